What follows belongs to an exercise in optimizing a design on an open flow for small area; a production flow would make more cautious choices.
At most, simulation tests tie the RTL to the original design; equivalence was not proved.
The runs stand in the order in which they began. Some may have run side by side, so a run need not build on the results above it, and the first need not be the original design.
The series may have gaps, and a smaller design here may also do less where the tests do not look.
Function not checked in runs 3 to 5: the RTL went through the layout flow alone.
Power and IR drop assume default switching activity.

==> design.v <==
module reg_file_bypass #(
  parameter int DATA_W   = 32,
  parameter int ADDR_W   = 5,
  parameter int ZERO_REG = 1,
  parameter int BYPASS   = 1
) (
  input  logic              clk,
  input  logic              reset,
  input  logic              REIn,
  input  logic [ADDR_W-1:0] A1In,
  input  logic [ADDR_W-1:0] A2In,
  input  logic [ADDR_W-1:0] A3In,
  input  logic [DATA_W-1:0] WD3In,
  input  logic              WE3,
  input  logic              PendSetIn,
  input  logic [ADDR_W-1:0] PendAIn,
  output logic [DATA_W-1:0] RD1Out,
  output logic [DATA_W-1:0] RD2Out,
  output logic              Busy1Out,
  output logic              Busy2Out
);
  localparam int DEPTH = 2 ** ADDR_W;
  logic [DATA_W-1:0] mem [DEPTH];
  logic [DEPTH-1:0]  pend;
  logic [DEPTH-1:0]  pend_nx;
  logic              wok;
  logic              pok;
  logic [DATA_W-1:0] rd1_nx;
  logic [DATA_W-1:0] rd2_nx;
  always_comb begin
    wok = WE3;
    pok = PendSetIn;
    if (ZERO_REG != 0 && A3In == '0) wok = 1'b0;
    if (ZERO_REG != 0 && PendAIn == '0) pok = 1'b0;
  end
  function automatic logic [DATA_W-1:0] rd_val(
    input logic [ADDR_W-1:0] a
  );
    logic [DATA_W-1:0] v;
    v = mem[a];
    if (BYPASS != 0 && wok && A3In == a)
      v = WD3In;
    if (ZERO_REG != 0 && a == '0)
      v = '0;
    rd_val = v;
  endfunction
  always_comb begin
    pend_nx = pend;
    if (wok) pend_nx[A3In] = 1'b0;
    if (pok) pend_nx[PendAIn] = 1'b1;
  end
  always_comb begin
    rd1_nx = rd_val(A1In);
    rd2_nx = rd_val(A2In);
  end
  always_ff @(posedge clk or posedge reset) begin
    if (reset) begin
      for (int i = 0; i < DEPTH; i++) mem[i] <= '0;
      pend <= '0;
    end else begin
      if (wok) mem[A3In] <= WD3In;
      pend <= pend_nx;
    end
  end
  always_ff @(posedge clk or posedge reset) begin
    if (reset) begin
      RD1Out   <= '0;
      RD2Out   <= '0;
      Busy1Out <= 1'b0;
      Busy2Out <= 1'b0;
    end else if (REIn) begin
      RD1Out   <= rd1_nx;
      RD2Out   <= rd2_nx;
      Busy1Out <= pend_nx[A1In];
      Busy2Out <= pend_nx[A2In];
    end
  end
endmodule
==> run.sh <==
#!/bin/bash
# synth_recipe.tcl (not shown) runs the flow's synth.tcl, then flattens the netlist and writes it again
# the make line also repeats each setting of config.mk as NAME=value (left out here)
make -C /OpenROAD-flow-scripts/flow DESIGN_CONFIG=/design/flow/config.mk WORK_HOME=/design/flow/orfs CLKGATE_MAP_FILE= SYNTH_SCRIPT=/design/flow/synth_recipe.tcl finish
==> config.mk <==
export PLATFORM = sky130hd
export DESIGN_NAME = reg_file_bypass
export DESIGN_NICKNAME = reg_file_bypass
export VERILOG_FILES = /design/flow/design.v
export SDC_FILE = /design/flow/constraint.sdc
export NUM_CORES = 4
export LEC_CHECK = 0
export CAP_MARGIN = 20
export CORE_MARGIN = 2
export CORE_UTILIZATION = 40
export SLEW_MARGIN = 20
==> constraint.sdc <==
create_clock -name core_clock -period 4.0 [get_ports {clk}]
set_input_delay 0.8000 -clock core_clock [delete_from_list [all_inputs] [get_ports {clk}]]
set_output_delay 0.8000 -clock core_clock [all_outputs]
set_load 0.01 [all_outputs]
==> results.json, run 1 <==
{
  "finalClockSkew_ns": 0.0298,
  "hold_class": "primary input to asynchronous set/reset pin",
  "timing.critical_path.from_type": "primary input",
  "tightest_slew_ns": 1.10,
  "ys_seq_area_share_pct": 50.3,
  "reg_power_share_pct": 48.2,
  "fmaxAchievable_mhz": 286,
  "synth_enable_flop_cells": 0,
  "detailedRoute.firstIterationViolations": 7615,
  "core_um2": 135000,
  "tritoncts.num_buffers": 115,
  "powerDensity_nw_per_um2": 478,
  "worst_ep_arrival_time_ns": 4.13,
  "drt_first_pass_iters": 10,
  "max-vdd-ir-drop_uv": 385,
  "synthDominantAreaCellType": "sky130_fd_sc_hd__dfrtp_1",
  "postSynthNetCount": 4732,
  "ctsLongestPathBuffers": 3,
  "report.final.setup_viol": 0,
  "endpoint_kind": "flop",
  "reg2reg_depth": 7,
  "grt_overflow": 0,
  "grt_max_degree": 109,
  "power_frac_clock_pct": 35.6,
  "initial_antenna_violation_count": 13,
  "critPathMostFrequentCell": "sky130_fd_sc_hd__ha_1",
  "die-area_um2": 139000,
  "yosysTopAreaCellShare_pct": 50.3,
  "period_needed_ns": 3.50,
  "worst_path_max_delay_cell": "sky130_fd_sc_hd__clkdlybuf4s50_1",
  "synth.cell_area_um2": 54300,
  "netlist-cell-type-count": 72,
  "route.antenna.remaining_nets": 0,
  "yosys-top-cells-area": "sky130_fd_sc_hd__dfrtp_1, sky130_fd_sc_hd__mux2_2, sky130_fd_sc_hd__a22oi_1",
  "routedWlPerCell_um": 39.9,
  "synthCells": 4665,
  "core.rowCount": 135,
  "comb_power_share_pct": 16.2,
  "synthFlopType": "sky130_fd_sc_hd__dfrtp_1",
  "async_flop_share_pct": 100,
  "dpl.cell_count": 6634,
  "htreeDepth": 3,
  "yosys_register_bits": 1090,
  "area_delta_synth_final_pct": 22.3,
  "nNetsFinal": 5037,
  "post_cts_hold_buffer_count": 0,
  "p_int_w": 0.0224,
  "reg2reg_slack_ns": 1.52,
  "crit_path_cell_trace": "clkdlybuf4s50_1, inv_1, ha_1, nor2b_1, and2_1, ha_1, nor3b_1, buf_4, nand2_1, o31ai_1, o211ai_1, nor2_1, o311ai_0, nor4_1, nor3_1",
  "report.power.total_w": 0.0317,
  "post_drt_via_cell_ratio": 7.08,
  "final.period_utilization_pct": 87.4,
  "setup_repair_after_global_routing_missed_its_margin": "false",
  "max_cap_viol": 0,
  "dieWidth_um": 372,
  "r2r_end": "RD1Out[6]",
  "grt_pass1_vias": 47030,
  "start_util_pct": 40.2,
  "run_status": "finished clean",
  "total_routing_resource_utilization_after_global_routing_pct": 38.9,
  "post_synth.cell_area_avg_um2": 11.6,
  "detailedPlacementHpwl_um": 175000,
  "post_cts_resize_count": 0,
  "remaining_drc_errors": 0,
  "gp_routability_congestion": 0.999,
  "vias": 48548,
  "switching_power_w": 0.00936,
  "grt_pass1_wl_um": 378000,
  "number_of_warning_messages_in_the_yosys_log": 2,
  "cts_tree": "done",
  "post_route_cells_drive_above_1_share_pct": 36.5,
  "p_leak_nw": 29.4,
  "final_hold_viol_count": 0,
  "final_common_cell": "sky130_fd_sc_hd__dfrtp_1",
  "number_of_cells_in_the_finished_layout_apart_from_fillers": 6854,
  "path_clk_slew_ns": 0.07,
  "final_cell_mix": "sky130_fd_sc_hd__dfrtp_1, sky130_fd_sc_hd__mux2_2, sky130_fd_sc_hd__a22oi_1, sky130_fd_sc_hd__buf_4, sky130_fd_sc_hd__nand2_1",
  "source_to_sink_clock_delay_at_the_later_pin_of_the_worst_skew_pair_ns": 0.78,
  "r2r_start": "mem[31][6]",
  "critical_path.max_stage_delay_ns": 0.49,
  "worst_slew_margin_rel_pct": 26.1,
  "clockRootBuffer": "sky130_fd_sc_hd__clkbuf_16",
  "clock_sinks": 1090,
  "dieHeight_um": 372,
  "finalWirelength_um": 273000,
  "crit_path_max_fanout": 4,
  "critPathRequiredTime_ns": 4.64,
  "cts_setup_buffers": 0,
  "switching_share_pct": 29.5,
  "criticalPathCategory": "primary input to flop",
  "design.portCount": 123,
  "report.final.slew_viol_count": 0,
  "io_buffers": 122
}
synth_stat cells (40+ instances only):
cell                       instances
sky130_fd_sc_hd__a22oi_1         774
sky130_fd_sc_hd__mux2_2         1003
sky130_fd_sc_hd__nand3_1          91
sky130_fd_sc_hd__inv_1            77
sky130_fd_sc_hd__dfrtp_1        1090
sky130_fd_sc_hd__nor2_1          135
sky130_fd_sc_hd__o21ai_0          75
sky130_fd_sc_hd__a21oi_1          77
sky130_fd_sc_hd__mux2i_1          85
sky130_fd_sc_hd__nand2_1         207
sky130_fd_sc_hd__clkbuf_1        258
sky130_fd_sc_hd__o22ai_1          70
sky130_fd_sc_hd__nor3_1           57
sky130_fd_sc_hd__buf_2            73
sky130_fd_sc_hd__nand4_1         112
sky130_fd_sc_hd__a222oi_1         40
sky130_fd_sc_hd__buf_1           112
per-stage QoR:
stage / util (%) / TNS (ns) / hold WS [ns] / area, um2 / setup slack, ns
floorplan: - / - / 0.452 / 54300 / -11.84
global placement: 46.3 / -0.448 / 0.489 / 62500 / -0.249
detailed placement: 46.3 / -0.345 / 0.487 / 62500 / -0.225
CTS: 49.2 / 0 / 0.429 / 66400 / 0.551
global route: 49.1 / 0 / 0.460 / 66300 / 0.185
finish: 49.1 / 0 / 0.447 / 66400 / 0.503
worst max-delay path: cells and delay by family:
family,cells,cell delay [ns]
simple gates,7,1.43
compound gates,3,0.64
buf+inv,3,0.74
fa+ha+maj,2,0.51
layer usage:
metal	vias up	track usage (%)	wire length (um)	part of all wire, %
met2	4288	53.9	110000	40
met3	1314	14.8	40600	15
met4	18	23.0	20400	7.5
met1	24417	51.3	103000	38
met5	-	0.140	116	0.042
li1	18511	-	-	-
worst max-delay path by stage:
stage	to	slack (ns)	startpoint	cells past startpoint
5_1_grt	Busy1Out	0.19	A3In[0]	16
3_3_place_gp	Busy1Out	-0.25	A3In[0]	16
4_1_cts	Busy1Out	0.55	A3In[0]	15
6_report	Busy1Out	0.50	A3In[0]	15
3_5_place_dp	Busy1Out	-0.22	A3In[0]	15
2_1_floorplan	Busy1Out	-11.84	reset	1
cell families after synthesis:
family                   share of synthesized area (%)
multiplexers                                      22.4
buffers and inverters                             3.82
AO/OA/AOI/OAI                                     16.2
AND/OR/NAND/NOR                                   6.88
flip-flops                                        50.3
XOR/XNOR                                         0.194
adder cells (fa/ha/maj)                          0.231
power by group through the flow:
stage	clock, W	combinational (W)	sequential [W]
after floorplan	0	0.00316	0.0147
final	0.0113	0.00515	0.0153
after detailed placement	0	0.00505	0.0153
after CTS	0.0113	0.00507	0.0152
after global routing	0.0118	0.00548	0.0155
after global placement	0	0.00493	0.0153
flip-flops by register name (all words and copies together), names as in the netlist:
name / cells
mem: 992
RD1Out: 32
RD2Out: 32
pend: 32
Busy1Out: 1
Busy2Out: 1
area by class of cell:
type,count,area [um2]
Fill cell,12137,68800
Sequential cell,1090,27300
Multi-Input combinational cell,3051,25600
Timing Repair Buffer,634,7040
Clock buffer,160,3290
Tap cell,1781,2230
Clock inverter,53,606
Inverter,78,297
Antenna cell,7,17.5
==> inputs of run 2 (changes only) <==
==> design.v (replaced) <==
module rf_ao22 (
  input  logic a1, a2, b1, b2,
  output logic x
);
  assign x = (a1 & a2) | (b1 & b2);
endmodule
module rf_aoi222 (
  input  logic a1, a2, b1, b2, c1, c2,
  output logic y
);
  assign y = ~((a1 & a2) | (b1 & b2) | (c1 & c2));
endmodule
module rf_nand4 (
  input  logic a, b, c, d,
  output logic y
);
  assign y = ~(a & b & c & d);
endmodule
module rf_nand3 (
  input  logic a, b, c,
  output logic y
);
  assign y = ~(a & b & c);
endmodule
module rf_or3 (
  input  logic a, b, c,
  output logic x
);
  assign x = a | b | c;
endmodule
module rf_rdbit (
  input  logic [32:0] s,
  input  logic [32:0] d,
  output logic        x
);
  logic [10:0] y;
  logic [2:0]  p;
  for (genvar k = 0; k < 11; k++) begin : g_aoi
    rf_aoi222 u (.a1(s[3*k]), .a2(d[3*k]), .b1(s[3*k+1]), .b2(d[3*k+1]),
                 .c1(s[3*k+2]), .c2(d[3*k+2]), .y(y[k]));
  end
  rf_nand4 u_n0 (.a(y[0]), .b(y[1]), .c(y[2]),  .d(y[3]), .y(p[0]));
  rf_nand4 u_n1 (.a(y[4]), .b(y[5]), .c(y[6]),  .d(y[7]), .y(p[1]));
  rf_nand3 u_n2 (.a(y[8]), .b(y[9]), .c(y[10]),           .y(p[2]));
  rf_or3   u_o  (.a(p[0]), .b(p[1]), .c(p[2]), .x(x));
endmodule
module reg_file_bypass #(
  parameter int DATA_W   = 32,
  parameter int ADDR_W   = 5,
  parameter int ZERO_REG = 1,
  parameter int BYPASS   = 1
) (
  input  logic              clk,
  input  logic              reset,
  input  logic              REIn,
  input  logic [ADDR_W-1:0] A1In,
  input  logic [ADDR_W-1:0] A2In,
  input  logic [ADDR_W-1:0] A3In,
  input  logic [DATA_W-1:0] WD3In,
  input  logic              WE3,
  input  logic              PendSetIn,
  input  logic [ADDR_W-1:0] PendAIn,
  output logic [DATA_W-1:0] RD1Out,
  output logic [DATA_W-1:0] RD2Out,
  output logic              Busy1Out,
  output logic              Busy2Out
);
  localparam int DEPTH = 2 ** ADDR_W;
  logic [DATA_W-1:0] mem   [1:DEPTH-1];
  logic [DATA_W-1:0] mem_d [1:DEPTH-1];
  logic [DEPTH-1:1]  vld;
  logic [DEPTH-1:1]  pend;
  logic [DEPTH-1:1]  wsel;    
  logic [DEPTH-1:1]  whold;   
  logic [DEPTH-1:1]  psel;    
  logic [DEPTH-1:1]  pend_nx;
  logic [DEPTH-1:1]  s1, s2;  
  logic              hit1, hit2;
  logic              byp1, byp2, hold;
  logic [DATA_W-1:0] rd1_nx, rd2_nx;
  logic              b1_nx, b2_nx;
  always_comb begin
    hit1 = WE3 && (A3In == A1In);
    hit2 = WE3 && (A3In == A2In);
    for (int i = 1; i < DEPTH; i++) begin
      wsel[i]  = WE3 && (A3In == ADDR_W'(i));
      whold[i] = !(WE3 && (A3In == ADDR_W'(i)));
      psel[i]  = PendSetIn && (PendAIn == ADDR_W'(i));
      pend_nx[i] = psel[i] | (pend[i] & ~wsel[i]);
      s1[i] = REIn && (A1In == ADDR_W'(i)) && vld[i] && !hit1;
      s2[i] = REIn && (A2In == ADDR_W'(i)) && vld[i] && !hit2;
    end
    byp1 = REIn && hit1 && (A1In != '0);
    byp2 = REIn && hit2 && (A2In != '0);
    hold = !REIn;
    b1_nx = !REIn & Busy1Out;
    b2_nx = !REIn & Busy2Out;
    for (int i = 1; i < DEPTH; i++) begin
      b1_nx = b1_nx | (REIn && A1In == ADDR_W'(i) && pend_nx[i]);
      b2_nx = b2_nx | (REIn && A2In == ADDR_W'(i) && pend_nx[i]);
    end
  end
  for (genvar i = 1; i < DEPTH; i++) begin : g_row
    for (genvar b = 0; b < DATA_W; b++) begin : g_bit
      rf_ao22 u_w (.a1(wsel[i]), .a2(WD3In[b]), .b1(whold[i]), .b2(mem[i][b]),
                   .x(mem_d[i][b]));
    end
  end
  for (genvar b = 0; b < DATA_W; b++) begin : g_rd
    logic [32:0] t1s, t1d, t2s, t2d;
    for (genvar i = 1; i < DEPTH; i++) begin : g_t
      assign t1s[i-1] = s1[i];
      assign t1d[i-1] = mem[i][b];
      assign t2s[i-1] = s2[i];
      assign t2d[i-1] = mem[i][b];
    end
    assign t1s[31] = byp1;  assign t1d[31] = WD3In[b];
    assign t1s[32] = hold;  assign t1d[32] = RD1Out[b];
    assign t2s[31] = byp2;  assign t2d[31] = WD3In[b];
    assign t2s[32] = hold;  assign t2d[32] = RD2Out[b];
    rf_rdbit u_r1 (.s(t1s), .d(t1d), .x(rd1_nx[b]));
    rf_rdbit u_r2 (.s(t2s), .d(t2d), .x(rd2_nx[b]));
  end
  always_ff @(posedge clk) begin
    for (int i = 1; i < DEPTH; i++) mem[i] <= mem_d[i];
  end
  always_ff @(posedge clk or posedge reset) begin
    if (reset) begin
      vld  <= '0;
      pend <= '0;
    end else begin
      vld  <= vld | wsel;
      pend <= pend_nx;
    end
  end
  always_ff @(posedge clk or posedge reset) begin
    if (reset) begin
      RD1Out   <= '0;
      RD2Out   <= '0;
      Busy1Out <= 1'b0;
      Busy2Out <= 1'b0;
    end else begin
      RD1Out   <= rd1_nx;
      RD2Out   <= rd2_nx;
      Busy1Out <= b1_nx;
      Busy2Out <= b2_nx;
    end
  end
endmodule
--- a/config.mk
+++ b/config.mk
@@ -10,2 +10,4 @@
 export CORE_UTILIZATION = 40
 export SLEW_MARGIN = 20
+export SYNTH_HIERARCHICAL = 1
+export SYNTH_MINIMUM_KEEP_SIZE = 0
==> results.json, run 2 <==
{
  "run_status": "finished clean",
  "finalClockSkew_ns": 0.0356,
  "worst_slew_margin_rel_pct": 18.3,
  "post_synth_and_or_nand_nor_area_fraction_pct": 7.68,
  "report.final.setup_viol": 0,
  "remaining_drc_errors": 0,
  "p_leak_nw": 22.8,
  "post-synth-top-count-cell": "sky130_fd_sc_hd__a22o_1",
  "timing.critical_path.from_type": "primary input",
  "route.antenna.remaining_nets": 0,
  "number_of_cells_in_the_finished_layout_apart_from_fillers": 5723,
  "reg_top3": "mem x992, RD1Out x32, RD2Out x32",
  "switching_power_w": 0.00820,
  "min-delay-start": "vld[28]",
  "power_frac_clock_pct": 38.0,
  "yosys_register_bits": 1120,
  "hold_class": "flop to flop",
  "grt_pass1_wl_um": 296000,
  "final_common_cell": "sky130_fd_sc_hd__a22o_1",
  "nNetsFinal": 4262,
  "dieWidth_um": 334,
  "post_route_cells_drive_above_1_share_pct": 17.1,
  "area_delta_synth_final_pct": 25.4,
  "fmaxAchievable_mhz": 252,
  "die-area_um2": 112000,
  "start_util_pct": 40.2,
  "setup_repair_after_global_routing_missed_its_margin": "false",
  "cts_setup_buffers": 0,
  "core.rowCount": 121,
  "synth_enable_flop_cells": 0,
  "worst_ep_arrival_time_ns": 4.55,
  "r2r_end": "RD2Out[27]",
  "final_cell_mix": "sky130_fd_sc_hd__a22o_1, sky130_fd_sc_hd__dfxtp_1, sky130_fd_sc_hd__a222oi_1, sky130_fd_sc_hd__buf_4, sky130_fd_sc_hd__nand4_1",
  "globalRoute.busiestLayer": "met2",
  "timing.setup.tns_ns": 0,
  "report.final.slew_viol_count": 0,
  "initial_antenna_violation_count": 4,
  "use_met2_pct": 50.0,
  "source_to_sink_clock_delay_at_the_later_pin_of_the_worst_skew_pair_ns": 0.73,
  "drt_first_pass_iters": 17,
  "holdPathStages": 1,
  "reg2reg_depth": 5,
  "period_needed_ns": 3.97,
  "vias": 43806,
  "design.portCount": 123,
  "htreeDepth": 3,
  "number_of_warning_messages_in_the_yosys_log": 10,
  "synthDominantAreaCellType": "sky130_fd_sc_hd__dfxtp_1",
  "detailedPlacementHpwl_um": 130000,
  "gp_routability_congestion": 1.04,
  "ys_seq_area_share_pct": 53.0,
  "dpl_worst_slack_ns": -0.515,
  "synth_xor_xnor_area_share_pct": 0.241,
  "synthCells": 3607,
  "netlist-cell-type-count": 83,
  "synthFlopType": "sky130_fd_sc_hd__dfxtp_1",
  "routedWlPerCell_um": 36.3,
  "total_routing_resource_utilization_after_global_routing_pct": 35.6,
  "grt_max_degree": 129,
  "post_synth_mux_area_share_pct": 0.0460,
  "p_int_w": 0.0222,
  "gr-usage-met3_pct": 10.2,
  "largest_register_ff_count": 992,
  "critPathRequiredTime_ns": 4.58,
  "tritoncts.num_buffers": 116,
  "clock_sinks": 1120,
  "clockRootBuffer": "sky130_fd_sc_hd__clkbuf_16",
  "synth_compound_gate_area_share_pct": 37.8,
  "yosysTopAreaCellShare_pct": 45.6,
  "path_clk_slew_ns": 0.06,
  "dieHeight_um": 334,
  "r2r_start": "vld[16]",
  "synth.cell_area_um2": 43600,
  "register_name_with_the_most_flops": "mem",
  "main_combinational_cell_family_by_area_after_synthesis": "compound AO/OA/AOI/OAI gates",
  "synth_fa_ha_area_share_pct": 0,
  "tightest_slew_ns": 1.22,
  "powerDensity_nw_per_um2": 557,
  "yosys-top-cells-area": "sky130_fd_sc_hd__dfxtp_1, sky130_fd_sc_hd__a22o_1, sky130_fd_sc_hd__a222oi_1",
  "post_synth.cell_area_avg_um2": 12.1,
  "core_um2": 108000,
  "grt_pass1_vias": 41719,
  "switching_share_pct": 26.9,
  "io_buffers": 122,
  "grt.met1_usage_pct": 47.6,
  "synth_commonest_cells": "sky130_fd_sc_hd__a22o_1, sky130_fd_sc_hd__dfxtp_1, sky130_fd_sc_hd__a222oi_1, sky130_fd_sc_hd__nand4_1, sky130_fd_sc_hd__dfrtp_1",
  "max_cap_viol": 0,
  "final.period_utilization_pct": 99.2,
  "final_hold_viol_count": 0,
  "detailedRoute.firstIterationViolations": 9690,
  "finalWirelength_um": 208000,
  "comb_power_share_pct": 11.5,
  "criticalPathCategory": "primary input to flop",
  "postSynthNetCount": 3664,
  "worst_hold_path.endpoint": "vld[28]",
  "post_drt_via_cell_ratio": 7.65,
  "cts_tree": "done",
  "reg2reg_slack_ns": 1.52,
  "setup_ws_ns": 0.0305,
  "ctsLongestPathBuffers": 3,
  "crit_path_max_fanout": 12,
  "max-vdd-ir-drop_uv": 382,
  "grt_overflow": 0,
  "endpoint_kind": "flop",
  "reg_power_share_pct": 50.5,
  "async_flop_share_pct": 11.4,
  "dpl.cell_count": 5501
}
run 2: cell types whose count changed after synthesis, moves of 83 or more:
cell and change:
sky130_fd_sc_hd__mux2_2 -1003, sky130_fd_sc_hd__dfxtp_1 +992, sky130_fd_sc_hd__a22o_1 +971, sky130_fd_sc_hd__dfrtp_1 -962, sky130_fd_sc_hd__a22oi_1 -769, sky130_fd_sc_hd__a222oi_1 +664, sky130_fd_sc_hd__clkbuf_1 -247, sky130_fd_sc_hd__nand2_1 -141
sky130_fd_sc_hd__buf_1 -111, sky130_fd_sc_hd__nor2_1 -84, sky130_fd_sc_hd__mux2i_1 -83
run 2: cells by family (layout without fill, tap and decap cells):
family	after synthesis	count (layout)
AO/OA/AOI/OAI	1794	1794
buffers and inverters	104	803
other	0	3
flip-flops	1120	1120
multiplexers	2	2
AND/OR/NAND/NOR	575	575
XOR/XNOR	12	12
run 2: how the worst max path moves through the flow:
stage,start,end,slack (ns)
2_1_floorplan,REIn,RD1Out[0],0.11
3_3_place_gp,A3In[2],RD2Out[12],-0.52
3_5_place_dp,A3In[2],RD1Out[12],-0.52
4_1_cts,A3In[2],RD1Out[12],0.24
5_1_grt,A3In[2],RD1Out[15],0.01
6_report,A3In[2],RD1Out[15],0.03
run 2: metrics by stage:
step | power (W) | instance area (um2) | util (%) | hold WS [ns]
final | 0.0304 | 54600 | 50.4 | 0.473
after CTS | 0.0303 | 54600 | 50.4 | 0.473
after global placement | 0.0188 | 50500 | 46.6 | 0.455
after global routing | 0.0314 | 54600 | 50.4 | 0.493
after detailed placement | 0.0189 | 50500 | 46.6 | 0.455
after floorplan | 0.0171 | 43600 | - | 0.438
run 2: worst max-delay path: stages:
cell and delay (ns):
sky130_fd_sc_hd__clkdlybuf4s50_1 0.52, sky130_fd_sc_hd__xor2_1 0.21, sky130_fd_sc_hd__nor4_1 0.29, sky130_fd_sc_hd__nand3_1 0.23
sky130_fd_sc_hd__buf_4 0.21, sky130_fd_sc_hd__nand3_1 0.17, sky130_fd_sc_hd__nor3_1 0.14, sky130_fd_sc_hd__and3_2 0.29
sky130_fd_sc_hd__buf_12 0.17, sky130_fd_sc_hd__buf_4 0.17, sky130_fd_sc_hd__a222oi_1 0.37, sky130_fd_sc_hd__nand4_1 0.47
sky130_fd_sc_hd__or3_1 0.52
run 2: final cells by class:
cell class,instances,area [um2]
multi-input combinational,2383,20100
antenna,3,7.51
tap,1414,1770
clock buffer,182,3610
fill,9631,53800
timing repair buffer,541,5410
sequential,1120,23100
inverter,43,165
clock inverter,37,485
run 2: power groups by stage:
stage | registers [W] | logic [W] | clock network [W]
floorplan | 0.0148 | 0.00225 | 0
global placement | 0.0154 | 0.00333 | 0
detailed placement | 0.0154 | 0.00344 | 0
CTS | 0.0153 | 0.00345 | 0.0116
global route | 0.0156 | 0.00374 | 0.0121
finish | 0.0154 | 0.00350 | 0.0116
run 2: metal layers:
metal,vias to the layer above,wire (um),part of all wire (%)
li1,17675,-,-
met1,21452,77800,37
met2,3987,83700,40
met3,686,30700,15
met4,6,15500,7.5
met5,-,35,0.017
run 2: repair_timing:
action                                  4_1_cts  5_1_grt
endpoints found under the setup margin        0        2
endpoints found under the hold margin         0        0
gates resized for setup                       0        2
hold buffers                                  0        0
run 2: Yosys stat by module, one instance, submodules excluded, a selection:
| module | area [um2] | copies in the design | cells inside |
|---|---|---|---|
| rf_nand3 | 5.00 | 64 | 1 |
| rf_or3 | 6.26 | 64 | 1 |
| rf_aoi222 | 10.0 | 704 | 1 |
| rf_ao22 | 8.76 | 992 | 1 |
| rf_nand4 | 6.26 | 128 | 1 |
| reg_file_bypass | 26300 | 1 | 1655 |
==> inputs of run 3 (changes only) <==
--- a/design.v
+++ b/design.v
@@ -1,7 +1,7 @@
-module rf_ao22 (
+module rf_oai22 (
   input  logic a1, a2, b1, b2,
-  output logic x
-);
-  assign x = (a1 & a2) | (b1 & b2);
+  output logic y
+);
+  assign y = ~((a1 | a2) & (b1 | b2));
 endmodule
 module rf_aoi222 (
@@ -22,4 +22,22 @@
 );
   assign y = ~(a & b & c);
+endmodule
+module rf_nand2 (
+  input  logic a, b,
+  output logic y
+);
+  assign y = ~(a & b);
+endmodule
+module rf_nor2 (
+  input  logic a, b,
+  output logic y
+);
+  assign y = ~(a | b);
+endmodule
+module rf_nor3 (
+  input  logic a, b, c,
+  output logic y
+);
+  assign y = ~(a | b | c);
 endmodule
 module rf_or3 (
@@ -28,4 +46,10 @@
 );
   assign x = a | b | c;
+endmodule
+module rf_xor2 (
+  input  logic a, b,
+  output logic x
+);
+  assign x = a ^ b;
 endmodule
 module rf_rdbit (
@@ -67,33 +91,58 @@
 );
   localparam int DEPTH = 2 ** ADDR_W;
-  logic [DATA_W-1:0] mem   [1:DEPTH-1];
+  logic [DATA_W-1:0] mem   [1:DEPTH-1];   
   logic [DATA_W-1:0] mem_d [1:DEPTH-1];
-  logic [DEPTH-1:1]  vld;
+  logic              T;                   
+  logic [DATA_W-1:0] wdx;                 
+  logic [DEPTH-1:1]  nvld;                
   logic [DEPTH-1:1]  pend;
-  logic [DEPTH-1:1]  wsel;    
-  logic [DEPTH-1:1]  whold;   
-  logic [DEPTH-1:1]  psel;    
+  logic [DEPTH-1:1]  wsel, nwsel;         
   logic [DEPTH-1:1]  pend_nx;
-  logic [DEPTH-1:1]  s1, s2;  
+  logic [DEPTH-1:1]  s1, s2;              
+  logic [3:0]        npl1, npl2;          
+  logic [7:0]        nph1, nph2;          
   logic              hit1, hit2;
   logic              byp1, byp2, hold;
-  logic [DATA_W-1:0] rd1_nx, rd2_nx;
+  logic              any1, any2;
+  logic [DATA_W-1:0] rr1, rr2;            
+  logic [DATA_W-1:0] rr1_nx, rr2_nx;
+  logic              tr1, tr2;            
+  logic              tr1_nx, tr2_nx;
   logic              b1_nx, b2_nx;
+  always_comb begin
+    for (int i = 1; i < DEPTH; i++)
+      wsel[i] = WE3 && (A3In == ADDR_W'(i));
+  end
+  for (genvar i = 1; i < DEPTH; i++) begin : g_wdec
+    assign nwsel[i] = ~wsel[i];
+  end
   always_comb begin
     hit1 = WE3 && (A3In == A1In);
     hit2 = WE3 && (A3In == A2In);
-    for (int i = 1; i < DEPTH; i++) begin
-      wsel[i]  = WE3 && (A3In == ADDR_W'(i));
-      whold[i] = !(WE3 && (A3In == ADDR_W'(i)));
-      psel[i]  = PendSetIn && (PendAIn == ADDR_W'(i));
-      pend_nx[i] = psel[i] | (pend[i] & ~wsel[i]);
-      s1[i] = REIn && (A1In == ADDR_W'(i)) && vld[i] && !hit1;
-      s2[i] = REIn && (A2In == ADDR_W'(i)) && vld[i] && !hit2;
+    for (int j = 0; j < 4; j++) begin
+      npl1[j] = !(REIn && !hit1 && A1In[1:0] == 2'(j));
+      npl2[j] = !(REIn && !hit2 && A2In[1:0] == 2'(j));
+    end
+    for (int k = 0; k < 8; k++) begin
+      nph1[k] = !(A1In[4:2] == 3'(k));
+      nph2[k] = !(A2In[4:2] == 3'(k));
     end
     byp1 = REIn && hit1 && (A1In != '0);
     byp2 = REIn && hit2 && (A2In != '0);
     hold = !REIn;
-    b1_nx = !REIn & Busy1Out;
-    b2_nx = !REIn & Busy2Out;
+  end
+  for (genvar i = 1; i < DEPTH; i++) begin : g_rsel
+    rf_nor3 u_s1 (.a(npl1[i % 4]), .b(nph1[i / 4]), .c(nvld[i]), .y(s1[i]));
+    rf_nor3 u_s2 (.a(npl2[i % 4]), .b(nph2[i / 4]), .c(nvld[i]), .y(s2[i]));
+  end
+  always_comb begin
+    for (int i = 1; i < DEPTH; i++)
+      pend_nx[i] = (PendSetIn && PendAIn == ADDR_W'(i)) | (pend[i] & ~wsel[i]);
+    any1 = |s1;
+    any2 = |s2;
+    tr1_nx = REIn ? (T & (any1 | byp1)) : tr1;
+    tr2_nx = REIn ? (T & (any2 | byp2)) : tr2;
+    b1_nx  = !REIn & Busy1Out;
+    b2_nx  = !REIn & Busy2Out;
     for (int i = 1; i < DEPTH; i++) begin
       b1_nx = b1_nx | (REIn && A1In == ADDR_W'(i) && pend_nx[i]);
@@ -101,8 +150,11 @@
     end
   end
+  for (genvar b = 0; b < DATA_W; b++) begin : g_wdx
+    rf_xor2 u_x (.a(WD3In[b]), .b(T), .x(wdx[b]));
+  end
   for (genvar i = 1; i < DEPTH; i++) begin : g_row
     for (genvar b = 0; b < DATA_W; b++) begin : g_bit
-      rf_ao22 u_w (.a1(wsel[i]), .a2(WD3In[b]), .b1(whold[i]), .b2(mem[i][b]),
-                   .x(mem_d[i][b]));
+      rf_oai22 u_w (.a1(nwsel[i]), .a2(wdx[b]), .b1(wsel[i]), .b2(mem[i][b]),
+                    .y(mem_d[i][b]));
     end
   end
@@ -115,10 +167,12 @@
       assign t2d[i-1] = mem[i][b];
     end
-    assign t1s[31] = byp1;  assign t1d[31] = WD3In[b];
-    assign t1s[32] = hold;  assign t1d[32] = RD1Out[b];
-    assign t2s[31] = byp2;  assign t2d[31] = WD3In[b];
-    assign t2s[32] = hold;  assign t2d[32] = RD2Out[b];
-    rf_rdbit u_r1 (.s(t1s), .d(t1d), .x(rd1_nx[b]));
-    rf_rdbit u_r2 (.s(t2s), .d(t2d), .x(rd2_nx[b]));
+    assign t1s[31] = byp1;  assign t1d[31] = wdx[b];
+    assign t1s[32] = hold;  assign t1d[32] = rr1[b];
+    assign t2s[31] = byp2;  assign t2d[31] = wdx[b];
+    assign t2s[32] = hold;  assign t2d[32] = rr2[b];
+    rf_rdbit u_r1 (.s(t1s), .d(t1d), .x(rr1_nx[b]));
+    rf_rdbit u_r2 (.s(t2s), .d(t2d), .x(rr2_nx[b]));
+    rf_xor2 u_o1 (.a(rr1[b]), .b(tr1), .x(RD1Out[b]));
+    rf_xor2 u_o2 (.a(rr2[b]), .b(tr2), .x(RD2Out[b]));
   end
   always_ff @(posedge clk) begin
@@ -127,8 +181,10 @@
   always_ff @(posedge clk or posedge reset) begin
     if (reset) begin
-      vld  <= '0;
+      T    <= 1'b0;
+      nvld <= '1;
       pend <= '0;
     end else begin
-      vld  <= vld | wsel;
+      T    <= ~T;
+      nvld <= nvld & nwsel;
       pend <= pend_nx;
     end
@@ -136,11 +192,15 @@
   always_ff @(posedge clk or posedge reset) begin
     if (reset) begin
-      RD1Out   <= '0;
-      RD2Out   <= '0;
+      rr1      <= '0;
+      rr2      <= '0;
+      tr1      <= 1'b0;
+      tr2      <= 1'b0;
       Busy1Out <= 1'b0;
       Busy2Out <= 1'b0;
     end else begin
-      RD1Out   <= rd1_nx;
-      RD2Out   <= rd2_nx;
+      rr1      <= rr1_nx;
+      rr2      <= rr2_nx;
+      tr1      <= tr1_nx;
+      tr2      <= tr2_nx;
       Busy1Out <= b1_nx;
       Busy2Out <= b2_nx;
==> results.json, run 3 <==
{
  "max_cap_viol": 0,
  "grt_overflow": 0,
  "p_leak_nw": 20.9,
  "netlist-cell-type-count": 68,
  "post_route_cells_drive_above_1_share_pct": 20.7,
  "synth.cell_area_um2": 41900,
  "post-synth-top-count-cell": "sky130_fd_sc_hd__o22ai_1",
  "largest_register_ff_count": 992,
  "start_util_pct": 40.4,
  "reg_top3": "mem x992, rr1 x32, rr2 x32",
  "worst_slew_margin_rel_pct": 17.0,
  "grt_max_degree": 53,
  "yosysTopAreaCellShare_pct": 47.3,
  "nNetsFinal": 4503,
  "gp_routability_congestion": 0.982,
  "clockRootBuffer": "sky130_fd_sc_hd__clkbuf_16",
  "final_common_cell": "sky130_fd_sc_hd__o22ai_1",
  "period_needed_ns": 3.81,
  "synth_commonest_cells": "sky130_fd_sc_hd__o22ai_1, sky130_fd_sc_hd__dfxtp_1, sky130_fd_sc_hd__a222oi_1, sky130_fd_sc_hd__nand4_1, sky130_fd_sc_hd__xor2_1",
  "remaining_drc_errors": 0,
  "cts_tree": "done",
  "synthDominantAreaCellType": "sky130_fd_sc_hd__dfxtp_1",
  "finalWirelength_um": 201000,
  "core_um2": 104000,
  "detailedPlacementHpwl_um": 133000,
  "yosys-top-cells-area": "sky130_fd_sc_hd__dfxtp_1, sky130_fd_sc_hd__a222oi_1, sky130_fd_sc_hd__o22ai_1",
  "postSynthNetCount": 3717,
  "endpoint_kind": "output pin",
  "post_synth.cell_area_avg_um2": 11.5,
  "dieWidth_um": 328,
  "sequential_cell_area_um2": 23200,
  "yosys_register_bits": 1123,
  "design.portCount": 123,
  "synth_enable_flop_cells": 0,
  "post_cts_hold_buffer_count": 0,
  "report.final.setup_viol": 0,
  "final_hold_viol_count": 0,
  "ctsLongestPathBuffers": 3,
  "crit_path_max_fanout": 17,
  "hold_class": "flop to flop",
  "tightest_slew_ns": 1.24,
  "setup_repair_after_global_routing_missed_its_margin": "false",
  "r2r_start": "T",
  "min-delay-start": "mem[20][24]",
  "ys_seq_area_share_pct": 55.2,
  "area_delta_synth_final_pct": 31.6,
  "cts_setup_buffers": 0,
  "async_flop_share_pct": 11.7,
  "clock_sinks": 1123,
  "htreeDepth": 3,
  "post_dp_cell_area_um2": 50900,
  "synthCells": 3660,
  "top_routing_layer_used": "met5",
  "grt_pass1_wl_um": 290000,
  "area_of_the_multi_input_gates_um2": 19300,
  "drt_first_pass_iters": 14,
  "die-area_um2": 107000,
  "report.final.slew_viol_count": 0,
  "critPathRequiredTime_ns": 3.20,
  "synthFlopType": "sky130_fd_sc_hd__dfxtp_1",
  "number_of_warning_messages_in_the_yosys_log": 10,
  "post_cts_resize_count": 0,
  "worst_ep_arrival_time_ns": 3.01,
  "routedWlPerCell_um": 33.9,
  "grt_pass1_vias": 42367,
  "initial_antenna_violation_count": 3,
  "core.rowCount": 118,
  "critical_path.startpoint": "tr1",
  "detailedRoute.firstIterationViolations": 10804,
  "powerDensity_nw_per_um2": 585,
  "run_status": "finished clean",
  "finalCoreUtilization_pct": 53.2,
  "vias": 45006,
  "timing.setup.tns_ns": 0,
  "criticalPathCategory": "flop to output pin",
  "report.power.total_w": 0.0323,
  "register_name_with_the_most_flops": "mem",
  "max-vdd-ir-drop_uv": 423,
  "io_buffers": 122,
  "dieHeight_um": 328,
  "tritoncts.num_buffers": 114,
  "total_routing_resource_utilization_after_global_routing_pct": 35.8,
  "path_clk_slew_ns": 0.06,
  "final_cell_mix": "sky130_fd_sc_hd__o22ai_1, sky130_fd_sc_hd__dfxtp_1, sky130_fd_sc_hd__a222oi_1, sky130_fd_sc_hd__buf_4, sky130_fd_sc_hd__nand4_1",
  "route.antenna.remaining_nets": 0,
  "route.met3.wl_um": 28600,
  "postLayoutCellArea_um2": 55200,
  "fillCellCount": 9064,
  "met2_length_um": 81000,
  "fmaxAchievable_mhz": 263,
  "post_drt_via_cell_ratio": 7.60,
  "final.period_utilization_pct": 95.1,
  "source_to_sink_clock_delay_at_the_later_pin_of_the_worst_skew_pair_ns": 0.73,
  "timing.critical_path.from_type": "flop",
  "finalClockSkew_ns": 0.0396,
  "metal1_wirelength_um": 74500
}
## run 3: cell count changes after synthesis, sizes merged, moves of 24 or more
cell and change:
o22ai +984, nor2 -26, xor2 +96, dfstp +31, dfrtp -28, and3 -56
a22o -981, and2 +24, nand2b -31, nor3 +52, buf -41
## run 3: metrics by stage
step,worst slack [ns],hold WS (ns),instances
after floorplan,-0.0976,0.441,3660
after global placement,-0.506,0.449,5687
after detailed placement,-0.330,0.459,5705
after CTS,0.274,0.473,5919
after global routing,0.122,0.479,5924
final,0.194,0.472,5925
## run 3: worst max-delay path, stage by stage, from the launching register on
cell	delay, ns
sky130_fd_sc_hd__dfrtp_2	0.85
sky130_fd_sc_hd__buf_4	0.43
sky130_fd_sc_hd__xor2_1	0.38
sky130_fd_sc_hd__clkdlybuf4s50_1	0.62
## run 3: cells by family (layout without fill, tap and decap cells)
logic type      after synthesis  after routing  share of synthesized area, %
compound gates             1789           1789                          33.2
xor+xnor                    107            107                          2.23
buf+inv                      66            950                         0.668
flops                      1123           1123                          55.2
other cells                   0              1                             0
simple gates                575            575                          8.68
## run 3: modules after synthesis, one instance, submodules excluded, excerpt
module	cells	flip-flops and latches	times used	area, um2
rf_nand4	1	0	128	6.26
reg_file_bypass	1550	1123	1	25700
rf_nand3	1	0	64	5.00
rf_xor2	1	0	96	8.76
rf_oai22	1	0	992	6.26
rf_nor3	1	0	62	10.0
rf_aoi222	1	0	704	10.0
rf_or3	1	0	64	6.26
## run 3: worst paths after layout
check | end | slack [ns] | depth (start not counted)
worst max-delay path | RD1Out[31] | 0.19 | 3
worst min-delay path | mem[20][24] | 0.47 | 1
worst max register to register | mem[22][17] | 1.15 | 4
worst min register to register | mem[20][24] | 0.47 | 1
max in group asynchronous | nvld[18] | 2.58 | 3
min in group asynchronous | T | 0.59 | 2
## run 3: area by class of cell
class                      instances  area share [%]
sequential                      1123            42.0
multi-input combinational       2471            34.9
timing repair buffer             697            12.1
clock buffer                     164            6.02
tap                             1380            3.13
clock inverter                    50            1.52
inverter                          39           0.272
antenna                            1         0.00453
## run 3: report_power, final
part	total, W	internal (W)	leakage (nW)	switching [W]
combinational	0.00437	0.00219	8.86	0.00219
sequential	0.0162	0.0139	10.1	0.00224
clock	0.0118	0.00703	2.03	0.00475
## run 3: per-layer routing
layer	global-route usage [%]	vias up
met5	0	-
met1	48.8	21720
met3	8.36	795
li1	-	18368
met4	24.5	4
met2	50.1	4119
==> inputs of run 4 (changes only) <==
==> flow/run.sh (new file) <==
#!/bin/bash
# Own layout flow: the standard ORFS flow (standard.sh), with
#  - port buffers from the smallest buffer cell,
#  - clock tree without dummy loads, from small clock buffers,
#  - power recovery (downsizing gates with slack) after global routing.
# make's full output goes to flow_make.log in the work folder; ORFS's own
# per-step logs stay under orfs/logs.
set -euo pipefail
export BUFFER_PORTS_ARGS="-buffer_cell sky130_fd_sc_hd__buf_1"
export CTS_ARGS="-sink_clustering_enable -repair_clock_nets -dont_use_dummy_load -buf_list {sky130_fd_sc_hd__clkbuf_4 sky130_fd_sc_hd__clkbuf_8}"
export RECOVER_POWER=100
bash standard.sh finish > flow_make.log 2>&1
==> standard.sh (new file) <==
#!/bin/bash
# synth_recipe.tcl (not shown) runs the flow's synth.tcl, then flattens the netlist and writes it again
# the make line also repeats each setting of config.mk as NAME=value (left out here)
make -C /OpenROAD-flow-scripts/flow DESIGN_CONFIG=/design/flow/config.mk WORK_HOME=/design/flow/orfs CLKGATE_MAP_FILE= SYNTH_SCRIPT=/design/flow/synth_recipe.tcl "${@:-finish}"
--- a/config.mk
+++ b/config.mk
@@ -8,5 +8,6 @@
 export CAP_MARGIN = 20
 export CORE_MARGIN = 2
-export CORE_UTILIZATION = 40
+export CORE_UTILIZATION = 50
+export GPL_TIMING_DRIVEN = 0
 export SLEW_MARGIN = 20
 export SYNTH_HIERARCHICAL = 1
removed: run.sh
==> results.json, run 4 <==
{
  "synthCells": 3660,
  "netlist-cell-type-count": 68,
  "globalRoute.busiestLayer": "met2",
  "powerDensity_nw_per_um2": 559,
  "critPathRequiredTime_ns": 4.62,
  "reg_top3": "mem x992, rr1 x32, rr2 x32",
  "critPathMostFrequentCell": "sky130_fd_sc_hd__clkbuf_1",
  "reg2reg_slack_ns": 0.25,
  "ys_seq_area_share_pct": 55.2,
  "gr-usage-met3_pct": 16.3,
  "path_clk_slew_ns": 0.06,
  "dieHeight_um": 294,
  "vias": 44847,
  "final_hold_viol_count": 0,
  "synth_enable_flop_cells": 0,
  "report.final.slew_viol_count": 496,
  "htreeDepth": 4,
  "core.rowCount": 106,
  "grt.met1_usage_pct": 58.4,
  "synth.cell_area_um2": 41900,
  "route.antenna.remaining_nets": 0,
  "worst_slew_margin_rel_pct": -55.7,
  "yosys_register_bits": 1123,
  "tightest_slew_ns": 2.33,
  "yosys-top-cells-area": "sky130_fd_sc_hd__dfxtp_1, sky130_fd_sc_hd__a222oi_1, sky130_fd_sc_hd__o22ai_1",
  "routedWlPerCell_um": 39.4,
  "whs_ns": 0.401,
  "detailedPlacementHpwl_um": 140000,
  "setup_ws_ns": -0.236,
  "run_status": "failed layout checks",
  "postLayoutCellArea_um2": 50300,
  "report.final.setup_viol": 163,
  "synthFlopType": "sky130_fd_sc_hd__dfxtp_1",
  "max_cap_viol": 19,
  "finalWirelength_um": 208000,
  "crit_path_cell_trace": "clkbuf_1, clkbuf_1, and4b_1, nand2_1, inv_1, buf_16, o22ai_1",
  "io_buffers": 120,
  "total_routing_resource_utilization_after_global_routing_pct": 46.6,
  "p_leak_nw": 18.4,
  "worst_path_max_delay_cell": "sky130_fd_sc_hd__inv_1",
  "fmaxAchievable_mhz": 236,
  "die-area_um2": 86200,
  "timing.critical_path.from_type": "primary input",
  "core_um2": 83400,
  "post_synth.cell_area_avg_um2": 11.5,
  "tritoncts.num_buffers": 179,
  "final.period_utilization_pct": 106,
  "largest_register_ff_count": 992,
  "period_needed_ns": 4.24,
  "gp_routability_congestion": 1.05,
  "number_of_warning_messages_in_the_yosys_log": 10,
  "worst_ep_arrival_time_ns": 4.85,
  "source_to_sink_clock_delay_at_the_later_pin_of_the_worst_skew_pair_ns": 0.86,
  "criticalPathCategory": "primary input to flop",
  "postSynthNetCount": 3717,
  "number_of_cells_in_the_finished_layout_apart_from_fillers": 5276,
  "final_common_cell": "sky130_fd_sc_hd__o22ai_1",
  "post_dp_cell_area_um2": 49100,
  "area_delta_synth_final_pct": 20.0,
  "max-vdd-ir-drop_uv": 407,
  "post-synth-top-count-cell": "sky130_fd_sc_hd__o22ai_1",
  "grt_pass1_vias": 43865,
  "grt_overflow": 0,
  "initial_antenna_violation_count": 6,
  "so.violations": "max-capacitance violations, max-slew violations, negative setup slack",
  "grt_max_degree": 43,
  "detailedRoute.firstIterationViolations": 10412,
  "hold_class": "primary input to flop",
  "start_util_pct": 50.3,
  "report.power.total_w": 0.0281,
  "nNetsFinal": 4250,
  "clock_sinks": 1123,
  "async_flop_share_pct": 11.7,
  "yosysTopAreaCellShare_pct": 47.3,
  "ctsLongestPathBuffers": 3,
  "use_met2_pct": 65.9,
  "final_cell_mix": "sky130_fd_sc_hd__o22ai_1, sky130_fd_sc_hd__dfxtp_1, sky130_fd_sc_hd__a222oi_1, sky130_fd_sc_hd__clkbuf_8, sky130_fd_sc_hd__nand4_1",
  "drt_first_pass_iters": 13,
  "dieWidth_um": 294,
  "post_route_cells_drive_above_1_share_pct": 12.8,
  "critical_path.max_stage_delay_ns": 1.26,
  "finalClockSkew_ns": 0.0516,
  "design.portCount": 123,
  "dpl.cell_count": 5086,
  "synth_commonest_cells": "sky130_fd_sc_hd__o22ai_1, sky130_fd_sc_hd__dfxtp_1, sky130_fd_sc_hd__a222oi_1, sky130_fd_sc_hd__nand4_1, sky130_fd_sc_hd__xor2_1",
  "post_drt_via_cell_ratio": 8.50,
  "cts_tree": "done",
  "endpoint_kind": "flop",
  "crit_path_max_fanout": 35,
  "clockRootBuffer": "sky130_fd_sc_hd__clkbuf_8",
  "grt_pass1_wl_um": 297000,
  "remaining_drc_errors": 0,
  "register_name_with_the_most_flops": "mem",
  "synthDominantAreaCellType": "sky130_fd_sc_hd__dfxtp_1",
  "setup_repair_after_global_routing_missed_its_margin": "false"
}
==> run 4: logic make-up (layout without fill, tap and decap cells) <==
group           count (synthesis)  count (layout)  synth area share, %
flops                        1123            1123                 55.2
other cells                     0               5                    0
compound gates               1789            1789                 33.2
xor+xnor                      107             107                 2.23
buf+inv                        66             597                0.668
simple gates                  575             575                 8.68
==> run 4: worst paths after layout <==
path	start	endpoint	depth (start not counted)
min	PendAIn[4]	pend[19]	3
max	WE3	mem[29][22]	7
min reg2reg	mem[20][30]	mem[20][30]	1
min in group asynchronous	reset	rr2[19]	3
max reg2reg	T	rr2[27]	6
max in group asynchronous	reset	rr2[12]	5
==> run 4: layer usage <==
metal | part of all wire, % | vias up | wire (um)
met5 | 0.021 | - | 44
met2 | 40 | 4615 | 84200
li1 | - | 17748 | -
met3 | 17 | 999 | 34500
met1 | 34 | 21479 | 70600
met4 | 9.0 | 6 | 18600
==> run 4: layout make-up <==
class | instances | area (um2)
Tap cell | 1080 | 1350
Multi-Input combinational cell | 2471 | 19100
Buffer | 27 | 125
Antenna cell | 5 | 12.5
Fill cell | 6771 | 33100
Clock buffer | 179 | 2460
Inverter | 39 | 150
Sequential cell | 1123 | 23200
Timing Repair Buffer | 352 | 3920
==> run 4: report_power, final <==
part           leakage [nW]  internal (W)  switching, W
Clock                  1.29       0.00393       0.00417
Sequential             10.1        0.0139       0.00214
Combinational          7.04       0.00173       0.00223
Total                  18.4        0.0196       0.00854
==> run 4: through the flow <==
stage                     setup WS [ns]  TNS (ns)  util, %
after floorplan                 -0.0976     -4.62        -
after global placement            -4.06  -1526.99     52.5
after detailed placement          -1.04    -55.20     58.8
after CTS                        0.0738         0     61.9
after global routing             0.0193         0     60.3
final                            -0.236    -11.52     60.3
==> run 4: per-module statistics from Yosys (local to each module, per instance), a selection <==
| module | cell area (um2) | cells inside |
|---|---|---|
| rf_nand3 | 5.00 | 1 |
| rf_or3 | 6.26 | 1 |
| rf_xor2 | 8.76 | 1 |
| rf_aoi222 | 10.0 | 1 |
| rf_nor3 | 10.0 | 1 |
| rf_oai22 | 6.26 | 1 |
| reg_file_bypass | 25700 | 1550 |
| rf_nand4 | 6.26 | 1 |
==> run 4: critical path, delay by kind of cell <==
family / cells / cell delay, ns
compound gates: 1 / 0.09
buf+inv: 4 / 2.34
simple gates: 2 / 1.59
==> run 4: repair_timing <==
action,CTS,global route
setup buffers,5,0
endpoints found under the setup margin,31,38
resized for setup,5,4
hold buffers,1,0
pin swaps,3,1
hold endpoints to repair,15,0
==> inputs of run 5 (changes only) <==
==> design.v (replaced) <==
module rf_oai22 (
  input  logic a1, a2, b1, b2,
  output logic y
);
  assign y = ~((a1 | a2) & (b1 | b2));
endmodule
module rf_aoi222 (
  input  logic a1, a2, b1, b2, c1, c2,
  output logic y
);
  assign y = ~((a1 & a2) | (b1 & b2) | (c1 & c2));
endmodule
module rf_nand3 (
  input  logic a, b, c,
  output logic y
);
  assign y = ~(a & b & c);
endmodule
module rf_nand2 (
  input  logic a, b,
  output logic y
);
  assign y = ~(a & b);
endmodule
module rf_nor2 (
  input  logic a, b,
  output logic y
);
  assign y = ~(a | b);
endmodule
module rf_inv (
  input  logic a,
  output logic y
);
  assign y = ~a;
endmodule
module rf_nor3 (
  input  logic a, b, c,
  output logic y
);
  assign y = ~(a | b | c);
endmodule
module rf_aoi31 (
  input  logic a1, a2, a3, b1,
  output logic y
);
  assign y = ~((a1 & a2 & a3) | b1);
endmodule
module rf_ao221 (
  input  logic a1, a2, b1, b2, c1,
  output logic x
);
  assign x = (a1 & a2) | (b1 & b2) | c1;
endmodule
module rf_and4 (
  input  logic a, b, c, d,
  output logic x
);
  assign x = a & b & c & d;
endmodule
module rf_and3 (
  input  logic a, b, c,
  output logic x
);
  assign x = a & b & c;
endmodule
module rf_xor2 (
  input  logic a, b,
  output logic x
);
  assign x = a ^ b;
endmodule
module rf_rdbit (
  input  logic [30:0] s,
  input  logic [30:0] d,
  input  logic        hit,
  input  logic        sb, db,    
  input  logic        sh, dh,    
  output logic        x
);
  logic [10:0] y;
  logic [2:0]  q;
  logic        na;
  for (genvar k = 0; k < 10; k++) begin : g_aoi
    rf_aoi222 u (.a1(s[3*k]), .a2(d[3*k]), .b1(s[3*k+1]), .b2(d[3*k+1]),
                 .c1(s[3*k+2]), .c2(d[3*k+2]), .y(y[k]));
  end
  rf_nand2 u_l  (.a(s[30]), .b(d[30]), .y(y[10]));
  rf_and4  u_a0 (.a(y[0]), .b(y[1]), .c(y[2]),  .d(y[3]), .x(q[0]));
  rf_and4  u_a1 (.a(y[4]), .b(y[5]), .c(y[6]),  .d(y[7]), .x(q[1]));
  rf_and3  u_a2 (.a(y[8]), .b(y[9]), .c(y[10]),           .x(q[2]));
  rf_aoi31 u_m  (.a1(q[0]), .a2(q[1]), .a3(q[2]), .b1(hit), .y(na));
  rf_ao221 u_o  (.a1(sb), .a2(db), .b1(sh), .b2(dh), .c1(na), .x(x));
endmodule
module reg_file_bypass #(
  parameter int DATA_W   = 32,
  parameter int ADDR_W   = 5,
  parameter int ZERO_REG = 1,
  parameter int BYPASS   = 1
) (
  input  logic              clk,
  input  logic              reset,
  input  logic              REIn,
  input  logic [ADDR_W-1:0] A1In,
  input  logic [ADDR_W-1:0] A2In,
  input  logic [ADDR_W-1:0] A3In,
  input  logic [DATA_W-1:0] WD3In,
  input  logic              WE3,
  input  logic              PendSetIn,
  input  logic [ADDR_W-1:0] PendAIn,
  output logic [DATA_W-1:0] RD1Out,
  output logic [DATA_W-1:0] RD2Out,
  output logic              Busy1Out,
  output logic              Busy2Out
);
  localparam int DEPTH = 2 ** ADDR_W;
  localparam int NG    = 4;                
  localparam int GW    = DATA_W / NG;      
  logic [DATA_W-1:0] mem   [1:DEPTH-1];   
  logic [DATA_W-1:0] mem_d [1:DEPTH-1];
  logic              T;                   
  logic [DATA_W-1:0] wdx   [NG];          
  logic [DEPTH-1:1]  vld;                 
  logic [DEPTH-1:1]  d1, d2;              
  logic [DEPTH-1:1]  pend;
  logic [DEPTH-1:1]  wsel;                
  logic [DEPTH-1:1]  wrow  [NG];          
  logic [DEPTH-1:1]  nwrow [NG];
  logic [3:0]        wl, nwl;             
  logic [7:0]        wh, nwh;             
  logic [DEPTH-1:1]  pend_nx;
  logic [DEPTH-1:1]  s1 [NG];             
  logic [DEPTH-1:1]  s2 [NG];
  logic [3:0]        npl1, npl2;          
  logic [7:0]        ph1, ph2;            
  logic              hit1, hit2;
  logic              nhit1, nhit2, nre, z1, z2;
  logic [NG-1:0]     byp1, byp2, hold;
  logic [NG-1:0]     hit1g, hit2g;        
  logic              any1, any2;         
  logic              pa1, pa2;           
  logic [DATA_W-1:0] rr1, rr2;            
  logic [DATA_W-1:0] rr1_nx, rr2_nx;
  logic              tr1, tr2;            
  logic              tr1_nx, tr2_nx;
  logic              b1_nx, b2_nx;
  always_comb begin
    for (int j = 0; j < 4; j++) begin
      wl[j]  = WE3 && A3In[1:0] == 2'(j);
      nwl[j] = !wl[j];
    end
    for (int k = 0; k < 8; k++) begin
      wh[k]  = A3In[4:2] == 3'(k);
      nwh[k] = !wh[k];
    end
    for (int i = 1; i < DEPTH; i++)
      wsel[i] = WE3 && (A3In == ADDR_W'(i));
  end
  always_comb begin
    hit1 = WE3 && (A3In == A1In);
    hit2 = WE3 && (A3In == A2In);
    for (int j = 0; j < 4; j++) begin
      npl1[j] = !(REIn && A1In[1:0] == 2'(j));
      npl2[j] = !(REIn && A2In[1:0] == 2'(j));
    end
    for (int k = 0; k < 8; k++) begin
      ph1[k] = A1In[4:2] == 3'(k);
      ph2[k] = A2In[4:2] == 3'(k);
    end
    nhit1 = !hit1;
    nhit2 = !hit2;
    nre   = !REIn;
    z1    = A1In == '0;
    z2    = A2In == '0;
  end
  for (genvar i = 1; i < DEPTH; i++) begin : g_rrow
    rf_nand2 u_d1 (.a(ph1[i / 4]), .b(vld[i]), .y(d1[i]));
    rf_nand2 u_d2 (.a(ph2[i / 4]), .b(vld[i]), .y(d2[i]));
  end
  for (genvar g = 0; g < NG; g++) begin : g_grp
    for (genvar i = 1; i < DEPTH; i++) begin : g_row
      rf_nor2  u_we  (.a(nwl[i % 4]), .b(nwh[i / 4]), .y(wrow[g][i]));
      rf_nand2 u_nwe (.a(wl[i % 4]),  .b(wh[i / 4]),  .y(nwrow[g][i]));
      rf_nor2  u_s1  (.a(npl1[i % 4]), .b(d1[i]), .y(s1[g][i]));
      rf_nor2  u_s2  (.a(npl2[i % 4]), .b(d2[i]), .y(s2[g][i]));
    end
    rf_inv  u_h1 (.a(nhit1), .y(hit1g[g]));
    rf_inv  u_h2 (.a(nhit2), .y(hit2g[g]));
    rf_nor3 u_b1 (.a(nre), .b(nhit1), .c(z1), .y(byp1[g]));
    rf_nor3 u_b2 (.a(nre), .b(nhit2), .c(z2), .y(byp2[g]));
    rf_inv  u_h  (.a(REIn), .y(hold[g]));
  end
  always_comb begin
    for (int i = 1; i < DEPTH; i++)
      pend_nx[i] = (PendSetIn && PendAIn == ADDR_W'(i)) | (pend[i] & ~wsel[i]);
    any1 = 1'b0;
    any2 = 1'b0;
    pa1  = 1'b0;
    pa2  = 1'b0;
    for (int i = 1; i < DEPTH; i++) begin
      any1 = any1 | (A1In == ADDR_W'(i) && vld[i]);
      any2 = any2 | (A2In == ADDR_W'(i) && vld[i]);
      pa1  = pa1  | (A1In == ADDR_W'(i) && pend[i]);
      pa2  = pa2  | (A2In == ADDR_W'(i) && pend[i]);
    end
    tr1_nx = REIn ? (T & (any1 | (hit1 && !z1))) : tr1;
    tr2_nx = REIn ? (T & (any2 | (hit2 && !z2))) : tr2;
    b1_nx  = REIn ? ((PendSetIn && PendAIn == A1In && !z1) || (pa1 && !hit1)) : Busy1Out;
    b2_nx  = REIn ? ((PendSetIn && PendAIn == A2In && !z2) || (pa2 && !hit2)) : Busy2Out;
  end
  for (genvar r = 0; r < NG; r++) begin : g_wdx
    for (genvar b = 0; b < DATA_W; b++) begin : g_bit
      rf_xor2 u_x (.a(WD3In[b]), .b(T), .x(wdx[r][b]));
    end
  end
  for (genvar i = 1; i < DEPTH; i++) begin : g_row
    for (genvar b = 0; b < DATA_W; b++) begin : g_bit
      rf_oai22 u_w (.a1(nwrow[b / GW][i]), .a2(wdx[i / 8][b]),
                    .b1(wrow[b / GW][i]),  .b2(mem[i][b]), .y(mem_d[i][b]));
    end
  end
  for (genvar b = 0; b < DATA_W; b++) begin : g_rd
    logic [30:0] t1s, t1d, t2s, t2d;
    for (genvar i = 1; i < DEPTH; i++) begin : g_t
      assign t1s[i-1] = s1[b / GW][i];
      assign t1d[i-1] = mem[i][b];
      assign t2s[i-1] = s2[b / GW][i];
      assign t2d[i-1] = mem[i][b];
    end
    rf_rdbit u_r1 (.s(t1s), .d(t1d), .hit(hit1g[b / GW]),
                   .sb(byp1[b / GW]), .db(wdx[0][b]), .sh(hold[b / GW]), .dh(rr1[b]),
                   .x(rr1_nx[b]));
    rf_rdbit u_r2 (.s(t2s), .d(t2d), .hit(hit2g[b / GW]),
                   .sb(byp2[b / GW]), .db(wdx[0][b]), .sh(hold[b / GW]), .dh(rr2[b]),
                   .x(rr2_nx[b]));
    rf_xor2 u_o1 (.a(rr1[b]), .b(tr1), .x(RD1Out[b]));
    rf_xor2 u_o2 (.a(rr2[b]), .b(tr2), .x(RD2Out[b]));
  end
  always_ff @(posedge clk) begin
    for (int i = 1; i < DEPTH; i++) mem[i] <= mem_d[i];
  end
  always_ff @(posedge clk or posedge reset) begin
    if (reset) begin
      T    <= 1'b0;
      vld  <= '0;
      pend <= '0;
    end else begin
      T    <= ~T;
      vld  <= vld | wsel;
      pend <= pend_nx;
    end
  end
  always_ff @(posedge clk or posedge reset) begin
    if (reset) begin
      rr1      <= '0;
      rr2      <= '0;
      tr1      <= 1'b0;
      tr2      <= 1'b0;
      Busy1Out <= 1'b0;
      Busy2Out <= 1'b0;
    end else begin
      rr1      <= rr1_nx;
      rr2      <= rr2_nx;
      tr1      <= tr1_nx;
      tr2      <= tr2_nx;
      Busy1Out <= b1_nx;
      Busy2Out <= b2_nx;
    end
  end
endmodule
==> flow/run.sh (replaced) <==
#!/bin/bash
# Own layout flow: the standard ORFS flow (standard.sh, which runs the
# standard synthesis unchanged), with
#  - port buffers from the smallest buffer cell,
#  - a clock tree from clkbuf_8 leaf buffers of up to 12 sinks each, without
#    dummy loads,

# make's full output goes to flow_make.log in the work folder; ORFS's own
# per-step logs stay under orfs/logs.
set -euo pipefail
export BUFFER_PORTS_ARGS="-buffer_cell sky130_fd_sc_hd__buf_1"
export CTS_ARGS="-sink_clustering_enable -repair_clock_nets -dont_use_dummy_load -buf_list {sky130_fd_sc_hd__clkbuf_8} -sink_clustering_size 12 -sink_clustering_max_diameter 60"

bash standard.sh finish > flow_make.log 2>&1
==> results.json, run 5 <==
{
  "cts_setup_buffers": 0,
  "initial_antenna_violation_count": 24,
  "setup_repair_after_global_routing_missed_its_margin": "false",
  "switching_power_w": 0.00875,
  "drt_first_pass_iters": 12,
  "postSynthNetCount": 4409,
  "clock_sinks": 1123,
  "critPathTopFamily": "simple AND/OR/NAND/NOR gates",
  "worst_path_max_delay_cell": "sky130_fd_sc_hd__or2_4",
  "post_synth.cell_area_avg_um2": 10.4,
  "p_int_w": 0.0181,
  "hold_class": "primary input to flop",
  "design.portCount": 123,
  "yosys-top-cells-area": "sky130_fd_sc_hd__dfxtp_1, sky130_fd_sc_hd__a222oi_1, sky130_fd_sc_hd__o22ai_1",
  "ctsLongestPathBuffers": 3,
  "r2r_start": "vld[28]",
  "run_status": "failed layout checks",
  "dieHeight_um": 305,
  "tightest_slew_ns": 1.27,
  "total_routing_resource_utilization_after_global_routing_pct": 46.1,
  "routedWlPerCell_um": 38.7,
  "netlist-cell-type-count": 78,
  "period_needed_ns": 4.24,
  "max_cap_viol": 0,
  "start_util_pct": 50.4,
  "critical_path.max_stage_delay_ns": 0.92,
  "grt_max_degree": 41,
  "fillCellCount": 8222,
  "cts_tree": "done",
  "timing.setup.tns_ns": -0.601,
  "critPathRequiredTime_ns": 4.68,
  "core_um2": 90000,
  "reg_top3": "mem x992, rr1 x32, rr2 x32",
  "number_of_warning_messages_in_the_yosys_log": 15,
  "yosysTopAreaCellShare_pct": 43.7,
  "critical_path.startpoint": "REIn",
  "grt_pass1_vias": 43781,
  "core.rowCount": 110,
  "synthDominantAreaCellType": "sky130_fd_sc_hd__dfxtp_1",
  "path_clk_slew_ns": 0.08,
  "min-delay-start": "PendAIn[2]",
  "worst_slew_margin_rel_pct": 15.4,
  "crit_path_max_fanout": 32,
  "dieWidth_um": 305,
  "timing.critical_path.from_type": "primary input",
  "synthFlopType": "sky130_fd_sc_hd__dfxtp_1",
  "so.violations": "negative setup slack",
  "tritoncts.num_buffers": 111,
  "ys_seq_area_share_pct": 51.0,
  "source_to_sink_clock_delay_at_the_later_pin_of_the_worst_skew_pair_ns": 0.84,
  "report.final.slew_viol_count": 0,
  "power_frac_clock_pct": 23.6,
  "grt_overflow": 0,
  "clockRootBuffer": "sky130_fd_sc_hd__clkbuf_8",
  "io_buffers": 111,
  "detailedRoute.firstIterationViolations": 11266,
  "dpl_worst_slack_ns": -0.900,
  "post-synth-top-count-cell": "sky130_fd_sc_hd__o22ai_1",
  "synthCells": 4352,
  "comb_power_share_pct": 15.4,
  "post_drt_via_cell_ratio": 8.25,
  "yosys_register_bits": 1123,
  "gp_routability_congestion": 0.984,
  "grt_pass1_wl_um": 315000,
  "final.period_utilization_pct": 106,
  "reg_power_share_pct": 61.0,
  "finalClockSkew_ns": 0.0896,
  "route.antenna.remaining_nets": 0,
  "fmaxAchievable_mhz": 236,
  "criticalPathCategory": "primary input to flop",
  "p_leak_nw": 16.5,
  "worst_ep_arrival_time_ns": 4.92,
  "setup_ws_ns": -0.244,
  "synth_enable_flop_cells": 0,
  "synth_commonest_cells": "sky130_fd_sc_hd__o22ai_1, sky130_fd_sc_hd__dfxtp_1, sky130_fd_sc_hd__a222oi_1, sky130_fd_sc_hd__nor2_1, sky130_fd_sc_hd__nand2_1",
  "report.final.setup_viol": 5,
  "powerDensity_nw_per_um2": 540,
  "largest_register_ff_count": 992,
  "crit_path_cell_trace": "buf_2, inv_2, or2_4, nor2_1, a222oi_1, and4_1, a31oi_1, a221o_1",
  "area_delta_synth_final_pct": 9.59,
  "final_common_cell": "sky130_fd_sc_hd__o22ai_1",
  "post_route_cells_drive_above_1_share_pct": 5.53,
  "remaining_drc_errors": 0,
  "switching_share_pct": 32.5,
  "register_name_with_the_most_flops": "mem",
  "final_cell_mix": "sky130_fd_sc_hd__o22ai_1, sky130_fd_sc_hd__dfxtp_1, sky130_fd_sc_hd__a222oi_1, sky130_fd_sc_hd__nor2_1, sky130_fd_sc_hd__nand2_1",
  "max-vdd-ir-drop_uv": 327,
  "async_flop_share_pct": 11.7,
  "final_hold_viol_count": 0,
  "finalWirelength_um": 226000,
  "die-area_um2": 93200,
  "critPathBufInv": 2,
  "endpoint_kind": "flop",
  "nNetsFinal": 4672,
  "synth.cell_area_um2": 45400,
  "htreeDepth": 3,
  "detailedPlacementHpwl_um": 150000,
  "vias": 48049
}
run 5: cell count changes in the layout (fill, tap and decap cells not counted), moves of 66 or more:
cell	change
sky130_fd_sc_hd__nor2_1	+362
sky130_fd_sc_hd__nand2_1	+219
sky130_fd_sc_hd__nand4_1	-129
sky130_fd_sc_hd__and4_1	+126
sky130_fd_sc_hd__xor2_1	+108
sky130_fd_sc_hd__buf_8	-86
sky130_fd_sc_hd__a31oi_1	+70
sky130_fd_sc_hd__clkbuf_8	-68
sky130_fd_sc_hd__and3_1	+66
sky130_fd_sc_hd__nand3_1	-66
run 5: final timing paths:
kind | depth (start not counted) | endpoint | slack [ns]
hold / removal | 3 | pend[12] | 0.47
setup reg to reg | 6 | rr2[16] | 0.64
max in group asynchronous | 5 | pend[18] | 2.79
setup / recovery | 8 | rr2[20] | -0.24
hold reg to reg | 1 | mem[20][25] | 0.48
min in group asynchronous | 3 | vld[5] | 0.52
run 5: what timing repair did:
action / in CTS / in global routing
endpoints found under the setup margin: 5 / 7
hold buffers: 1 / 0
resized for setup: 1 / 4
endpoints found under the hold margin: 6 / 0
run 5: metrics by stage:
stage / total power [W] / cells / area (um2) / hold slack (ns) / util [%]
after floorplan: 0.0183 / 4352 / 45400 / 0.441 / -
after global placement: 0.0202 / 5639 / 47300 / 0.448 / 52.5
after detailed placement: 0.0204 / 5677 / 48100 / 0.459 / 53.4
after CTS: 0.0265 / 5789 / 49600 / 0.428 / 55.2
after global routing: 0.0277 / 5796 / 49700 / 0.487 / 55.2
final: 0.0269 / 5827 / 49800 / 0.474 / 55.3
run 5: per-module statistics from Yosys (local to each module, per instance), excerpt:
module	cell area (um2)	flip-flops and latches	cells
reg_file_bypass	26100	1123	1566
rf_and3	6.26	0	1
rf_and4	8.76	0	1
rf_aoi31	6.26	0	1
rf_nand2	3.75	0	1
rf_oai22	6.26	0	1
rf_xor2	8.76	0	1
run 5: cell families (layout without fill, tap and decap cells):
group,after synthesis,count (layout),synth area share [%]
AOI/OAI and AO/OA,1905,1905,32.4
xor gates and xnor gates,212,212,4.09
buffers and inverters,83,344,0.923
DFF,1123,1123,51.0
muxes,23,23,0.581
other,0,38,0
and+or+nand+nor,1006,1006,11.1
run 5: cell type report:
type                       instances  area (um2)  share of cell area, %
tap                             1176        1470                   2.96
buffer                            43         280                  0.563
timing repair buffer             150        1070                   2.16
antenna                           38        95.1                  0.191
inverter                          40         171                  0.344
multi-input combinational       3146       22000                   44.2
sequential                      1123       23100                   46.5
clock buffer                     111        1530                   3.07
run 5: layer usage:
metal | up-vias | part of all wire, % | track usage [%]
met5 | - | 0.038 | 0.207
met4 | 6 | 7.4 | 29.3
met3 | 960 | 15 | 18.9
met2 | 4526 | 40 | 64.1
met1 | 23169 | 37 | 59.0
li1 | 19388 | - | -
run 5: power by group through the flow:
stage / clock network, W / registers (W) / logic, W
6_report: 0.00635 / 0.0164 / 0.00415
3_5_place_dp: 0 / 0.0164 / 0.00396
3_3_place_gp: 0 / 0.0164 / 0.00375
4_1_cts: 0.00636 / 0.0162 / 0.00394
2_1_floorplan: 0 / 0.0157 / 0.00258
5_1_grt: 0.00674 / 0.0166 / 0.00434
run 5: tightest hold or removal path: stages:
cell	delay [ns]
sky130_fd_sc_hd__clkbuf_1	0.21
sky130_fd_sc_hd__nand3_1	0.13
sky130_fd_sc_hd__nand2_1	0.05
==> inputs of run 6 (changes only) <==
--- a/design.v
+++ b/design.v
@@ -117,14 +117,18 @@
   localparam int NG    = 4;                
   localparam int GW    = DATA_W / NG;      
+  localparam int NW    = 2;                
+  localparam int WW    = DATA_W / NW;      
+  localparam int NX    = 2;                
+  localparam int XR    = DEPTH / NX;       
   logic [DATA_W-1:0] mem   [1:DEPTH-1];   
   logic [DATA_W-1:0] mem_d [1:DEPTH-1];
   logic              T;                   
-  logic [DATA_W-1:0] wdx   [NG];          
+  logic [DATA_W-1:0] wdx   [NX];          
   logic [DEPTH-1:1]  vld;                 
   logic [DEPTH-1:1]  d1, d2;              
   logic [DEPTH-1:1]  pend;
   logic [DEPTH-1:1]  wsel;                
-  logic [DEPTH-1:1]  wrow  [NG];          
-  logic [DEPTH-1:1]  nwrow [NG];
+  logic [DEPTH-1:1]  wrow  [NW];          
+  logic [DEPTH-1:1]  nwrow [NW];
   logic [3:0]        wl, nwl;             
   logic [7:0]        wh, nwh;             
@@ -132,5 +136,7 @@
   logic [DEPTH-1:1]  s1 [NG];             
   logic [DEPTH-1:1]  s2 [NG];
-  logic [3:0]        npl1, npl2;          
+  logic [3:0]        npl1 [NG];           
+  logic [3:0]        npl2 [NG];           
+  logic [1:0]        a1t, a1c, a2t, a2c;  
   logic [7:0]        ph1, ph2;            
   logic              hit1, hit2;
@@ -157,10 +163,12 @@
       wsel[i] = WE3 && (A3In == ADDR_W'(i));
   end
+  assign a1t = A1In[1:0];
+  assign a1c = ~A1In[1:0];
+  assign a2t = A2In[1:0];
+  assign a2c = ~A2In[1:0];
   always_comb begin
     hit1 = WE3 && (A3In == A1In);
     hit2 = WE3 && (A3In == A2In);
     for (int j = 0; j < 4; j++) begin
-      npl1[j] = !(REIn && A1In[1:0] == 2'(j));
-      npl2[j] = !(REIn && A2In[1:0] == 2'(j));
     end
     for (int k = 0; k < 8; k++) begin
@@ -178,10 +186,20 @@
     rf_nand2 u_d2 (.a(ph2[i / 4]), .b(vld[i]), .y(d2[i]));
   end
-  for (genvar g = 0; g < NG; g++) begin : g_grp
+  for (genvar g = 0; g < NW; g++) begin : g_wgrp
     for (genvar i = 1; i < DEPTH; i++) begin : g_row
       rf_nor2  u_we  (.a(nwl[i % 4]), .b(nwh[i / 4]), .y(wrow[g][i]));
       rf_nand2 u_nwe (.a(wl[i % 4]),  .b(wh[i / 4]),  .y(nwrow[g][i]));
-      rf_nor2  u_s1  (.a(npl1[i % 4]), .b(d1[i]), .y(s1[g][i]));
-      rf_nor2  u_s2  (.a(npl2[i % 4]), .b(d2[i]), .y(s2[g][i]));
+    end
+  end
+  for (genvar g = 0; g < NG; g++) begin : g_grp
+    for (genvar i = 1; i < DEPTH; i++) begin : g_row
+      rf_nor2  u_s1  (.a(npl1[g][i % 4]), .b(d1[i]), .y(s1[g][i]));
+      rf_nor2  u_s2  (.a(npl2[g][i % 4]), .b(d2[i]), .y(s2[g][i]));
+    end
+    for (genvar j = 0; j < 4; j++) begin : g_pl
+      rf_nand3 u_p1 (.a(REIn), .b(j[1] ? a1t[1] : a1c[1]), .c(j[0] ? a1t[0] : a1c[0]),
+                     .y(npl1[g][j]));
+      rf_nand3 u_p2 (.a(REIn), .b(j[1] ? a2t[1] : a2c[1]), .c(j[0] ? a2t[0] : a2c[0]),
+                     .y(npl2[g][j]));
     end
     rf_inv  u_h1 (.a(nhit1), .y(hit1g[g]));
@@ -209,5 +227,5 @@
     b2_nx  = REIn ? ((PendSetIn && PendAIn == A2In && !z2) || (pa2 && !hit2)) : Busy2Out;
   end
-  for (genvar r = 0; r < NG; r++) begin : g_wdx
+  for (genvar r = 0; r < NX; r++) begin : g_wdx
     for (genvar b = 0; b < DATA_W; b++) begin : g_bit
       rf_xor2 u_x (.a(WD3In[b]), .b(T), .x(wdx[r][b]));
@@ -216,6 +234,6 @@
   for (genvar i = 1; i < DEPTH; i++) begin : g_row
     for (genvar b = 0; b < DATA_W; b++) begin : g_bit
-      rf_oai22 u_w (.a1(nwrow[b / GW][i]), .a2(wdx[i / 8][b]),
-                    .b1(wrow[b / GW][i]),  .b2(mem[i][b]), .y(mem_d[i][b]));
+      rf_oai22 u_w (.a1(nwrow[b / WW][i]), .a2(wdx[i / XR][b]),
+                    .b1(wrow[b / WW][i]),  .b2(mem[i][b]), .y(mem_d[i][b]));
     end
   end
--- a/config.mk
+++ b/config.mk
@@ -10,4 +10,5 @@
 export CORE_UTILIZATION = 50
 export GPL_TIMING_DRIVEN = 0
+export SETUP_SLACK_MARGIN = 0.3
 export SLEW_MARGIN = 20
 export SYNTH_HIERARCHICAL = 1
==> results.json, run 6 <==
{
  "run_status": "failed layout checks",
  "so.violations": "negative setup slack",
  "post_route_cells_drive_above_1_share_pct": 9.73,
  "max_cap_viol": 0,
  "synthCells": 4214,
  "grt_pass1_vias": 43141,
  "gp_routability_congestion": 1.08,
  "design.portCount": 123,
  "dpl_worst_slack_ns": -1.15,
  "vias": 46603,
  "routedWlPerCell_um": 38.9,
  "final_cell_mix": "sky130_fd_sc_hd__o22ai_1, sky130_fd_sc_hd__dfxtp_1, sky130_fd_sc_hd__a222oi_1, sky130_fd_sc_hd__nor2_1, sky130_fd_sc_hd__nand2_1",
  "timing.critical_path.from_type": "primary input",
  "main_combinational_cell_family_by_area_after_synthesis": "compound AO/OA/AOI/OAI gates",
  "async_flop_share_pct": 11.7,
  "remaining_drc_errors": 0,
  "post_synth_and_or_nand_nor_area_fraction_pct": 10.8,
  "grt_pass1_wl_um": 312000,
  "clockRootBuffer": "sky130_fd_sc_hd__clkbuf_8",
  "finalClockSkew_ns": 0.120,
  "synth.cell_area_um2": 44500,
  "core_um2": 88200,
  "cts_tree": "done",
  "final.period_utilization_pct": 100,
  "grt_overflow": 0,
  "area_delta_synth_final_pct": 12.4,
  "core.rowCount": 109,
  "p_leak_nw": 16.6,
  "post_cts_hold_buffer_count": 0,
  "max-vdd-ir-drop_uv": 385,
  "detailedRoute.firstIterationViolations": 10615,
  "post_synth_mux_area_share_pct": 0.355,
  "yosys_register_bits": 1123,
  "dieHeight_um": 302,
  "final_common_cell": "sky130_fd_sc_hd__o22ai_1",
  "die-area_um2": 91300,
  "post-synth-top-count-cell": "sky130_fd_sc_hd__o22ai_1",
  "synth_xor_xnor_area_share_pct": 2.90,
  "report.final.setup_viol": 1,
  "start_util_pct": 50.4,
  "drt_first_pass_iters": 15,
  "critPathRequiredTime_ns": 4.69,
  "endpoint_kind": "flop",
  "post_drt_via_cell_ratio": 8.17,
  "tightest_slew_ns": 1.13,
  "setup_repair_after_global_routing_missed_its_margin": "true",
  "yosysTopAreaCellShare_pct": 44.7,
  "tritoncts.num_buffers": 108,
  "yosys-top-cells-area": "sky130_fd_sc_hd__dfxtp_1, sky130_fd_sc_hd__a222oi_1, sky130_fd_sc_hd__o22ai_1",
  "detailedPlacementHpwl_um": 159000,
  "largest_register_ff_count": 992,
  "synth_commonest_cells": "sky130_fd_sc_hd__o22ai_1, sky130_fd_sc_hd__dfxtp_1, sky130_fd_sc_hd__a222oi_1, sky130_fd_sc_hd__nor2_1, sky130_fd_sc_hd__nand2_1",
  "total_routing_resource_utilization_after_global_routing_pct": 46.7,
  "setup_ws_ns": -0.00408,
  "finalWirelength_um": 222000,
  "worst_slew_margin_rel_pct": 24.6,
  "ctsLongestPathBuffers": 3,
  "powerDensity_nw_per_um2": 534,
  "synth_enable_flop_cells": 0,
  "register_name_with_the_most_flops": "mem",
  "report.power.total_w": 0.0267,
  "path_clk_slew_ns": 0.09,
  "post_dp_cell_area_um2": 48200,
  "criticalPathCategory": "primary input to flop",
  "dieWidth_um": 302,
  "ys_seq_area_share_pct": 52.0,
  "source_to_sink_clock_delay_at_the_later_pin_of_the_worst_skew_pair_ns": 0.83,
  "netlist-cell-type-count": 65,
  "synthDominantAreaCellType": "sky130_fd_sc_hd__dfxtp_1",
  "grt_max_degree": 34,
  "timing.setup.tns_ns": -0.00408,
  "synthFlopType": "sky130_fd_sc_hd__dfxtp_1",
  "clock_sinks": 1123,
  "worst_ep_arrival_time_ns": 4.69,
  "postLayoutCellArea_um2": 50000,
  "postSynthNetCount": 4271,
  "nNetsFinal": 4583,
  "reg_top3": "mem x992, rr1 x32, rr2 x32",
  "post_synth.cell_area_avg_um2": 10.6,
  "report.final.slew_viol_count": 0,
  "htreeDepth": 3,
  "hold_class": "primary input to asynchronous set/reset pin",
  "number_of_warning_messages_in_the_yosys_log": 17,
  "synth_fa_ha_area_share_pct": 0,
  "period_needed_ns": 4.00,
  "whs_ns": 0.0660,
  "route.antenna.remaining_nets": 0,
  "crit_path_max_fanout": 17,
  "fmaxAchievable_mhz": 250,
  "final_hold_viol_count": 0,
  "initial_antenna_violation_count": 11,
  "io_buffers": 114,
  "synth_compound_gate_area_share_pct": 33.1
}
-- run 6: changes by cell type after synthesis, sizes merged, moves of 5 or more --
cell    before  now
or4          0    5
nand3b       6   12
buf         32   26
mux2i       14    9
clkbuf      11   18
xor2       202  132
a21oi        3   11
and3b        7    2
nand3       14   48
nand2      294  235
nor2       387  327
xnor2       10   15
-- run 6: worst paths after layout --
kind | startpoint | end | slack [ns] | cells past startpoint
setup / recovery | A1In[1] | rr1[17] | -0.004 | 8
min in group core_clock | PendAIn[2] | pend[12] | 0.46 | 3
max in group asynchronous | reset | T | 2.89 | 5
setup reg to reg | vld[11] | rr2[22] | 0.73 | 6
hold / removal | reset | vld[2] | 0.07 | 2
hold reg to reg | mem[2][0] | mem[2][0] | 0.48 | 1
-- run 6: cell families after synthesis --
| kind of cell | count (synthesis) |
|---|---|
| compound gates | 1912 |
| mux | 15 |
| flops | 1123 |
| simple gates | 930 |
| xor+xnor | 147 |
| buf+inv | 87 |
-- run 6: Yosys stat by module (local to each module, per instance), excerpt --
module | times used | cells inside | area, um2 | flops+latches
rf_nand2 | 188 | 1 | 3.75 | 0
rf_and4 | 128 | 1 | 8.76 | 0
rf_aoi31 | 64 | 1 | 6.26 | 0
rf_and3 | 64 | 1 | 6.26 | 0
rf_ao221 | 64 | 1 | 10.0 | 0
rf_nor3 | 8 | 1 | 10.0 | 0
reg_file_bypass | 1 | 1584 | 26000 | 1123
rf_inv | 12 | 1 | 3.75 | 0
rf_nor2 | 310 | 1 | 3.75 | 0
rf_xor2 | 128 | 1 | 8.76 | 0
rf_oai22 | 992 | 1 | 6.26 | 0
rf_aoi222 | 640 | 1 | 10.0 | 0
rf_nand3 | 32 | 1 | 5.00 | 0
-- run 6: worst max-delay path, stage by stage --
cell	delay, ns
sky130_fd_sc_hd__buf_2	0.58
sky130_fd_sc_hd__inv_2	0.48
sky130_fd_sc_hd__nand3_1	0.74
sky130_fd_sc_hd__nor2_1	0.36
sky130_fd_sc_hd__a222oi_1	0.81
sky130_fd_sc_hd__and4_1	0.42
sky130_fd_sc_hd__a31oi_1	0.19
sky130_fd_sc_hd__a221o_1	0.29
-- run 6: what timing repair did --
| action | in CTS | in global routing |
|---|---|---|
| pin swaps | 1 | 4 |
| setup endpoints to repair | 42 | 53 |
| resized for setup | 10 | 41 |
| setup buffers | 0 | 2 |
-- run 6: metrics by stage --
step                instances  utilization [%]
floorplan                4214                -
global placement         5493             52.5
detailed placement       5578             54.7
CTS                      5686             56.4
global route             5692             56.6
finish                   5701             56.6
-- run 6: cell type report --
type / instances / area, um2
Tap cell: 1165 / 1460
Buffer: 44 / 215
Multi-Input combinational cell: 3004 / 21800
Clock buffer: 108 / 1490
Inverter: 43 / 175
Fill cell: 7847 / 38300
Timing Repair Buffer: 202 / 1620
Sequential cell: 1123 / 23100
Antenna cell: 12 / 30.0
-- run 6: power by group --
group	total, W	internal (W)	switching (W)
Clock	0.00626	0.00239	0.00387
Combinational	0.00398	0.00176	0.00222
Sequential	0.0165	0.0140	0.00251
Total	0.0267	0.0181	0.00860
-- run 6: metal layers --
layer	vias up	track usage (%)	routed length [um]	part of all wire, %
li1	18989	-	-	-
met1	22477	57.5	78000	35
met2	4169	69.0	93400	42
met3	956	15.6	30600	14
met4	12	32.4	19400	8.7
met5	-	0.880	209	0.094
==> inputs of run 7 (changes only) <==
--- a/config.mk
+++ b/config.mk
@@ -10,5 +10,5 @@
 export CORE_UTILIZATION = 50
 export GPL_TIMING_DRIVEN = 0
-export SETUP_SLACK_MARGIN = 0.3
+export SETUP_SLACK_MARGIN = 0.5
 export SLEW_MARGIN = 20
 export SYNTH_HIERARCHICAL = 1
==> results.json, run 7 <==
{
  "htreeDepth": 3,
  "criticalPathCategory": "primary input to flop",
  "finalCoreUtilization_pct": 57.0,
  "clockRootBuffer": "sky130_fd_sc_hd__clkbuf_8",
  "cts_tree": "done",
  "start_util_pct": 50.4,
  "final_cell_mix": "sky130_fd_sc_hd__o22ai_1, sky130_fd_sc_hd__dfxtp_1, sky130_fd_sc_hd__a222oi_1, sky130_fd_sc_hd__nand2_1, sky130_fd_sc_hd__nor2_1",
  "fmaxAchievable_mhz": 271,
  "synth_enable_flop_cells": 0,
  "grt_pass1_vias": 43132,
  "post_synth.cell_area_avg_um2": 10.6,
  "worst_slew_margin_rel_pct": 28.4,
  "initial_antenna_violation_count": 13,
  "async_flop_share_pct": 11.7,
  "postLayoutCellArea_um2": 50300,
  "path_depth": 8,
  "critical_path.max_stage_delay_ns": 0.80,
  "worst_ep_arrival_time_ns": 4.43,
  "powerDensity_nw_per_um2": 531,
  "final_common_cell": "sky130_fd_sc_hd__o22ai_1",
  "clock_sinks": 1123,
  "critPathRequiredTime_ns": 4.74,
  "timing.critical_path.from_type": "primary input",
  "remaining_drc_errors": 0,
  "synth.cell_area_um2": 44500,
  "finalClockSkew_ns": 0.127,
  "report.final.setup_viol": 0,
  "yosys-top-cells-area": "sky130_fd_sc_hd__dfxtp_1, sky130_fd_sc_hd__a222oi_1, sky130_fd_sc_hd__o22ai_1",
  "whs_ns": 0.0615,
  "reg_top3": "mem x992, rr1 x32, rr2 x32",
  "synthFlopType": "sky130_fd_sc_hd__dfxtp_1",
  "drt_first_pass_iters": 13,
  "tightest_slew_ns": 1.07,
  "yosys_register_bits": 1123,
  "setup_ws_ns": 0.311,
  "area_of_the_multi_input_gates_um2": 22100,
  "finalWirelength_um": 221000,
  "grt_overflow": 0,
  "io_buffers": 114,
  "post_cts_hold_buffer_count": 0,
  "total_routing_resource_utilization_after_global_routing_pct": 46.7,
  "grt_pass1_wl_um": 312000,
  "dieHeight_um": 302,
  "final_hold_viol_count": 0,
  "synthDominantAreaCellType": "sky130_fd_sc_hd__dfxtp_1",
  "vias": 46561,
  "max_cap_viol": 0,
  "critPathTopFamily": "simple AND/OR/NAND/NOR gates",
  "post-synth-top-count-cell": "sky130_fd_sc_hd__o22ai_1",
  "path_clk_slew_ns": 0.08,
  "area_delta_synth_final_pct": 13.1,
  "largest_register_ff_count": 992,
  "hold_class": "primary input to asynchronous set/reset pin",
  "gp_routability_congestion": 1.08,
  "report.power.total_w": 0.0267,
  "fillCellCount": 7808,
  "detailedPlacementHpwl_um": 159000,
  "route.antenna.remaining_nets": 0,
  "detailedRoute.firstIterationViolations": 10501,
  "number_of_warning_messages_in_the_yosys_log": 17,
  "run_status": "finished clean",
  "critPathBufInv": 2,
  "die-area_um2": 91300,
  "report.final.slew_viol_count": 0,
  "sequential_cell_area_um2": 23100,
  "reg2reg_depth": 6,
  "ctsLongestPathBuffers": 3,
  "crit_path_cell_trace": "clkbuf_4, inv_2, nand3_1, nor2_1, a222oi_1, and4_1, a31oi_1, a221o_1",
  "worst_path_max_delay_cell": "sky130_fd_sc_hd__nand3_1",
  "tritoncts.num_buffers": 108,
  "nNetsFinal": 4589,
  "setup_repair_after_global_routing_missed_its_margin": "true",
  "post_route_cells_drive_above_1_share_pct": 11.9,
  "post_dp_cell_area_um2": 48200,
  "final.period_utilization_pct": 92.2,
  "register_name_with_the_most_flops": "mem",
  "max-vdd-ir-drop_uv": 383,
  "ys_seq_area_share_pct": 52.0,
  "period_needed_ns": 3.69,
  "routedWlPerCell_um": 38.8,
  "grt_max_degree": 34,
  "netlist-cell-type-count": 65,
  "endpoint_kind": "flop",
  "synthCells": 4214,
  "dpl_worst_slack_ns": -1.15,
  "core_um2": 88200,
  "p_leak_nw": 16.6,
  "postSynthNetCount": 4271,
  "post_drt_via_cell_ratio": 8.16,
  "source_to_sink_clock_delay_at_the_later_pin_of_the_worst_skew_pair_ns": 0.84,
  "design.portCount": 123,
  "dieWidth_um": 302,
  "synth_commonest_cells": "sky130_fd_sc_hd__o22ai_1, sky130_fd_sc_hd__dfxtp_1, sky130_fd_sc_hd__a222oi_1, sky130_fd_sc_hd__nor2_1, sky130_fd_sc_hd__nand2_1",
  "yosysTopAreaCellShare_pct": 44.7,
  "core.rowCount": 109,
  "crit_path_max_fanout": 17
}
[run 7: metal layers]
layer  track usage, %  part of all wire (%)  vias up
met5                0                 0.091        -
met4             32.1                   8.4       12
met3             15.7                    14      924
met2             69.1                    43     3991
met1             57.6                    35    22597
li1                 -                     -    19037
[run 7: worst paths after layout]
path,slack (ns),to,from
min in group core_clock,0.45,pend[20],PendSetIn
worst min-delay path,0.06,vld[2],reset
worst max register to register,0.88,rr2[16],vld[5]
worst max-delay path,0.31,rr1[19],A1In[1]
worst min register to register,0.48,mem[2][12],mem[2][12]
max in group asynchronous,2.89,T,reset
[run 7: worst register-to-register path, cell delays in order, from the launching register on]
cell and delay, ns:
sky130_fd_sc_hd__dfrtp_1 0.56, sky130_fd_sc_hd__nand2_1 0.53, sky130_fd_sc_hd__nor2_1 0.79, sky130_fd_sc_hd__a222oi_1 0.20, sky130_fd_sc_hd__and4_1 0.22, sky130_fd_sc_hd__a31oi_1 0.56
sky130_fd_sc_hd__a221o_1 0.20
[run 7: repair_timing]
item | 4_1_cts | 5_1_grt
pin swaps | 4 | 8
gates resized for setup | 46 | 108
setup endpoints to repair | 60 | 63
setup buffers | 0 | 8
endpoints found under the hold margin | 0 | 0
[run 7: kinds of logic after synthesis]
family	Yosys count	share of synthesized area [%]
AO/OA/AOI/OAI	1912	33.1
flip-flops	1123	52.0
AND/OR/NAND/NOR	930	10.8
XOR/XNOR	147	2.90
buffers and inverters	87	0.830
multiplexers	15	0.355
[run 7: stage by stage]
stage                      TNS, ns  std cells
after detailed placement    -45.27       5578
after floorplan                  0       4214
final                            0       5708
after global routing             0       5698
after global placement    -2024.31       5493
after CTS                        0       5686
[run 7: power by group]
part | switching [W] | internal, W
Sequential | 0.00251 | 0.0140
Clock | 0.00387 | 0.00239
Combinational | 0.00224 | 0.00177
[run 7: Yosys stat by module, one instance, submodules excluded, excerpt]
module,flops+latches,cells inside,copies in the design
rf_xor2,0,1,128
rf_inv,0,1,12
rf_aoi31,0,1,64
rf_aoi222,0,1,640
rf_nor3,0,1,8
rf_and3,0,1,64
rf_nand2,0,1,188
rf_and4,0,1,128
rf_nor2,0,1,310
rf_nand3,0,1,32
reg_file_bypass,1123,1584,1
rf_oai22,0,1,992
rf_ao221,0,1,64
[run 7: layout make-up]
type                    count  share of cell area (%)
inverters                  43                   0.361
diodes                     13                  0.0647
well taps                1165                    2.90
repair buffers            208                    3.29
flip-flops and latches   1123                    46.0
plain buffers              44                   0.435
multi-input cells        3004                    44.0
clock buffers             108                    2.96
==> inputs of run 8 (changes only) <==
--- a/design.v
+++ b/design.v
@@ -119,5 +119,5 @@
   localparam int NW    = 2;                
   localparam int WW    = DATA_W / NW;      
-  localparam int NX    = 2;                
+  localparam int NX    = 1;                
   localparam int XR    = DEPTH / NX;       
   logic [DATA_W-1:0] mem   [1:DEPTH-1];   
==> flow/run.sh (replaced) <==
#!/bin/bash
# Own layout flow: the standard ORFS flow (standard.sh, which runs the
# standard synthesis unchanged), with
#  - port buffers from the smallest buffer cell,
#  - a clock tree from clkbuf_8 leaf buffers of up to 14 sinks each, without
#    dummy loads,

# make's full output goes to flow_make.log in the work folder; ORFS's own
# per-step logs stay under orfs/logs.
set -euo pipefail
export BUFFER_PORTS_ARGS="-buffer_cell sky130_fd_sc_hd__buf_1"
export CTS_ARGS="-sink_clustering_enable -repair_clock_nets -dont_use_dummy_load -buf_list {sky130_fd_sc_hd__clkbuf_8} -sink_clustering_size 14 -sink_clustering_max_diameter 80"

bash standard.sh finish > flow_make.log 2>&1
==> results.json, run 8 <==
{
  "fmaxAchievable_mhz": 274,
  "final_common_cell": "sky130_fd_sc_hd__o22ai_1",
  "report.power.total_w": 0.0263,
  "report.final.setup_viol": 0,
  "synthDominantAreaCellType": "sky130_fd_sc_hd__dfxtp_1",
  "postSynthNetCount": 4239,
  "gr-usage-met3_pct": 21.2,
  "period_needed_ns": 3.65,
  "post-synth-top-count-cell": "sky130_fd_sc_hd__o22ai_1",
  "run_status": "finished clean",
  "ctsLongestPathBuffers": 3,
  "worst_ep_arrival_time_ns": 4.36,
  "finalWirelength_um": 221000,
  "core.rowCount": 109,
  "finalCoreUtilization_pct": 57.4,
  "drt_first_pass_iters": 14,
  "largest_register_ff_count": 992,
  "die-area_um2": 90800,
  "max-vdd-ir-drop_uv": 356,
  "setup_repair_after_global_routing_missed_its_margin": "true",
  "core_um2": 88000,
  "io_buffers": 114,
  "source_to_sink_clock_delay_at_the_later_pin_of_the_worst_skew_pair_ns": 0.82,
  "ys_seq_area_share_pct": 52.4,
  "final_hold_viol_count": 0,
  "yosysTopAreaCellShare_pct": 44.9,
  "endpoint_kind": "flop",
  "r2r_start": "vld[19]",
  "nNetsFinal": 4514,
  "cts_tree": "done",
  "grt_pass1_vias": 42581,
  "critical_path.startpoint": "A2In[4]",
  "start_util_pct": 50.2,
  "endpoint": "rr2[20]",
  "netlist-cell-type-count": 65,
  "htreeDepth": 3,
  "p_leak_nw": 16.5,
  "r2r_end": "rr2[20]",
  "dieHeight_um": 301,
  "synth.cell_area_um2": 44200,
  "post_drt_via_cell_ratio": 8.28,
  "post_route_cells_drive_above_1_share_pct": 13.4,
  "yosys_register_bits": 1123,
  "worst_slew_margin_rel_pct": 25.9,
  "detailedRoute.firstIterationViolations": 11648,
  "register_name_with_the_most_flops": "mem",
  "criticalPathCategory": "primary input to flop",
  "synth_commonest_cells": "sky130_fd_sc_hd__o22ai_1, sky130_fd_sc_hd__dfxtp_1, sky130_fd_sc_hd__a222oi_1, sky130_fd_sc_hd__nor2_1, sky130_fd_sc_hd__nand2_1",
  "reg2reg_depth": 6,
  "yosys-top-cells-area": "sky130_fd_sc_hd__dfxtp_1, sky130_fd_sc_hd__a222oi_1, sky130_fd_sc_hd__o22ai_1",
  "routedWlPerCell_um": 39.4,
  "clockRootBuffer": "sky130_fd_sc_hd__clkbuf_8",
  "route.antenna.remaining_nets": 0,
  "dieWidth_um": 301,
  "post_synth.cell_area_avg_um2": 10.6,
  "tightest_slew_ns": 1.11,
  "total_routing_resource_utilization_after_global_routing_pct": 46.9,
  "initial_antenna_violation_count": 11,
  "max_cap_viol": 0,
  "clock_sinks": 1123,
  "area_delta_synth_final_pct": 14.2,
  "gp_routability_congestion": 1.05,
  "hold_class": "flop to flop",
  "post_dp_cell_area_um2": 48100,
  "globalRoute.busiestLayer": "met1",
  "detailedPlacementHpwl_um": 154000,
  "tritoncts.num_buffers": 90,
  "critPathRequiredTime_ns": 4.71,
  "synthFlopType": "sky130_fd_sc_hd__dfxtp_1",
  "report.final.slew_viol_count": 0,
  "finalClockSkew_ns": 0.0726,
  "crit_path_max_fanout": 10,
  "async_flop_share_pct": 11.7,
  "path_clk_slew_ns": 0.09,
  "remaining_drc_errors": 0,
  "reg2reg_slack_ns": 0.90,
  "fillCellCount": 7761,
  "powerDensity_nw_per_um2": 521,
  "design.portCount": 123,
  "whs_ns": 0.478,
  "number_of_cells_in_the_finished_layout_apart_from_fillers": 5625,
  "use_met2_pct": 62.3,
  "number_of_warning_messages_in_the_yosys_log": 17,
  "vias": 46586,
  "postLayoutCellArea_um2": 50400,
  "grt_overflow": 0,
  "timing.critical_path.from_type": "primary input",
  "synthCells": 4182,
  "grt_pass1_wl_um": 311000,
  "final.period_utilization_pct": 91.2,
  "reg_top3": "mem x992, rr1 x32, rr2 x32",
  "grt_max_degree": 36,
  "final_cell_mix": "sky130_fd_sc_hd__o22ai_1, sky130_fd_sc_hd__dfxtp_1, sky130_fd_sc_hd__a222oi_1, sky130_fd_sc_hd__nor2_2, sky130_fd_sc_hd__nand2_1",
  "grt.met1_usage_pct": 62.8,
  "synth_enable_flop_cells": 0,
  "dpl.cell_count": 5519
}
## run 8: power by group
group	leakage, nW	internal (W)	switching [W]
logic	5.68	0.00181	0.00240
registers	10.1	0.0139	0.00236
clock network	0.647	0.00201	0.00378
total	16.5	0.0178	0.00854
## run 8: worst min-delay path by stage
stage                     from    endpoint  slack, ns  depth (start not counted)
global placement    mem[29][1]  mem[29][1]       0.45                          1
finish               mem[2][1]   mem[2][1]       0.48                          1
detailed placement  mem[14][4]  mem[14][4]       0.46                          1
CTS                 PendAIn[2]    pend[12]       0.46                          3
floorplan           mem[11][0]  mem[11][0]       0.44                          1
global route        PendAIn[2]    pend[12]       0.48                          3
## run 8: cells by family (layout without fill, tap and decap cells)
kind of cell	count (synthesis)	in the layout	share of synthesized area [%]
AOI/OAI and AO/OA	1912	1912	33.3
xor gates and xnor gates	115	115	2.28
buffers and inverters	87	360	0.835
DFF	1123	1123	52.4
muxes	15	15	0.357
other	0	5	0
and+or+nand+nor	930	930	10.9
## run 8: through the flow
stage / setup WS [ns] / setup TNS (ns)
final: 0.351 / 0
after global routing: 0.453 / 0
after CTS: 0.441 / 0
after detailed placement: -0.736 / -38.57
after global placement: -2.49 / -1963.92
after floorplan: 0.934 / 0
## run 8: modules after synthesis, one instance, submodules excluded, excerpt
| module | flip-flops and latches | copies in the design | cells | cell area, um2 |
|---|---|---|---|---|
| rf_aoi31 | 0 | 64 | 1 | 6.26 |
| rf_nor3 | 0 | 8 | 1 | 10.0 |
| rf_ao221 | 0 | 64 | 1 | 10.0 |
| reg_file_bypass | 1123 | 1 | 1584 | 26000 |
| rf_nand2 | 0 | 188 | 1 | 3.75 |
| rf_inv | 0 | 12 | 1 | 3.75 |
| rf_xor2 | 0 | 96 | 1 | 8.76 |
| rf_and3 | 0 | 64 | 1 | 6.26 |
| rf_nand3 | 0 | 32 | 1 | 5.00 |
| rf_and4 | 0 | 128 | 1 | 8.76 |
## run 8: cell type report
| cell class | count | area [um2] | share of cell area (%) |
|---|---|---|---|
| Antenna cell | 5 | 12.5 | 0.0248 |
| Buffer | 44 | 215 | 0.427 |
| Clock buffer | 90 | 1240 | 2.46 |
| Inverter | 43 | 183 | 0.362 |
| Multi-Input combinational cell | 2972 | 22400 | 44.5 |
| Sequential cell | 1123 | 23100 | 45.9 |
| Tap cell | 1165 | 1460 | 2.89 |
| Timing Repair Buffer | 183 | 1750 | 3.46 |
## run 8: routing by layer
layer,vias to the layer above,share of wire (%)
met2,4134,39
li1,18858,-
met1,22800,37
met4,22,6.3
met5,-,0.16
met3,772,17
## run 8: what timing repair did
| item | 4_1_cts | 5_1_grt |
|---|---|---|
| cloned | 0 | 0 |
| setup buffers | 1 | 9 |
| gates resized for setup | 51 | 283 |
| endpoints found under the setup margin | 64 | 73 |
| pin swaps | 1 | 11 |
| hold buffers | 1 | 0 |
| endpoints found under the hold margin | 5 | 0 |
## run 8: critical path: stages
cell                       delay, ns
sky130_fd_sc_hd__buf_1          0.09
sky130_fd_sc_hd__buf_2          0.21
sky130_fd_sc_hd__clkbuf_1       0.42
sky130_fd_sc_hd__buf_2          0.34
sky130_fd_sc_hd__nor2_1         0.16
sky130_fd_sc_hd__nand2_2        0.36
sky130_fd_sc_hd__nor2_2         0.17
sky130_fd_sc_hd__a222oi_1       0.60
sky130_fd_sc_hd__and4_1         0.55
sky130_fd_sc_hd__a31oi_1        0.32
sky130_fd_sc_hd__a221o_1        0.34
==> inputs of run 9 (changes only) <==
--- a/design.v
+++ b/design.v
@@ -119,5 +119,5 @@
   localparam int NW    = 2;                
   localparam int WW    = DATA_W / NW;      
-  localparam int NX    = 1;                
+  localparam int NX    = 2;                
   localparam int XR    = DEPTH / NX;       
   logic [DATA_W-1:0] mem   [1:DEPTH-1];   
==> results.json, run 9 <==
{
  "run_status": "finished clean",
  "core_um2": 88200,
  "post-synth-top-count-cell": "sky130_fd_sc_hd__o22ai_1",
  "initial_antenna_violation_count": 10,
  "largest_register_ff_count": 992,
  "reg2reg_depth": 6,
  "number_of_cells_in_the_finished_layout_apart_from_fillers": 5680,
  "endpoint_kind": "flop",
  "reg_top3": "mem x992, rr1 x32, rr2 x32",
  "grt_pass1_vias": 42885,
  "post_route_cells_drive_above_1_share_pct": 11.5,
  "reg_power_share_pct": 62.7,
  "report.final.setup_viol": 0,
  "vias": 46616,
  "clock_sinks": 1123,
  "critPathRequiredTime_ns": 4.66,
  "final_common_cell": "sky130_fd_sc_hd__o22ai_1",
  "comb_power_share_pct": 15.2,
  "switching_share_pct": 32.5,
  "dpl.cell_count": 5578,
  "register_name_with_the_most_flops": "mem",
  "synth.cell_area_um2": 44500,
  "criticalPathCategory": "primary input to flop",
  "timing.critical_path.from_type": "primary input",
  "setup_repair_after_global_routing_missed_its_margin": "true",
  "netlist-cell-type-count": 65,
  "path_clk_slew_ns": 0.10,
  "drt_first_pass_iters": 14,
  "synthFlopType": "sky130_fd_sc_hd__dfxtp_1",
  "htreeDepth": 3,
  "crit_path_cell_trace": "buf_1, buf_2, clkbuf_1, buf_2, nor2_1, nand2_1, nor2_4, a222oi_1, and4_1, a31oi_1, a221o_1",
  "start_util_pct": 50.4,
  "yosys_register_bits": 1123,
  "yosys-top-cells-area": "sky130_fd_sc_hd__dfxtp_1, sky130_fd_sc_hd__a222oi_1, sky130_fd_sc_hd__o22ai_1",
  "area_delta_synth_final_pct": 12.4,
  "ctsLongestPathBuffers": 3,
  "dieWidth_um": 302,
  "dieHeight_um": 302,
  "critical_path.max_stage_delay_ns": 0.76,
  "die-area_um2": 91300,
  "power_frac_clock_pct": 22.0,
  "tritoncts.num_buffers": 90,
  "io_buffers": 114,
  "worst_path_max_delay_cell": "sky130_fd_sc_hd__a222oi_1",
  "grt_overflow": 0,
  "remaining_drc_errors": 0,
  "source_to_sink_clock_delay_at_the_later_pin_of_the_worst_skew_pair_ns": 0.81,
  "route.antenna.remaining_nets": 0,
  "total_routing_resource_utilization_after_global_routing_pct": 46.7,
  "ys_seq_area_share_pct": 52.0,
  "number_of_warning_messages_in_the_yosys_log": 17,
  "design.portCount": 123,
  "synthCells": 4214,
  "tightest_slew_ns": 1.28,
  "crit_path_max_fanout": 10,
  "worst_slew_margin_rel_pct": 14.7,
  "report.final.slew_viol_count": 0,
  "finalWirelength_um": 222000,
  "post_synth.cell_area_avg_um2": 10.6,
  "worst_ep_arrival_time_ns": 4.43,
  "setup_ws_ns": 0.236,
  "powerDensity_nw_per_um2": 525,
  "post_drt_via_cell_ratio": 8.21,
  "reg2reg_slack_ns": 0.84,
  "endpoint": "rr2[16]",
  "r2r_start": "vld[5]",
  "grt_max_degree": 34,
  "final.period_utilization_pct": 94.1,
  "clockRootBuffer": "sky130_fd_sc_hd__clkbuf_8",
  "grt_pass1_wl_um": 312000,
  "dpl_worst_slack_ns": -1.15,
  "synth_commonest_cells": "sky130_fd_sc_hd__o22ai_1, sky130_fd_sc_hd__dfxtp_1, sky130_fd_sc_hd__a222oi_1, sky130_fd_sc_hd__nor2_1, sky130_fd_sc_hd__nand2_1",
  "postSynthNetCount": 4271,
  "finalCoreUtilization_pct": 56.7,
  "period_needed_ns": 3.76,
  "max-vdd-ir-drop_uv": 395,
  "yosysTopAreaCellShare_pct": 44.7,
  "gp_routability_congestion": 1.08,
  "critPathMostFrequentCell": "sky130_fd_sc_hd__buf_2",
  "r2r_end": "rr2[16]",
  "critPathTopFamily": "compound AO/OA/AOI/OAI gates",
  "path_depth": 11,
  "finalClockSkew_ns": 0.0850,
  "switching_power_w": 0.00852,
  "nNetsFinal": 4566,
  "async_flop_share_pct": 11.7,
  "core.rowCount": 109,
  "post_cts_hold_buffer_count": 0,
  "synthDominantAreaCellType": "sky130_fd_sc_hd__dfxtp_1",
  "final_hold_viol_count": 0,
  "critical_path.startpoint": "A2In[4]",
  "hold_class": "primary input to asynchronous set/reset pin",
  "fmaxAchievable_mhz": 266,
  "detailedRoute.firstIterationViolations": 10740,
  "critPathBufInv": 4,
  "cts_tree": "done",
  "routedWlPerCell_um": 39.0,
  "final_cell_mix": "sky130_fd_sc_hd__o22ai_1, sky130_fd_sc_hd__dfxtp_1, sky130_fd_sc_hd__a222oi_1, sky130_fd_sc_hd__nand2_1, sky130_fd_sc_hd__nor2_1",
  "p_leak_nw": 16.5,
  "synth_enable_flop_cells": 0,
  "max_cap_viol": 0,
  "p_int_w": 0.0177,
  "detailedPlacementHpwl_um": 159000
}
run 9: cell types whose count changed in the layout (fill, tap and decap cells not counted), moves of 17 or more:
| cell | before | now |
|---|---|---|
| sky130_fd_sc_hd__and4_1 | 107 | 124 |
| sky130_fd_sc_hd__buf_16 | 22 | 2 |
| sky130_fd_sc_hd__buf_6 | 3 | 50 |
| sky130_fd_sc_hd__nand2_1 | 189 | 213 |
| sky130_fd_sc_hd__nand2_2 | 45 | 19 |
| sky130_fd_sc_hd__nor2_1 | 95 | 168 |
| sky130_fd_sc_hd__nor2_2 | 193 | 155 |
| sky130_fd_sc_hd__nor2_4 | 39 | 4 |
| sky130_fd_sc_hd__xor2_2 | 0 | 58 |
| sky130_fd_sc_hd__xor2_4 | 32 | 6 |
run 9: worst min-delay path by stage:
| stage | from | cells after the start | slack (ns) | to |
|---|---|---|---|---|
| 6_report | reset | 2 | 0.09 | pend[15] |
| 5_1_grt | reset | 2 | 0.14 | vld[2] |
| 4_1_cts | reset | 2 | 0.08 | pend[13] |
| 3_5_place_dp | mem[2][0] | 1 | 0.46 | mem[2][0] |
| 3_3_place_gp | mem[8][25] | 1 | 0.45 | mem[8][25] |
| 2_1_floorplan | mem[11][0] | 1 | 0.44 | mem[11][0] |
run 9: cells by family after synthesis:
group	after synthesis	synth area share, %
flops	1123	52.0
simple gates	930	10.8
xor+xnor	147	2.90
buf+inv	87	0.830
mux	15	0.355
compound gates	1912	33.1
run 9: timing repair:
item,CTS,global route
pin swaps,4,7
resized for setup,58,97
setup endpoints to repair,62,62
setup buffers,2,2
run 9: layout make-up:
cell class / count / area [um2]
fillers: 7825 / 38200
flip-flops and latches: 1123 / 23100
multi-input cells: 3004 / 22100
repair buffers: 203 / 1600
well taps: 1165 / 1460
clock buffers: 90 / 1240
plain buffers: 44 / 215
inverters: 43 / 181
diodes: 8 / 20.0
run 9: stage by stage:
stage                     hold WS [ns]  power (W)  instance area (um2)  setup TNS, ns
final                           0.0898     0.0262                50000              0
after global routing             0.136     0.0271                50000              0
after floorplan                  0.441     0.0182                44500              0
after CTS                       0.0841     0.0259                49700              0
after detailed placement         0.459     0.0203                48200         -45.27
after global placement           0.448     0.0200                46400       -2024.31
run 9: per-module statistics from Yosys (local to each module, per instance), a selection:
| module | cells inside | flip-flops and latches | copies in the design |
|---|---|---|---|
| reg_file_bypass | 1584 | 1123 | 1 |
| rf_and3 | 1 | 0 | 64 |
| rf_and4 | 1 | 0 | 128 |
| rf_ao221 | 1 | 0 | 64 |
| rf_aoi222 | 1 | 0 | 640 |
| rf_aoi31 | 1 | 0 | 64 |
| rf_inv | 1 | 0 | 12 |
| rf_nand3 | 1 | 0 | 32 |
| rf_nor2 | 1 | 0 | 310 |
| rf_nor3 | 1 | 0 | 8 |
| rf_oai22 | 1 | 0 | 992 |
| rf_xor2 | 1 | 0 | 128 |
run 9: worst register-to-register path, stage by stage, from the launching register on:
cell	delay [ns]
sky130_fd_sc_hd__dfrtp_1	0.55
sky130_fd_sc_hd__nand2_1	0.54
sky130_fd_sc_hd__nor2_1	0.80
sky130_fd_sc_hd__a222oi_1	0.21
sky130_fd_sc_hd__and4_1	0.23
sky130_fd_sc_hd__a31oi_1	0.59
sky130_fd_sc_hd__a221o_1	0.20
run 9: per-layer routing:
layer	vias up	share of wire [%]	global-route usage [%]
met5	-	0	0
met4	0	8.8	31.4
met3	907	14	14.9
met2	4129	42	69.5
met1	22623	35	57.8
li1	18957	-	-
run 9: power groups by stage:
stage	combinational [W]	clock, W	sequential (W)
2_1_floorplan	0.00253	0	0.0157
3_3_place_gp	0.00353	0	0.0165
3_5_place_dp	0.00383	0	0.0165
4_1_cts	0.00382	0.00578	0.0163
5_1_grt	0.00423	0.00616	0.0167
6_report	0.00400	0.00579	0.0165
==> inputs of run 10 (changes only) <==
--- a/config.mk
+++ b/config.mk
@@ -8,5 +8,5 @@
 export CAP_MARGIN = 20
 export CORE_MARGIN = 2
-export CORE_UTILIZATION = 50
+export CORE_UTILIZATION = 55
 export GPL_TIMING_DRIVEN = 0
 export SETUP_SLACK_MARGIN = 0.5
==> results.json, run 10 <==
{
  "run_status": "finished clean",
  "initial_antenna_violation_count": 10,
  "ys_seq_area_share_pct": 52.0,
  "clockRootBuffer": "sky130_fd_sc_hd__clkbuf_8",
  "final_cell_mix": "sky130_fd_sc_hd__o22ai_1, sky130_fd_sc_hd__dfxtp_1, sky130_fd_sc_hd__a222oi_1, sky130_fd_sc_hd__nand2_1, sky130_fd_sc_hd__nor2_2",
  "post-synth-top-count-cell": "sky130_fd_sc_hd__o22ai_1",
  "htreeDepth": 3,
  "remaining_drc_errors": 0,
  "netlist-cell-type-count": 65,
  "detailedPlacementHpwl_um": 154000,
  "route.antenna.remaining_nets": 0,
  "final_hold_viol_count": 0,
  "post_route_cells_drive_above_1_share_pct": 12.2,
  "p_leak_nw": 16.5,
  "vias": 47234,
  "grt_overflow": 0,
  "r2r_start": "vld[27]",
  "max_cap_viol": 0,
  "synth.cell_area_um2": 44500,
  "worst_slew_margin_rel_pct": 13.6,
  "finalClockSkew_ns": 0.0576,
  "tritoncts.num_buffers": 90,
  "powerDensity_nw_per_um2": 521,
  "report.power.total_w": 0.0261,
  "synth_commonest_cells": "sky130_fd_sc_hd__o22ai_1, sky130_fd_sc_hd__dfxtp_1, sky130_fd_sc_hd__a222oi_1, sky130_fd_sc_hd__nor2_1, sky130_fd_sc_hd__nand2_1",
  "endpoint_kind": "flop",
  "start_util_pct": 55.4,
  "timing.critical_path.from_type": "primary input",
  "timing.setup.tns_ns": 0,
  "criticalPathCategory": "primary input to flop",
  "postSynthNetCount": 4271,
  "crit_path_max_fanout": 17,
  "synth_enable_flop_cells": 0,
  "synthDominantAreaCellType": "sky130_fd_sc_hd__dfxtp_1",
  "final.period_utilization_pct": 92.2,
  "gp_routability_congestion": 1.08,
  "r2r_end": "rr1[29]",
  "report.final.setup_viol": 0,
  "critPathRequiredTime_ns": 4.69,
  "grt_pass1_wl_um": 304000,
  "reg2reg_depth": 6,
  "nNetsFinal": 4566,
  "reg_top3": "mem x992, rr1 x32, rr2 x32",
  "max-vdd-ir-drop_uv": 356,
  "routedWlPerCell_um": 39.0,
  "register_name_with_the_most_flops": "mem",
  "reg2reg_slack_ns": 1.05,
  "dieHeight_um": 288,
  "hold_class": "primary input to asynchronous set/reset pin",
  "drt_first_pass_iters": 12,
  "core_um2": 80300,
  "cts_tree": "done",
  "post_drt_via_cell_ratio": 8.47,
  "path_clk_slew_ns": 0.10,
  "report.final.slew_viol_count": 0,
  "fmaxAchievable_mhz": 271,
  "design.portCount": 123,
  "synthFlopType": "sky130_fd_sc_hd__dfxtp_1",
  "core.rowCount": 104,
  "post_synth.cell_area_avg_um2": 10.6,
  "number_of_warning_messages_in_the_yosys_log": 17,
  "total_routing_resource_utilization_after_global_routing_pct": 50.1,
  "clock_sinks": 1123,
  "period_needed_ns": 3.69,
  "fillCellCount": 6703,
  "io_buffers": 114,
  "synthCells": 4214,
  "detailedRoute.firstIterationViolations": 11694,
  "tightest_slew_ns": 1.29,
  "async_flop_share_pct": 11.7,
  "yosysTopAreaCellShare_pct": 44.7,
  "die-area_um2": 83100,
  "ctsLongestPathBuffers": 3,
  "grt_pass1_vias": 42684,
  "yosys_register_bits": 1123,
  "source_to_sink_clock_delay_at_the_later_pin_of_the_worst_skew_pair_ns": 0.78,
  "grt_max_degree": 36,
  "final_common_cell": "sky130_fd_sc_hd__o22ai_1",
  "yosys-top-cells-area": "sky130_fd_sc_hd__dfxtp_1, sky130_fd_sc_hd__a222oi_1, sky130_fd_sc_hd__o22ai_1",
  "finalWirelength_um": 217000,
  "worst_ep_arrival_time_ns": 4.38,
  "dieWidth_um": 288,
  "largest_register_ff_count": 992,
  "area_delta_synth_final_pct": 12.7,
  "setup_repair_after_global_routing_missed_its_margin": "true"
}
[run 10: cell type report]
type	count	area [um2]	share of cell area, %
sequential	1123	23100	46.2
antenna	8	20.0	0.0399
timing repair buffer	203	1680	3.35
multi-input combinational	3004	22300	44.5
inverter	43	178	0.354
tap	1060	1330	2.65
clock buffer	90	1240	2.47
buffer	44	219	0.437
[run 10: cell families after synthesis]
| family | count (synthesis) | share of synthesized area [%] |
|---|---|---|
| compound gates | 1912 | 33.1 |
| xor+xnor | 147 | 2.90 |
| flops | 1123 | 52.0 |
| buf+inv | 87 | 0.830 |
| mux | 15 | 0.355 |
| simple gates | 930 | 10.8 |
[run 10: worst max-delay path by stage]
stage	start	endpoint	slack, ns	cells after the start
2_1_floorplan	T	rr1[0]	0.61	2
3_3_place_gp	A3In[2]	mem[10][0]	-1.99	5
3_5_place_dp	A1In[0]	rr1[24]	-0.84	8
4_1_cts	A2In[4]	rr2[24]	0.50	11
5_1_grt	A1In[2]	rr1[29]	0.44	10
6_report	A1In[1]	rr1[26]	0.31	8
[run 10: critical path: stages]
cell and delay [ns]:
sky130_fd_sc_hd__clkdlybuf4s15_2 0.42, sky130_fd_sc_hd__inv_2 0.43, sky130_fd_sc_hd__nand3_1 0.73, sky130_fd_sc_hd__nor2_2 0.81
sky130_fd_sc_hd__a222oi_1 0.22, sky130_fd_sc_hd__and4_1 0.33, sky130_fd_sc_hd__a31oi_1 0.42, sky130_fd_sc_hd__a221o_1 0.19
[run 10: power breakdown]
group / total, W / switching (W) / internal [W]
Clock: 0.00576 / 0.00375 / 0.00201
Combinational: 0.00406 / 0.00229 / 0.00177
Sequential: 0.0163 / 0.00234 / 0.0139
Total: 0.0261 / 0.00838 / 0.0177
[run 10: stage by stage]
stage | util, % | setup slack (ns) | cell area, um2 | instances | hold slack (ns)
after floorplan | - | 0.608 | 44500 | 4214 | 0.441
after global placement | 57.6 | -1.99 | 46200 | 5388 | 0.449
after detailed placement | 59.9 | -0.840 | 48100 | 5464 | 0.458
after CTS | 61.7 | 0.502 | 49600 | 5554 | 0.135
after global routing | 62.4 | 0.445 | 50100 | 5573 | 0.179
final | 62.4 | 0.310 | 50100 | 5575 | 0.131
[run 10: Yosys stat by module, one instance, submodules excluded, excerpt]
module / cells inside / flip-flops and latches / times used
rf_oai22: 1 / 0 / 992
rf_ao221: 1 / 0 / 64
rf_nor2: 1 / 0 / 310
rf_and4: 1 / 0 / 128
rf_nor3: 1 / 0 / 8
rf_and3: 1 / 0 / 64
rf_xor2: 1 / 0 / 128
rf_inv: 1 / 0 / 12
rf_nand2: 1 / 0 / 188
rf_nand3: 1 / 0 / 32
[run 10: timing repair]
item,4_1_cts,5_1_grt
setup endpoints to repair,56,98
hold buffers,0,0
setup buffers,0,12
pin swaps,0,14
gates resized for setup,72,138
[run 10: routing by layer]
layer | vias up | share of wire, % | GRT usage, %
met5 | - | 0.083 | 0.739
met4 | 10 | 6.6 | 24.8
met3 | 907 | 18 | 25.1
met2 | 4473 | 39 | 67.9
met1 | 22871 | 36 | 65.3
li1 | 18973 | - | -
==> inputs of run 11 (changes only) <==
--- a/config.mk
+++ b/config.mk
@@ -8,6 +8,7 @@
 export CAP_MARGIN = 20
 export CORE_MARGIN = 2
-export CORE_UTILIZATION = 55
+export CORE_UTILIZATION = 50
 export GPL_TIMING_DRIVEN = 0
+export PLACE_DENSITY = 0.7
 export SETUP_SLACK_MARGIN = 0.5
 export SLEW_MARGIN = 20
==> results.json, run 11 <==
{
  "crit_path_cell_trace": "clkdlybuf4s15_2, inv_2, nand3_1, nor2_1, a222oi_1, and4_1, a31oi_1, a221o_1",
  "p_leak_nw": 16.4,
  "dieWidth_um": 302,
  "worst_ep_arrival_time_ns": 4.30,
  "synth_commonest_cells": "sky130_fd_sc_hd__o22ai_1, sky130_fd_sc_hd__dfxtp_1, sky130_fd_sc_hd__a222oi_1, sky130_fd_sc_hd__nor2_1, sky130_fd_sc_hd__nand2_1",
  "core_um2": 88200,
  "io_buffers": 114,
  "tightest_slew_ns": 1.11,
  "synthFlopType": "sky130_fd_sc_hd__dfxtp_1",
  "dieHeight_um": 302,
  "post_route_cells_drive_above_1_share_pct": 10.4,
  "period_needed_ns": 3.64,
  "ys_seq_area_share_pct": 52.0,
  "tritoncts.num_buffers": 90,
  "area_delta_synth_final_pct": 12.0,
  "synth_enable_flop_cells": 0,
  "synthDominantAreaCellType": "sky130_fd_sc_hd__dfxtp_1",
  "source_to_sink_clock_delay_at_the_later_pin_of_the_worst_skew_pair_ns": 0.79,
  "powerDensity_nw_per_um2": 525,
  "postSynthNetCount": 4271,
  "max-vdd-ir-drop_uv": 352,
  "yosysTopAreaCellShare_pct": 44.7,
  "synth.cell_area_um2": 44500,
  "drt_first_pass_iters": 14,
  "r2r_start": "vld[16]",
  "critical_path.startpoint": "A1In[1]",
  "final.period_utilization_pct": 91.1,
  "endpoint": "rr1[10]",
  "clockRootBuffer": "sky130_fd_sc_hd__clkbuf_8",
  "start_util_pct": 50.4,
  "cts_tree": "done",
  "whs_ns": 0.0562,
  "design.portCount": 123,
  "nNetsFinal": 4535,
  "post_drt_via_cell_ratio": 8.39,
  "post_synth.cell_area_avg_um2": 10.6,
  "critPathRequiredTime_ns": 4.66,
  "grt_pass1_vias": 43604,
  "report.final.setup_viol": 0,
  "max_cap_viol": 0,
  "reg_top3": "mem x992, rr1 x32, rr2 x32",
  "remaining_drc_errors": 0,
  "routedWlPerCell_um": 38.1,
  "cts_setup_buffers": 0,
  "htreeDepth": 3,
  "finalCoreUtilization_pct": 56.5,
  "path_clk_slew_ns": 0.09,
  "worst_slew_margin_rel_pct": 25.6,
  "number_of_warning_messages_in_the_yosys_log": 17,
  "hold_class": "primary input to asynchronous set/reset pin",
  "finalClockSkew_ns": 0.0651,
  "grt_pass1_wl_um": 306000,
  "grt_overflow": 0,
  "final_cell_mix": "sky130_fd_sc_hd__o22ai_1, sky130_fd_sc_hd__dfxtp_1, sky130_fd_sc_hd__a222oi_1, sky130_fd_sc_hd__nand2_1, sky130_fd_sc_hd__nor2_1",
  "worst_path_max_delay_cell": "sky130_fd_sc_hd__a222oi_1",
  "detailedPlacementHpwl_um": 147000,
  "detailedRoute.firstIterationViolations": 12455,
  "largest_register_ff_count": 992,
  "yosys_register_bits": 1123,
  "post-synth-top-count-cell": "sky130_fd_sc_hd__o22ai_1",
  "crit_path_max_fanout": 17,
  "ctsLongestPathBuffers": 3,
  "finalWirelength_um": 215000,
  "report.power.total_w": 0.0262,
  "final_common_cell": "sky130_fd_sc_hd__o22ai_1",
  "route.antenna.remaining_nets": 0,
  "initial_antenna_violation_count": 5,
  "criticalPathCategory": "primary input to flop",
  "clock_sinks": 1123,
  "fmaxAchievable_mhz": 274,
  "synthCells": 4214,
  "post_cts_hold_buffer_count": 0,
  "timing.critical_path.from_type": "primary input",
  "reg2reg_slack_ns": 1.05,
  "critical_path.max_stage_delay_ns": 0.71,
  "netlist-cell-type-count": 65,
  "yosys-top-cells-area": "sky130_fd_sc_hd__dfxtp_1, sky130_fd_sc_hd__a222oi_1, sky130_fd_sc_hd__o22ai_1",
  "final_hold_viol_count": 0,
  "async_flop_share_pct": 11.7,
  "endpoint_kind": "flop",
  "report.final.slew_viol_count": 0,
  "register_name_with_the_most_flops": "mem",
  "r2r_end": "rr1[25]",
  "grt_max_degree": 36,
  "setup_repair_after_global_routing_missed_its_margin": "true",
  "core.rowCount": 109,
  "gp_routability_congestion": 1.05,
  "vias": 47388,
  "run_status": "finished clean",
  "total_routing_resource_utilization_after_global_routing_pct": 45.4,
  "reg2reg_depth": 6,
  "die-area_um2": 91300
}
==> run 11: logic make-up after synthesis <==
family / after synthesis / synth area share (%)
xor+xnor: 147 / 2.90
mux: 15 / 0.355
flops: 1123 / 52.0
simple gates: 930 / 10.8
compound gates: 1912 / 33.1
buf+inv: 87 / 0.830
==> run 11: how the worst min path moves through the flow <==
stage	from	end	slack [ns]	depth (start not counted)
finish	reset	rr2[27]	0.06	2
global route	reset	rr2[21]	0.1	2
CTS	reset	rr1[28]	0.06	2
floorplan	mem[11][0]	mem[11][0]	0.44	1
detailed placement	mem[23][26]	mem[23][26]	0.46	1
global placement	mem[23][26]	mem[23][26]	0.45	1
==> run 11: per-module statistics from Yosys, one instance, submodules excluded, a selection <==
module	cells	area (um2)	copies in the design
reg_file_bypass	1584	26000	1
rf_nor3	1	10.0	8
rf_ao221	1	10.0	64
rf_aoi222	1	10.0	640
rf_xor2	1	8.76	128
rf_and4	1	8.76	128
rf_aoi31	1	6.26	64
rf_oai22	1	6.26	992
rf_and3	1	6.26	64
rf_nand3	1	5.00	32
rf_inv	1	3.75	12
rf_nor2	1	3.75	310
==> run 11: metrics by stage <==
step                      worst slack, ns  instances  TNS [ns]  area, um2
after floorplan                     0.608       4214         0      44500
after global placement              -1.92       5493  -1716.68      46400
after detailed placement           -0.792       5551    -36.83      48200
after CTS                           0.421       5641         0      49600
after global routing                0.400       5643         0      49800
final                               0.355       5646         0      49800
==> run 11: power breakdown <==
| part | internal [W] | switching (W) |
|---|---|---|
| logic | 0.00176 | 0.00232 |
| registers | 0.0139 | 0.00237 |
| clock network | 0.00201 | 0.00374 |
==> run 11: metal layers <==
metal | wire [um] | up-vias | part of all wire [%] | GRT usage, %
li1 | - | 18904 | - | -
met1 | 75200 | 22742 | 35 | 57.8
met2 | 85600 | 4687 | 40 | 63.1
met3 | 34700 | 1051 | 16 | 17.6
met4 | 19500 | 4 | 9.1 | 31.0
met5 | 149 | - | 0.069 | 1.76
==> run 11: area by class of cell <==
class	instances	area (um2)
fill	7751	38400
clock buffer	90	1240
sequential	1123	23100
multi-input combinational	3004	22200
inverter	43	170
timing repair buffer	172	1330
buffer	44	218
antenna	5	12.5
tap	1165	1460
==> run 11: what timing repair did <==
| item | CTS | global route |
|---|---|---|
| setup endpoints to repair | 64 | 59 |
| gates resized for setup | 27 | 100 |
| cloned | 0 | 0 |
| pin swaps | 2 | 8 |
==> run 11: critical path: cells and delay by family <==
family | cells | cell delay (ns)
buffers and inverters | 2 | 0.78
AOI/OAI and AO/OA | 3 | 1.15
and+or+nand+nor | 3 | 1.55

[static timing again, ports no longer ideal]
Ports are ideal in the flow. The routed layouts listed here were re-timed in OpenROAD.
Step 1: set_driving_cell puts a clkbuf_16 on clk and a buf_2 on each other input, an assumption about the parent block.
Step 2 adds t to the input delays and takes it off the output delays; t is the mean of the earliest and latest rising clock arrival at the registers after step 1. Input paths then give back, and output paths get back, about the clock's delay inside the block.
Three values: no drivers, after step 1, after step 2; two values: the first two.
run | shift t [ns] | slack for setup (ns) | cell pins on the clock port's net
run 1 | 0.845 | 0.503 / 0.561 / -0.284 | 1
run 2 | 0.783 | 0.031 / 0.083 / -0.700 | 1
run 3 | 0.784 | 0.194 / 0.121 / -0.499 | 1
run 4 | 0.897 | -0.236 / -0.194 / -1.092 | 1
run 5 | 0.865 | -0.244 / -0.196 / -1.060 | 1
run 6 | 0.842 | -0.004 / 0.044 / -0.798 | 1
run 7 | 0.856 | 0.311 / 0.369 / -0.487 | 1
run 8 | 0.850 | 0.351 / 0.392 / -0.458 | 1
run 9 | 0.844 | 0.236 / 0.286 / -0.557 | 1
run 10 | 0.816 | 0.310 / 0.301 / -0.515 | 1
run 11 | 0.815 | 0.355 / 0.355 / -0.459 | 1
With both steps, setup timing fails in 8 of these runs, where it was met with ideal ports. The setup slack of run 4, which loses most, moves by +0.042 ns with the drivers and by -0.856 ns with both steps.
